This design comes from an exercise in tuning for a short achievable clock period and few clock cycles on the open sky130 flow, not from production work.
Where RTL was checked, it was by simulation tests only, not by an equivalence proof against the original.
The runs stand in the order in which they began. Some may have run side by side, so a run need not build on the results above it, and the first need not be the original design.
The series may have gaps, and a smaller design here may also do less where the tests do not look.
Function not checked in run 2: the RTL went through the layout flow alone.
Power and IR drop assume default switching activity.

==> run.sh <==
#!/bin/bash
# synth_recipe.tcl (not shown) runs the flow's synth.tcl, then flattens the netlist and writes it again
# the make line also repeats each setting of config.mk as NAME=value (left out here)
make -C /OpenROAD-flow-scripts/flow DESIGN_CONFIG=/design/flow/config.mk WORK_HOME=/design/flow/orfs CLKGATE_MAP_FILE= SYNTH_SCRIPT=/design/flow/synth_recipe.tcl finish
==> config.mk <==
export PLATFORM = sky130hd
export DESIGN_NAME = rv_core
export DESIGN_NICKNAME = rv_core
export VERILOG_FILES = /design/flow/design.v
export SDC_FILE = /design/flow/constraint.sdc
export NUM_CORES = 4
export LEC_CHECK = 0
export CAP_MARGIN = 35
export CELL_PAD_IN_SITES_DETAIL_PLACEMENT = 1
export CELL_PAD_IN_SITES_GLOBAL_PLACEMENT = 2
export CORE_MARGIN = 2
export CORE_UTILIZATION = 25
export PLACE_DENSITY = 0.35
export SLEW_MARGIN = 20
==> constraint.sdc <==
create_clock -name core_clock -period 12.0 [get_ports {clk}]
set_input_delay 2.4000 -clock core_clock [delete_from_list [all_inputs] [get_ports {clk}]]
set_output_delay 2.4000 -clock core_clock [all_outputs]
set_load 0.01 [all_outputs]
==> design.v <==
`default_nettype none
package rv_pkg;
  localparam int XLEN           = 64;    
  localparam int INSN_BITS      = 32;
  localparam int REG_COUNT      = 32;
  localparam int REG_IDX_BITS   = 5;
  localparam int IMEM_ADDR_BITS = 6;     
  localparam int DMEM_ADDR_BITS = 6;     
  localparam logic [XLEN-1:0] PC_STEP = 64'd4;   
  localparam logic [2:0] F3_ADD_SUB = 3'b000;    
  localparam logic [2:0] F3_AND     = 3'b111;
  localparam logic [2:0] F3_OR      = 3'b110;
  localparam logic [2:0] F3_DOUBLE  = 3'b011;    
  localparam logic [6:0] F7_BASE = 7'b0000000;
  localparam logic [6:0] F7_ALT  = 7'b0100000;   
  typedef enum logic [1:0] {
    PH_FETCH     = 2'd0,
    PH_DECODE    = 2'd1,
    PH_EXECUTE   = 2'd2,
    PH_WRITEBACK = 2'd3
  } phase_e;
  typedef enum logic [6:0] {
    OPC_RTYPE  = 7'b0110011,
    OPC_ITYPE  = 7'b0010011,
    OPC_LOAD   = 7'b0000011,
    OPC_STORE  = 7'b0100011,
    OPC_BRANCH = 7'b1100011
  } opcode_e;
  typedef enum logic [3:0] {
    OP_ADD  = 4'd0,
    OP_SUB  = 4'd1,
    OP_AND  = 4'd2,
    OP_OR   = 4'd3,
    OP_ADDI = 4'd4,
    OP_LD   = 4'd5,
    OP_SD   = 4'd6,
    OP_BEQ  = 4'd7,
    OP_NOP  = 4'd8
  } op_e;
  typedef struct packed {
    op_e                     op;
    logic [REG_IDX_BITS-1:0] rd;
    logic [REG_IDX_BITS-1:0] rs1;
    logic [REG_IDX_BITS-1:0] rs2;
    logic [XLEN-1:0]         imm;    
  } decode_t;
  typedef struct packed {
    logic [XLEN-1:0]         result;    
    logic [REG_IDX_BITS-1:0] rd;
    logic                    is_load;   
    logic                    rf_we;     
  } exec_t;
endpackage
`default_nettype wire
`timescale 1ns/1ps
`default_nettype none
module phase_sequencer (
  input  wire logic     clk,
  input  wire logic     reset,
  output rv_pkg::phase_e o_phase
);
  rv_pkg::phase_e phase_next;
  always_comb
  begin
    case (o_phase)
      rv_pkg::PH_FETCH:     phase_next = rv_pkg::PH_DECODE;
      rv_pkg::PH_DECODE:    phase_next = rv_pkg::PH_EXECUTE;
      rv_pkg::PH_EXECUTE:   phase_next = rv_pkg::PH_WRITEBACK;
      default:              phase_next = rv_pkg::PH_FETCH;   
    endcase
  end
  always_ff @(posedge clk or negedge reset)
  begin
    if (!reset)
    begin
      o_phase <= rv_pkg::PH_FETCH;
    end
    else
    begin
      o_phase <= phase_next;
    end
  end
endmodule
`default_nettype wire
`timescale 1ns/1ps
`default_nettype none
module fetch_stage (
  input  wire logic                                clk,
  input  wire logic                                reset,
  input  rv_pkg::phase_e                           i_phase,
  input  wire logic                                i_branch_taken,    
  input  wire logic [rv_pkg::XLEN-1:0]             i_branch_target,
  output logic [rv_pkg::XLEN-1:0]                  o_pc,
  output logic [rv_pkg::IMEM_ADDR_BITS-1:0]        o_imem_addr
);
  logic [rv_pkg::XLEN-1:0] pc_next;
  assign pc_next = i_branch_taken ? i_branch_target : (o_pc + rv_pkg::PC_STEP);
  always_ff @(posedge clk or negedge reset)
  begin
    if (!reset)
    begin
      o_pc <= '0;
    end
    else if (i_phase == rv_pkg::PH_WRITEBACK)
    begin
      o_pc <= pc_next;
    end
  end
  assign o_imem_addr = o_pc[rv_pkg::IMEM_ADDR_BITS+1:2];
endmodule
`default_nettype wire
`timescale 1ns/1ps
`default_nettype none
module decode_stage (
  input  wire logic                          clk,
  input  wire logic                          reset,
  input  rv_pkg::phase_e                     i_phase,
  input  wire logic [rv_pkg::INSN_BITS-1:0]  i_imem_rdata,
  output rv_pkg::decode_t                    o_dec
);
  localparam int EXT = rv_pkg::XLEN - 12;   
  logic [rv_pkg::INSN_BITS-1:0] ir;         
  logic [2:0]                   funct3;
  logic [6:0]                   funct7;
  logic [rv_pkg::XLEN-1:0]      imm_i;
  logic [rv_pkg::XLEN-1:0]      imm_s;
  logic [rv_pkg::XLEN-1:0]      imm_b;
  always_ff @(posedge clk or negedge reset)
  begin
    if (!reset)
    begin
      ir <= '0;   
    end
    else if (i_phase == rv_pkg::PH_DECODE)
    begin
      ir <= i_imem_rdata;
    end
  end
  assign funct3 = ir[14:12];
  assign funct7 = ir[31:25];
  assign imm_i = {{EXT{ir[31]}}, ir[31:20]};
  assign imm_s = {{EXT{ir[31]}}, ir[31:25], ir[11:7]};
  assign imm_b = {{(EXT-1){ir[31]}}, ir[31], ir[7], ir[30:25], ir[11:8], 1'b0};   
  always_comb
  begin
    o_dec     = '0;
    o_dec.op  = rv_pkg::OP_NOP;
    o_dec.rd  = ir[11:7];    
    o_dec.rs1 = ir[19:15];
    o_dec.rs2 = ir[24:20];
    case (ir[6:0])
      rv_pkg::OPC_RTYPE:
      begin
        if (funct3 == rv_pkg::F3_ADD_SUB && funct7 == rv_pkg::F7_BASE)
          o_dec.op = rv_pkg::OP_ADD;
        else if (funct3 == rv_pkg::F3_ADD_SUB && funct7 == rv_pkg::F7_ALT)
          o_dec.op = rv_pkg::OP_SUB;
        else if (funct3 == rv_pkg::F3_AND && funct7 == rv_pkg::F7_BASE)
          o_dec.op = rv_pkg::OP_AND;
        else if (funct3 == rv_pkg::F3_OR && funct7 == rv_pkg::F7_BASE)
          o_dec.op = rv_pkg::OP_OR;
      end
      rv_pkg::OPC_ITYPE:
      begin
        o_dec.imm = imm_i;
        if (funct3 == rv_pkg::F3_ADD_SUB)
          o_dec.op = rv_pkg::OP_ADDI;
      end
      rv_pkg::OPC_LOAD:
      begin
        o_dec.imm = imm_i;
        if (funct3 == rv_pkg::F3_DOUBLE)
          o_dec.op = rv_pkg::OP_LD;
      end
      rv_pkg::OPC_STORE:
      begin
        o_dec.imm = imm_s;
        if (funct3 == rv_pkg::F3_DOUBLE)
          o_dec.op = rv_pkg::OP_SD;
      end
      rv_pkg::OPC_BRANCH:
      begin
        o_dec.imm = imm_b;
        if (funct3 == rv_pkg::F3_ADD_SUB)
          o_dec.op = rv_pkg::OP_BEQ;   
      end
      default:
      begin
        o_dec.op = rv_pkg::OP_NOP;   
      end
    endcase
  end
endmodule
`default_nettype wire
`timescale 1ns/1ps
`default_nettype none
module register_file (
  input  wire logic                             clk,
  input  wire logic                             reset,
  input  wire logic [rv_pkg::REG_IDX_BITS-1:0]  i_rs1,
  input  wire logic [rv_pkg::REG_IDX_BITS-1:0]  i_rs2,
  input  wire logic [rv_pkg::REG_IDX_BITS-1:0]  i_rd,
  input  wire logic                             i_we,
  input  wire logic [rv_pkg::XLEN-1:0]          i_wdata,
  output logic [rv_pkg::XLEN-1:0]               o_rs1_data,
  output logic [rv_pkg::XLEN-1:0]               o_rs2_data
);
  logic [rv_pkg::XLEN-1:0] regs [rv_pkg::REG_COUNT];
  always_ff @(posedge clk or negedge reset)
  begin
    if (!reset)
    begin
      for (int i = 0; i < rv_pkg::REG_COUNT; i++)
      begin
        regs[i] <= '0;
      end
    end
    else if (i_we && (i_rd != '0))   
    begin
      regs[i_rd] <= i_wdata;
    end
  end
  assign o_rs1_data = (i_rs1 == '0) ? '0 : regs[i_rs1];
  assign o_rs2_data = (i_rs2 == '0) ? '0 : regs[i_rs2];
endmodule
`default_nettype wire
`timescale 1ns/1ps
`default_nettype none
module execute_stage (
  input  wire logic                               clk,
  input  wire logic                               reset,
  input  rv_pkg::phase_e                          i_phase,
  input  rv_pkg::decode_t                         i_dec,
  input  wire logic [rv_pkg::XLEN-1:0]            i_pc,
  input  wire logic [rv_pkg::XLEN-1:0]            i_rs1_data,
  input  wire logic [rv_pkg::XLEN-1:0]            i_rs2_data,
  output rv_pkg::exec_t                           o_exec,
  output logic                                    o_branch_taken,
  output logic [rv_pkg::XLEN-1:0]                 o_branch_target,
  output logic [rv_pkg::DMEM_ADDR_BITS-1:0]       o_dmem_addr,
  output logic                                    o_dmem_we,
  output logic [rv_pkg::XLEN-1:0]                 o_dmem_wdata
);
  logic                          use_imm;      
  logic                          writes_rd;
  logic                          beq_taken;
  logic [rv_pkg::XLEN-1:0]       operand_b;
  logic [rv_pkg::XLEN-1:0]       alu_result;
  logic [rv_pkg::XLEN-1:0]       result_q;
  logic [rv_pkg::REG_IDX_BITS-1:0] rd_q;
  logic                          load_q;
  logic                          rf_we_q;
  logic                          in_execute;
  assign in_execute = (i_phase == rv_pkg::PH_EXECUTE);
  assign use_imm    = (i_dec.op == rv_pkg::OP_ADDI) || (i_dec.op == rv_pkg::OP_LD) ||
                      (i_dec.op == rv_pkg::OP_SD);
  assign writes_rd  = (i_dec.op == rv_pkg::OP_ADD) || (i_dec.op == rv_pkg::OP_SUB) ||
                      (i_dec.op == rv_pkg::OP_AND) || (i_dec.op == rv_pkg::OP_OR) ||
                      (i_dec.op == rv_pkg::OP_ADDI) || (i_dec.op == rv_pkg::OP_LD);
  assign operand_b  = use_imm ? i_dec.imm : i_rs2_data;
  always_comb
  begin
    case (i_dec.op)
      rv_pkg::OP_SUB: alu_result = i_rs1_data - operand_b;
      rv_pkg::OP_AND: alu_result = i_rs1_data & operand_b;
      rv_pkg::OP_OR:  alu_result = i_rs1_data | operand_b;
      default:        alu_result = i_rs1_data + operand_b;
    endcase
  end
  assign beq_taken = (i_dec.op == rv_pkg::OP_BEQ) && (i_rs1_data == i_rs2_data);
  assign o_dmem_addr  = alu_result[rv_pkg::DMEM_ADDR_BITS+2:3];   
  assign o_dmem_wdata = i_rs2_data;
  assign o_dmem_we    = in_execute && (i_dec.op == rv_pkg::OP_SD);
  always_ff @(posedge clk or negedge reset)
  begin
    if (!reset)
    begin
      result_q        <= '0;
      rd_q            <= '0;
      load_q          <= 1'b0;
      rf_we_q         <= 1'b0;
      o_branch_taken  <= 1'b0;
      o_branch_target <= '0;
    end
    else if (in_execute)
    begin
      result_q        <= alu_result;
      rd_q            <= i_dec.rd;
      load_q          <= (i_dec.op == rv_pkg::OP_LD);
      rf_we_q         <= writes_rd;
      o_branch_taken  <= beq_taken;
      o_branch_target <= i_pc + i_dec.imm;   
    end
  end
  assign o_exec.result  = result_q;
  assign o_exec.rd      = rd_q;
  assign o_exec.is_load = load_q;
  assign o_exec.rf_we   = rf_we_q;
endmodule
`default_nettype wire
`timescale 1ns/1ps
`default_nettype none
module writeback_stage (
  input  rv_pkg::phase_e                        i_phase,
  input  rv_pkg::exec_t                         i_exec,
  input  wire logic [rv_pkg::XLEN-1:0]          i_dmem_rdata,    
  output logic [rv_pkg::REG_IDX_BITS-1:0]       o_rd,
  output logic                                  o_rf_we,
  output logic [rv_pkg::XLEN-1:0]               o_rf_wdata
);
  assign o_rd = i_exec.rd;
  assign o_rf_we = (i_phase == rv_pkg::PH_WRITEBACK) && i_exec.rf_we;
  assign o_rf_wdata = i_exec.is_load ? i_dmem_rdata : i_exec.result;
endmodule
`default_nettype wire
`timescale 1ns/1ps
`default_nettype none
module rv_core (
  input  wire logic                               clk,
  input  wire logic                               reset,
  output logic [rv_pkg::IMEM_ADDR_BITS-1:0]       o_imem_addr,
  input  wire logic [rv_pkg::INSN_BITS-1:0]       i_imem_rdata,
  output logic [rv_pkg::DMEM_ADDR_BITS-1:0]       o_dmem_addr,
  output logic                                    o_dmem_we,
  output logic [rv_pkg::XLEN-1:0]                 o_dmem_wdata,
  input  wire logic [rv_pkg::XLEN-1:0]            i_dmem_rdata
);
  rv_pkg::phase_e                  phase;
  rv_pkg::decode_t                 dec;
  rv_pkg::exec_t                   exec;
  logic [rv_pkg::XLEN-1:0]         pc;
  logic [rv_pkg::XLEN-1:0]         rs1_data;
  logic [rv_pkg::XLEN-1:0]         rs2_data;
  logic                            branch_taken;
  logic [rv_pkg::XLEN-1:0]         branch_target;
  logic [rv_pkg::REG_IDX_BITS-1:0] wb_rd;
  logic                            wb_we;
  logic [rv_pkg::XLEN-1:0]         wb_wdata;
  phase_sequencer u_seq (
    .clk     (clk),
    .reset   (reset),
    .o_phase (phase)
  );
  fetch_stage u_fetch (
    .clk             (clk),
    .reset           (reset),
    .i_phase         (phase),
    .i_branch_taken  (branch_taken),
    .i_branch_target (branch_target),
    .o_pc            (pc),
    .o_imem_addr     (o_imem_addr)
  );
  decode_stage u_decode (
    .clk          (clk),
    .reset        (reset),
    .i_phase      (phase),
    .i_imem_rdata (i_imem_rdata),
    .o_dec        (dec)
  );
  register_file u_rf (
    .clk        (clk),
    .reset      (reset),
    .i_rs1      (dec.rs1),
    .i_rs2      (dec.rs2),
    .i_rd       (wb_rd),
    .i_we       (wb_we),
    .i_wdata    (wb_wdata),
    .o_rs1_data (rs1_data),
    .o_rs2_data (rs2_data)
  );
  execute_stage u_exec (
    .clk             (clk),
    .reset           (reset),
    .i_phase         (phase),
    .i_dec           (dec),
    .i_pc            (pc),
    .i_rs1_data      (rs1_data),
    .i_rs2_data      (rs2_data),
    .o_exec          (exec),
    .o_branch_taken  (branch_taken),
    .o_branch_target (branch_target),
    .o_dmem_addr     (o_dmem_addr),
    .o_dmem_we       (o_dmem_we),
    .o_dmem_wdata    (o_dmem_wdata)
  );
  writeback_stage u_wb (
    .i_phase      (phase),
    .i_exec       (exec),
    .i_dmem_rdata (i_dmem_rdata),
    .o_rd         (wb_rd),
    .o_rf_we      (wb_we),
    .o_rf_wdata   (wb_wdata)
  );
endmodule
`default_nettype wire
==> results of run 1 <==
-- metrics by stage --
step                cell area [µm²]  util, %
floorplan                    109400        -
global placement             119700    27.51
detailed placement           121100    27.83
CTS                          130700    30.03
global route                 130900    30.09
finish                       131100    30.12
-- flip-flops by register name, summed over array words and instances (netlist names) --
register,flops
u_exec.o_branch_taken,1
u_exec.load_q,1
u_exec.result_q,64
u_exec.rd_q,5
u_fetch.o_pc,8
u_rf.regs,1984
u_seq.o_phase,2
u_exec.o_branch_target,8
u_exec.rf_we_q,1
u_decode.ir,32
-- cells by family after synthesis --
group | Yosys count
flops | 2106
xor+xnor | 182
simple gates | 4430
mux | 131
buf+inv | 1345
fa+ha+maj | 133
compound gates | 4263
-- cells in the mapped netlist, types with 77 or more instances --
master / count / share of area, %
nor2_1: 1573 / 5.4
a2111oi_0: 150 / 1.2
nor4_1: 77 / 0.44
nor3_1: 119 / 0.54
dfrtp_1: 2106 / 48
nand4_1: 312 / 1.8
a21oi_1: 1711 / 7.8
o21ai_0: 813 / 3.7
ha_1: 78 / 0.89
nand2_1: 1140 / 3.9
mux2i_1: 78 / 0.71
buf_1: 114 / 0.39
clkbuf_1: 1086 / 3.7
xnor2_1: 127 / 1.0
a221oi_1: 84 / 0.67
a22oi_1: 1082 / 7.4
nand3_1: 418 / 1.9
and3_1: 593 / 3.4
-- worst paths after layout --
path | to | slack (ns) | depth (start not counted)
max | o_dmem_addr[4] | 1.55 | 21
min | u_rf.regs[17][35] | 0.51 | 2
max reg2reg | u_exec.result_q[56] | 1.99 | 27
min reg2reg | u_rf.regs[17][35] | 0.51 | 2
max in group asynchronous | u_rf.regs[29][24] | 8.03 | 4
min in group asynchronous | u_rf.regs[19][11] | 1.31 | 1
-- worst max-delay path: cells and delay by family (launching register included) --
kind | cells | cell delay, ns
flip-flops | 1 | 0.88
buffers and inverters | 3 | 1.16
multiplexers | 1 | 0.36
XOR/XNOR | 2 | 0.32
adder cells (fa/ha/maj) | 2 | 0.66
AND/OR/NAND/NOR | 4 | 1.41
AO/OA/AOI/OAI | 9 | 2.22
-- layout by cell type, fill, tap and decap left out, types with 27 or more instances in the layout --
cell type and instances:
mux2_2 53, nor2_4 76, a21oi_1 1685, clkbuf_16 294, nor4_1 75, clkinv_2 40
inv_1 67, a31oi_1 27, clkbuf_8 64, diode_2 59, nor2_1 1488, a2111oi_0 150
xnor2_1 127, ha_1 76, nand3_1 412, mux2i_4 62, nand2_1 1132, nor3_1 113
a22oi_1 1081, nand4_1 312, o21ai_0 810, nand2b_1 27, clkdlybuf4s50_1 173, buf_12 67
a222oi_1 68, buf_16 35, a221oi_1 84, a22o_1 39, xor2_1 55, dfrtp_1 2099
clkbuf_1 62, buf_4 457, and3_1 592, maj3_1 53, a21o_1 68
-- power by group through the flow --
| stage | clock network [W] | logic (W) | registers [W] |
|---|---|---|---|
| after floorplan | 0 | 0.00250 | 0.00743 |
| after global placement | 0 | 0.00549 | 0.00760 |
| after detailed placement | 0 | 0.00560 | 0.00760 |
| after CTS | 0.00934 | 0.00562 | 0.00748 |
| after global routing | 0.00957 | 0.00594 | 0.00749 |
| final | 0.00918 | 0.00576 | 0.00748 |
-- layer usage --
metal / share of wire [%] / up-vias / GRT usage, %
li1: - / 45350 / -
met1: 44 / 61700 / 53.56
met2: 43 / 6604 / 57.02
met3: 8.6 / 1617 / 8.138
met4: 4.8 / 26 / 16.17
met5: 0.020 / - / 0
-- area by class of cell --
cell class	count	area, µm²	area share [%]
Timing Repair Buffer	760	7814	5.961
Clock buffer	420	8471	6.463
Antenna cell	59	147.6	0.1126
Tap cell	5734	7174	5.474
Clock inverter	84	1130	0.8620
Multi-Input combinational cell	9139	53350	40.71
Sequential cell	2106	52720	40.23
Inverter	68	255.2	0.1947
==> out/metrics.csv, run 1 <==
stage,metric,value,unit
floorplanning,dieArea,443000,µm²
synth,synth_comb_area_leader,compound AO/OA/AOI/OAI gates,
global_route,gr-usage-all-layers,38.34,%
synth,post_synth_xor_area_fraction,1.457,%
cts,clk_latency,0.98,ns
synth,synth.area.mux_share,1.259,%
synth,syn-num-nets,12770,
route,drtIter0Drc,15210,
final_layout,fillers,49290,
cts,cts-resized-gates,0,
cts,numCtsBuffers,287,
global_route,grt-ovfl-total,0,
sta,worst_clock_skew,0.04902,ns
floorplanning,core,435100,µm²
critical_path,end_kind,output port,
global_route,grt_start_max_net_pins,148,
sta,hold_ws,0.5056,ns
critical_path,critPathKind,reg -> out,
cts,cts_buffer_depth,4,
sta,worst_slew_pin_slew,1.297,ns
route,routed_wl,872.3,mm
place,dpl_worst_slack,2.145,ns
sta,max_slew_margin,13.53,%
power,p_sw,0.008271,W
sta,fin_crit_sh,87.06,%
power,seqPwrFrac,33.4,%
synth,synthesis.area,109400,µm²
floorplanning,die_y,665.6,µm
route,viasPerCell,6.277,
synth,synth-compound-area-share,24.15,%
synth,seq_area_frac_synth,48.17,%
outcome,status,finished clean,
sta,setup-tns-final,0,ns
route,first_pass_iters,8,
synth,synthFlopType,dfrtp_1,
critical_path,critPathArrivalTime,8.05,ns
run,drv_cap,0,
power,combPwrFrac,25.7,%
floorplanning,fp.dieW,665.6,µm
power,p_leak,52.28,nW
power,switching_share,36.89,%
power,power,0.02242,W
route,postRouteAntennaNets,0,
floorplanning,initial_core_util,25.15,%
sta,layout_setup_ws,1.553,ns
cts,cts_setup_buffers,0,
critical_path,cp-start-kind,flop,
synth,avgSynthCellArea,8.690,µm²
synth,synth-simple-area-share,18.78,%
sta,rsz0062_at_grt,no,
sta,layout_min_cycle_time,10.45,ns
global_route,grt_pass1_vias,112400,
power,ir_drop,0.0001496,V
cts,root_buffer,clkbuf_16,
place,portBuffers,174,
final_layout,drive_gt1_share,11.00,%
worst_hold_path,min-delay-start,u_rf.regs[17][35],
critical_path,path_cells,"buf_4, or3b_2, nor2_4, a221oi_1, nand4_1, a2bb2oi_1, mux2i_1, ha_1, inv_1, a311oi_2, a21oi_1, xor2_1, ha_1, o211ai_1, a21oi_1, o21ai_0, nand2b_1, a21oi_1, xor2_1, o21ai_0, clkdlybuf4s50_1",
global_route,antenna_found_initial,100,
power,pwr-share-clk,40.9,%
synth,ys_async_sr_fraction,100.0,%
cts,cts_tree,done,
sta,hold_viol,0,
final_layout,nets,12540,
synth,ys_ff_latch,2106,
critical_path,critPathMaxStageDelay,0.88,ns
cts,clock_sinks,2106,
sta,finalSetupViolCount,0,
sta,drv_slew,0,
final_layout,syn_to_final_growth,19.80,%
cts,clk_pin_slew,0.06,ns
route,wire_per_inst,47.48,µm
synth,synthAdderAreaFrac,1.413,%
synth,synth_edf_count,0,
floorplanning,io_pins,175,
critical_path,critPathRequiredTime,9.60,ns
critical_path,cp_max_fo,39,
cts,htree_levels,5,
place,dp_hpwl,550.2,mm
power,powerDensity,171.0,nW/µm²
critical_path,crit_slowest_cell,dfrtp_4,
place,routabilityCongestion,0.9046,
place,place_inst,17790,
synth,synth_warnings,6,
cts,hold_buffers,0,
power,internal_power,0.01415,W
critical_path,critPathLaunch,u_decode.ir[22],
synth,netlist_instances,12590,
synth,synth_cell_types,95,
route,vias,115300,
critical_path,crit_top_cell,a21oi_1,
critical_path,worstReg2RegStart,u_decode.ir[22],
route,drc,0,
global_route,grt_pass1_wl,1145,mm
sta,fmax,0.09572,GHz
final_layout,layout.cells.non_filler,18370,
floorplanning,rows,242,
worst_hold_path,worstHoldPathType,reg -> reg,
Testbench counts, summed over its fixed seeds: cycles 181,636.
==> run 2, diff against run 1 <==
==> design.v (replaced) <==
`timescale 1ns/1ps
`default_nettype none
module rv_core (
  input  wire logic         clk,
  input  wire logic         reset,
  output logic [5:0]        o_imem_addr,
  input  wire logic [31:0]  i_imem_rdata,
  output logic [5:0]        o_dmem_addr,
  output logic              o_dmem_we,
  output logic [63:0]       o_dmem_wdata,
  input  wire logic [63:0]  i_dmem_rdata
);
  logic [7:1]  pc_f;         
  logic [7:1]  m_pc;         
  logic        m_valid;      
  logic        m_bt;         
  logic        x_valid;
  logic [63:0] x_a;          
  logic [63:0] x_b;          
  logic        x_fa;         
  logic        x_fb;
  logic [31:1] x_alu_oh;     
  logic [31:1] x_ld_oh;      
  logic [4:0]  x_rd;
  logic        x_ldw;        
  logic        x_ld;
  logic        x_sd;
  logic        x_beq;
  logic        x_sub;
  logic        x_and;
  logic        x_or;
  logic        x_pred;
  logic [11:0] x_imm;
  logic [7:1]  x_alt;        
  logic [63:0] x_res;        
  logic [31:1] w_oh;         
  logic        w_v;          
  logic [4:0]  w_rd;
  logic        lp1_v;        
  logic [4:0]  lp1_rd;
  logic [31:1] lp1_oh;
  logic [31:1] lp2_oh;       
  logic        lp2_v;
  logic [4:0]  lp2_rd;
  logic [5:0]  dq_addr;
  logic        dq_we;
  logic [63:0] dq_wdata;
  logic [63:0] regs [1:31];
  logic [3:0]  bt_v;
  logic [7:1]  bt_pc [0:3];
  logic [7:1]  bt_t  [0:3];
  logic [1:0]  bt_ptr;
  logic        bt_hit;
  logic [7:1]  bt_tgt;
  assign o_imem_addr  = pc_f[7:2];
  assign o_dmem_addr  = dq_addr;
  assign o_dmem_we    = dq_we;
  assign o_dmem_wdata = dq_wdata;
  logic [63:0] a, b, sum_add, sum_sub, res;
  logic [8:0]  addr9;
  logic        x_redirect;
  assign a     = x_fa ? x_res : x_a;
  assign b     = x_fb ? x_res : x_b;
  assign sum_add = a + b;
  assign sum_sub = a - b;
  assign res     = x_and ? (a & b) : (x_or ? (a | b) : (x_sub ? sum_sub : sum_add));
  assign addr9 = a[8:0] + x_imm[8:0];
  assign x_redirect = x_valid && x_beq && ((a == b) != x_pred);
  logic [31:0] w;
  logic [6:0]  opc;
  logic [2:0]  f3;
  logic [6:0]  f7;
  logic [4:0]  wd, w_rs1, w_rs2;
  logic        is_r, d_add, d_sub, d_and, d_or, d_addi, d_ld, d_sd, d_beq;
  logic        pred, always_t;
  logic [7:1]  target, seq;
  logic        hz;
  logic        accept, m_redirect, replay;
  logic [31:0] rs1_dec, rs2_dec, rd_dec;
  logic [63:0] rd1, rd2, ra, rb;
  logic        fw1, fw2, fl1, fl2, imm_op, rs2_op;
  assign w     = i_imem_rdata;
  assign opc   = w[6:0];
  assign f3    = w[14:12];
  assign f7    = w[31:25];
  assign wd    = w[11:7];
  assign w_rs1 = w[19:15];
  assign w_rs2 = w[24:20];
  assign is_r   = (opc == 7'b0110011);
  assign d_add  = is_r && (f3 == 3'b000) && (f7 == 7'b0000000);
  assign d_sub  = is_r && (f3 == 3'b000) && (f7 == 7'b0100000);
  assign d_and  = is_r && (f3 == 3'b111) && (f7 == 7'b0000000);
  assign d_or   = is_r && (f3 == 3'b110) && (f7 == 7'b0000000);
  assign d_addi = (opc == 7'b0010011) && (f3 == 3'b000);
  assign d_ld   = (opc == 7'b0000011) && (f3 == 3'b011);
  assign d_sd   = (opc == 7'b0100011) && (f3 == 3'b011);
  assign d_beq  = (opc == 7'b1100011) && (f3 == 3'b000);
  always_comb
  begin
    rs1_dec = '0;
    rs2_dec = '0;
    rd_dec  = '0;
    rs1_dec[w_rs1] = 1'b1;
    rs2_dec[w_rs2] = 1'b1;
    rd_dec[wd]     = 1'b1;
  end
  always_comb
  begin
    rd1 = '0;
    rd2 = '0;
    for (int r = 1; r < 32; r++)
    begin
      rd1 = rd1 | ({64{rs1_dec[r]}} & regs[r]);
      rd2 = rd2 | ({64{rs2_dec[r]}} & regs[r]);
    end
  end
  assign fw1    = w_v && (w_rs1 == w_rd);
  assign fw2    = w_v && (w_rs2 == w_rd);
  assign fl1    = lp2_v && (w_rs1 == lp2_rd);
  assign fl2    = lp2_v && (w_rs2 == lp2_rd);
  assign imm_op = d_addi || d_ld;
  assign rs2_op = w[5];    
  assign ra     = fw1 ? x_res : (fl1 ? i_dmem_rdata : rd1);
  assign rb     = imm_op ? {{52{w[31]}}, w[31:20]} :
                  (fw2 ? x_res : (fl2 ? i_dmem_rdata : rd2));
  assign always_t = d_beq && (w_rs1 == w_rs2);
  assign pred     = always_t || (d_beq && w[31]);
  assign target   = m_pc + {w[27:25], w[11:8]};
  assign seq      = m_pc + 7'd2;
  assign hz = (x_valid && x_ldw && ((w_rs1 == x_rd) || (rs2_op && (w_rs2 == x_rd)))) ||
              (lp1_v && ((w_rs1 == lp1_rd) || (rs2_op && (w_rs2 == lp1_rd))));
  assign accept     = m_valid && !x_redirect && !hz;
  assign replay     = m_valid && !x_redirect && hz;
  assign m_redirect = accept && pred && !(m_bt && always_t);
  always_comb
  begin
    bt_hit = 1'b0;
    bt_tgt = '0;
    for (int i = 0; i < 4; i++)
    begin
      if (bt_v[i] && (bt_pc[i] == pc_f))
      begin
        bt_hit = 1'b1;
        bt_tgt = bt_tgt | bt_t[i];
      end
    end
  end
  always_ff @(posedge clk or negedge reset)
  begin
    if (!reset)
    begin
      bt_v   <= '0;
      bt_ptr <= '0;
    end
    else if (m_valid && always_t && !m_bt)
    begin
      bt_v[bt_ptr] <= 1'b1;
      bt_ptr       <= bt_ptr + 2'd1;
    end
  end
  always_ff @(posedge clk)
  begin
    if (m_valid && always_t && !m_bt)
    begin
      bt_pc[bt_ptr] <= m_pc;
      bt_t[bt_ptr]  <= target;
    end
  end
  always_ff @(posedge clk or negedge reset)
  begin
    if (!reset)
    begin
      pc_f    <= '0;
      m_valid <= 1'b0;
      m_bt    <= 1'b0;
    end
    else
    begin
      if (x_redirect)
        pc_f <= x_alt;
      else if (replay)
        pc_f <= m_pc;
      else if (m_redirect)
        pc_f <= target;
      else
        pc_f <= bt_hit ? bt_tgt : (pc_f + 7'd2);
      m_bt    <= bt_hit;
      m_valid <= !(x_redirect || m_redirect || replay);
    end
  end
  always_ff @(posedge clk)
  begin
    m_pc <= pc_f;
  end
  always_ff @(posedge clk or negedge reset)
  begin
    if (!reset)
      x_valid <= 1'b0;
    else
      x_valid <= accept;
  end
  always_ff @(posedge clk)
  begin
    x_a      <= ra;
    x_b      <= rb;
    x_fa     <= x_valid && |(rs1_dec[31:1] & x_alu_oh);
    x_fb     <= x_valid && !imm_op && |(rs2_dec[31:1] & x_alu_oh);
    x_alu_oh <= (d_add || d_sub || d_and || d_or || d_addi) ? rd_dec[31:1] : 31'd0;
    x_ld_oh  <= d_ld ? rd_dec[31:1] : 31'd0;
    x_rd     <= wd;
    x_ldw    <= d_ld && (wd != 5'd0);
    x_ld     <= d_ld;
    x_sd     <= d_sd;
    x_beq    <= d_beq;
    x_sub    <= d_sub;
    x_and    <= d_and;
    x_or     <= d_or;
    x_pred   <= pred;
    x_imm    <= d_sd ? {w[31:25], w[11:7]} : w[31:20];
    x_alt    <= pred ? seq : target;
  end
  always_ff @(posedge clk or negedge reset)
  begin
    if (!reset)
    begin
      w_oh   <= '0;
      w_v    <= 1'b0;
      lp2_v  <= 1'b0;
      lp1_v  <= 1'b0;
      lp1_oh <= '0;
      lp2_oh <= '0;
      dq_we  <= 1'b0;
    end
    else
    begin
      w_oh   <= x_valid ? x_alu_oh : 31'd0;
      lp1_v  <= x_valid && x_ldw;
      lp1_oh <= x_valid ? x_ld_oh : 31'd0;
      lp2_oh <= lp1_oh;
      dq_we  <= x_valid && x_sd;
      w_v    <= x_valid && (x_alu_oh != 31'd0);
      lp2_v  <= lp1_v;
    end
  end
  always_ff @(posedge clk)
  begin
    lp1_rd <= x_rd;
    lp2_rd <= lp1_rd;
    w_rd   <= x_rd;
    x_res  <= res;
    if (x_valid && (x_ld || x_sd))
      dq_addr <= addr9[8:3];
    if (x_valid && x_sd)
      dq_wdata <= b;
  end
  for (genvar r = 1; r < 32; r++)
  begin : g_rf
    always_ff @(posedge clk)
    begin
      if (!reset)
        regs[r] <= '0;
      else if (w_oh[r])
        regs[r] <= x_res;
      else if (lp2_oh[r])
        regs[r] <= i_dmem_rdata;
    end
  end
endmodule
`default_nettype wire
==> flow/run.sh (new file) <==
#!/bin/bash
# Standard synthesis, then the standard flow's own layout steps with two changes to how the
# layout is made (not to its constraints): repair_timing aims for SETUP_MARGIN ns
# of slack at the design's own clock period, so the timing repair keeps working
# past a positive slack, and the port buffers start as buf_4 cells.
set -euo pipefail
SETUP_MARGIN=${SETUP_MARGIN:-8.2}
bash standard.sh synth > synth.log 2>&1
bash standard.sh SETUP_SLACK_MARGIN=$SETUP_MARGIN "BUFFER_PORTS_ARGS=-buffer_cell sky130_fd_sc_hd__buf_4" finish > layout.log 2>&1
==> standard.sh (new file) <==
#!/bin/bash
# synth_recipe.tcl (not shown) runs the flow's synth.tcl, then flattens the netlist and writes it again
# the make line also repeats each setting of config.mk as NAME=value (left out here)
make -C /OpenROAD-flow-scripts/flow DESIGN_CONFIG=/design/flow/config.mk WORK_HOME=/design/flow/orfs CLKGATE_MAP_FILE= SYNTH_SCRIPT=/design/flow/synth_recipe.tcl "${@:-finish}"
--- a/config.mk
+++ b/config.mk
@@ -9,6 +9,8 @@
 export CELL_PAD_IN_SITES_DETAIL_PLACEMENT = 1
 export CELL_PAD_IN_SITES_GLOBAL_PLACEMENT = 2
 export CORE_MARGIN = 2
-export CORE_UTILIZATION = 25
-export PLACE_DENSITY = 0.35
+export CORE_UTILIZATION = 50
+export GPL_TIMING_DRIVEN = 1
+export PLACE_DENSITY = 0.6
 export SLEW_MARGIN = 20
+export TNS_END_PERCENT = 5
removed: run.sh
==> out/metrics.csv, run 2 <==
stage,metric,value,unit
outcome,status,aborted with a tool error,
outcome,stop_stage,5_1_grt,
outcome,error,[ERROR GRT-0232] Routing congestion too high. Check the congestion heatmap in the GUI.,
floorplanning,io_pins,175,
sta,worst_endpoint_kind,register data pin,
synth,synth_top_area_share,31.10,%
cts,clock_sinks,2525,
global_route,gr-usage-all-layers,71.88,%
synth,yosysTopAreaCell,dfxtp_1,
global_route,grt_start_max_net_pins,226,
synth,synthesis.area,147200,µm²
synth,ys_async_sr_fraction,4.475,%
cts,htree_levels,5,
floorplanning,rows,199,
place,portBuffers,174,
synth,synth_cell_types,96,
synth,synth_warnings,2,
synth,synth.most_common_cell,nand2_1,
synth,synth_area_leaders,"dfxtp_1 (31%), mux2i_1 (15%), and2_1 (8.8%)",
synth,synthTopCellsByCount,"nand2_1 (2404), dfxtp_1 (2286), mux2i_1 (2159)",
synth,synth_edf_count,126,
cts,cts_buffer_depth,4,
global_route,grt-ovfl-total,3,
global_route,antenna_found_initial,214,
sta,worstEndpointGrtRepair,pc_f[7]$_DFF_PN0_/D,
place,routabilityCongestion,1.030,
synth,syn-num-nets,18250,
synth,seq_area_frac_synth,35.59,%
floorplanning,fp.dieW,546.5,µm
synth,synthFlopType,dfxtp_1,
floorplanning,initial_core_util,50.17,%
synth,ys_ff_latch,2525,
cts,root_buffer,clkbuf_16,
synth,avgSynthCellArea,8.209,µm²
place,dp_hpwl,540.6,mm
floorplanning,die_y,546.5,µm
cts,numCtsBuffers,297,
synth,netlist_instances,17930,
==> run 2: cell count changes after synthesis, sizes merged, moves of 260 or more <==
| cell | before | now |
|---|---|---|
| and2 | 11 | 2075 |
| nand2 | 1140 | 2404 |
| a21oi | 1711 | 334 |
| nor2 | 1574 | 408 |
| dfrtp | 2106 | 113 |
| clkbuf | 1086 | 1481 |
| and3 | 593 | 38 |
| a221oi | 84 | 344 |
| mux2i | 78 | 2159 |
| dfxtp | 0 | 2286 |
| o21ai | 822 | 2182 |
| buf | 191 | 542 |
==> run 2: metrics by stage <==
step	worst slack [ns]	util (%)	area [µm²]	instances
CTS	7.401	59.73	175200	21600
detailed placement	4.919	51.55	151200	20490
global placement	4.969	51.20	150200	20440
floorplan	7.026	-	147600	17930
==> run 2: how the worst min path moves through the flow <==
stage / from / endpoint / slack (ns) / cells after the start
after CTS: lp1_oh[29] / lp2_oh[29] / 0.31 / 0
after detailed placement: lp1_oh[23] / lp2_oh[23] / 0.34 / 0
after global placement: lp1_oh[21] / lp2_oh[21] / 0.33 / 0
after floorplan: lp1_oh[10] / lp2_oh[10] / 0.33 / 0
==> run 2: timing repair <==
item	4_1_cts
resized for setup	1265
gates cloned	115
setup endpoints to repair	1598
setup buffers	465
hold buffers	0
pin swaps	303
==> run 2: cell families after synthesis <==
family                     share of synthesized area [%]
DFF                                                35.59
xor gates and xnor gates                          0.8332
buffers and inverters                              5.875
and+or+nand+nor                                    19.44
adders and majority gates                          1.928
muxes                                              14.86
AOI/OAI and AO/OA                                  21.47
==> run 2: per-layer routing <==
metal  track usage [%]  overflow
met1             77.66         0
met2             84.82         1
met4             62.24         2
met5             36.13         0
met3             56.26         0
==> run 3, diff against run 2 <==
==> design.v (replaced) <==
`timescale 1ns/1ps
`default_nettype none
module rv_core (
  input  wire logic         clk,
  input  wire logic         reset,
  output logic [5:0]        o_imem_addr,
  input  wire logic [31:0]  i_imem_rdata,
  output logic [5:0]        o_dmem_addr,
  output logic              o_dmem_we,
  output logic [63:0]       o_dmem_wdata,
  input  wire logic [63:0]  i_dmem_rdata
);
  logic [7:1]  pc_f;         
  logic [7:2]  pc_o;         
  logic [7:1]  m_pc;         
  logic        m_valid;      
  logic        m_bt;         
  logic        r_valid;
  logic [1:0]  r_cnt;        
  logic [31:1] r_rs1_oh;
  logic [31:1] r_rs2_oh;
  logic [4:0]  r_rs1;
  logic [4:0]  r_rs2;
  logic [31:1] r_alu_oh;     
  logic [31:1] r_ld_oh;      
  logic [4:0]  r_rd;
  logic        r_aluw;       
  logic        r_ldw;        
  logic        r_ld;
  logic        r_sd;
  logic        r_beq;
  logic        r_add;
  logic        r_addi;
  logic        r_sub;
  logic        r_and;
  logic        r_or;
  logic        r_pred;
  logic [11:0] r_imm;
  logic [7:1]  r_alt;        
  logic        x_valid;
  logic [63:0] x_a;          
  logic [63:0] x_b;
  logic [31:1] x_alu_oh;
  logic [31:1] x_ld_oh;
  logic [4:0]  x_rd;
  logic        x_aluw;
  logic        x_ldw;
  logic        x_ld;
  logic        x_sd;
  logic        x_beq;
  logic        x_add;
  logic        x_addi;
  logic        x_sub;
  logic        x_and;
  logic        x_or;
  logic        x_pred;
  logic [11:0] x_imm;
  logic [7:1]  x_alt;
  logic [63:0] x_res;        
  logic [31:1] w_oh;         
  logic        w_v;
  logic [4:0]  w_rd;
  logic        lp1_v;        
  logic [4:0]  lp1_rd;
  logic [31:1] lp1_oh;
  logic [31:1] lp2_oh;       
  logic        lp2_v;
  logic [4:0]  lp2_rd;
  logic [5:0]  dq_addr;
  logic        dq_we;
  logic [63:0] dq_wdata;
  logic [63:0] regs [1:31];
  logic [31:1] zf;           
  logic [3:0]  bt_v;
  logic [7:1]  bt_pc [0:3];
  logic [7:1]  bt_t  [0:3];
  logic [1:0]  bt_ptr;
  logic        bt_hit;
  logic [7:1]  bt_tgt;
  assign o_imem_addr  = pc_o;
  assign o_dmem_addr  = dq_addr;
  assign o_dmem_we    = dq_we;
  assign o_dmem_wdata = dq_wdata;
  logic [63:0] a, b, sum_add, sum_imm, sum_sub, res;
  logic [8:0]  addr9;
  logic        x_redirect;
  assign a       = x_a;
  assign b       = x_b;
  assign sum_add = a + b;
  assign sum_sub = a - b;
  logic [12:0] lo12;
  logic [51:0] hi_inc, hi_dec, hi_sel;
  assign lo12    = {1'b0, a[11:0]} + {1'b0, x_imm[11:0]};
  assign hi_inc  = a[63:12] + 52'd1;
  assign hi_dec  = a[63:12] - 52'd1;
  assign hi_sel  = x_imm[11] ? (lo12[12] ? a[63:12] : hi_dec) : (lo12[12] ? hi_inc : a[63:12]);
  assign sum_imm = {hi_sel, lo12[11:0]};
  assign res   = ({64{x_add}}  & sum_add) | ({64{x_addi}} & sum_imm) |
                 ({64{x_sub}}  & sum_sub) | ({64{x_and}}  & (a & b)) |
                 ({64{x_or}}   & (a | b));
  assign addr9 = a[8:0] + x_imm[8:0];
  assign x_redirect = x_valid && x_beq && ((a == b) != x_pred);
  logic [63:0] zb, zc;
  logic [11:0] zcl;
  logic        x_zero, zi_lo, zi_c, zi_hi, zi;
  assign zc     = {a[62:0] | b[62:0], 1'b0};
  assign zcl    = {a[10:0] | x_imm[10:0], 1'b0};
  assign zi_lo  = &(~(a[11:0] ^ x_imm[11:0] ^ zcl));
  assign zi_c   = |(a[11:0] | x_imm[11:0]);
  assign zi_hi  = x_imm[11] ? (zi_c ? (a[63:12] == 52'd0) : (a[63:12] == 52'd1))
                            : (zi_c ? (&a[63:12])        : (a[63:12] == 52'd0));
  assign zi     = zi_lo && zi_hi;
  assign zb     = ({64{x_add}} & ~(a ^ b ^ zc)) |
                  {64{x_addi}} |
                  ({64{x_sub}} & ~(a ^ b)) |
                  ({64{x_and}} & ~(a & b)) |
                  ({64{x_or}}  & ~(a | b));
  assign x_zero = (&zb) && (!x_addi || zi);
  logic        r_go, r_free;
  logic [31:1] keep, s1, s2;
  logic        xw, ww, lw;
  logic        s1x, s1w, s1l, s2x, s2w, s2l;
  logic [63:0] rd1, rd2;
  assign r_go   = r_valid && (r_cnt == 2'd0) && !x_redirect;
  assign r_free = !r_valid || (r_cnt == 2'd0);
  assign keep = ~((x_valid ? x_alu_oh : 31'd0) | w_oh | lp2_oh);
  assign s1   = r_rs1_oh & keep;
  assign s2   = r_rs2_oh & keep;
  assign xw  = x_valid && x_aluw;
  assign ww  = w_v && !(xw && (w_rd == x_rd));
  assign lw  = lp2_v && !(w_v && (lp2_rd == w_rd)) && !(xw && (lp2_rd == x_rd));
  assign s1x = xw && (r_rs1 == x_rd);
  assign s2x = xw && (r_rs2 == x_rd);
  assign s1w = ww && (r_rs1 == w_rd);
  assign s2w = ww && (r_rs2 == w_rd);
  assign s1l = lw && (r_rs1 == lp2_rd);
  assign s2l = lw && (r_rs2 == lp2_rd);
  always_comb
  begin
    rd1 = ({64{s1x}} & res) | ({64{s1w}} & x_res) | ({64{s1l}} & i_dmem_rdata);
    rd2 = ({64{s2x}} & res) | ({64{s2w}} & x_res) | ({64{s2l}} & i_dmem_rdata);
    for (int r = 1; r < 32; r++)
    begin
      rd1 = rd1 | ({64{s1[r]}} & regs[r]);
      rd2 = rd2 | ({64{s2[r]}} & regs[r]);
    end
  end
  logic [31:0] w;
  logic [6:0]  opc;
  logic [2:0]  f3;
  logic [6:0]  f7;
  logic [4:0]  wd, w_rs1, w_rs2;
  logic        is_r, d_add, d_sub, d_and, d_or, d_addi, d_ld, d_sd, d_beq, d_alu;
  logic        pred, always_t;
  logic [7:1]  target, seq;
  logic        hz1, hz2, rs2_op;
  logic [1:0]  dly;
  logic        accept, m_take, m_redirect, hold;
  logic [31:0] rs1_dec, rs2_dec, rd_dec;
  assign w     = i_imem_rdata;
  assign opc   = w[6:0];
  assign f3    = w[14:12];
  assign f7    = w[31:25];
  assign wd    = w[11:7];
  assign w_rs1 = w[19:15];
  assign w_rs2 = w[24:20];
  assign is_r   = (opc == 7'b0110011);
  assign d_add  = is_r && (f3 == 3'b000) && (f7 == 7'b0000000);
  assign d_sub  = is_r && (f3 == 3'b000) && (f7 == 7'b0100000);
  assign d_and  = is_r && (f3 == 3'b111) && (f7 == 7'b0000000);
  assign d_or   = is_r && (f3 == 3'b110) && (f7 == 7'b0000000);
  assign d_addi = (opc == 7'b0010011) && (f3 == 3'b000);
  assign d_ld   = (opc == 7'b0000011) && (f3 == 3'b011);
  assign d_sd   = (opc == 7'b0100011) && (f3 == 3'b011);
  assign d_beq  = (opc == 7'b1100011) && (f3 == 3'b000);
  assign d_alu  = d_add || d_sub || d_and || d_or || d_addi;
  always_comb
  begin
    rs1_dec = '0;
    rs2_dec = '0;
    rd_dec  = '0;
    rs1_dec[w_rs1] = 1'b1;
    rs2_dec[w_rs2] = 1'b1;
    rd_dec[wd]     = 1'b1;
  end
  logic w_zero, z1, z2;
  logic [31:0] zf0;
  logic        r_wr;
  assign w_zero = (x_res == 64'd0);
  assign zf0    = {zf, 1'b1};
  assign r_wr   = r_valid && (r_aluw || r_ldw);
  function automatic logic src_zero(input logic [4:0] sr, input logic [31:0] zfv,
                                    input logic rwr, input logic [4:0] rrd,
                                    input logic xv, input logic xaw, input logic xlw,
                                    input logic [4:0] xrd, input logic xz,
                                    input logic l1v, input logic [4:0] l1rd,
                                    input logic l2v, input logic [4:0] l2rd,
                                    input logic wv, input logic [4:0] wrd,
                                    input logic wz);
    logic z;
    if (sr == 5'd0)
      z = 1'b1;
    else if (rwr && (sr == rrd))
      z = 1'b0;
    else if (xv && xaw && (sr == xrd))
      z = xz;
    else if (xv && xlw && (sr == xrd))
      z = 1'b0;
    else if (l1v && (sr == l1rd))
      z = 1'b0;
    else if (wv && (sr == wrd))
      z = wz;
    else if (l2v && (sr == l2rd))
      z = 1'b0;
    else
      z = zfv[sr];
    src_zero = z;
  endfunction
  assign z1 = src_zero(w_rs1, zf0, r_wr, r_rd, x_valid, x_aluw, x_ldw, x_rd, x_zero,
                       lp1_v, lp1_rd, lp2_v, lp2_rd, w_v, w_rd, w_zero);
  assign z2 = src_zero(w_rs2, zf0, r_wr, r_rd, x_valid, x_aluw, x_ldw, x_rd, x_zero,
                       lp1_v, lp1_rd, lp2_v, lp2_rd, w_v, w_rd, w_zero);
  assign always_t = d_beq && (w_rs1 == w_rs2);
  assign pred     = always_t || (d_beq && (w[31] || (z1 && z2)));
  assign target   = m_pc + {w[27:25], w[11:8]};
  assign seq      = m_pc + 7'd2;
  assign rs2_op = w[5];
  assign hz2 = r_valid && (r_cnt == 2'd0) && r_ldw &&
               ((w_rs1 == r_rd) || (rs2_op && (w_rs2 == r_rd)));
  assign hz1 = x_valid && x_ldw && ((w_rs1 == x_rd) || (rs2_op && (w_rs2 == x_rd)));
  assign dly = hz2 ? 2'd2 : (hz1 ? 2'd1 : 2'd0);
  assign m_take     = m_valid && r_free;
  assign accept     = m_take && !x_redirect;
  assign m_redirect = accept && pred && !(m_bt && always_t);
  assign hold       = (accept && (dly != 2'd0)) || (r_valid && r_cnt[1]);
  always_comb
  begin
    bt_hit = 1'b0;
    bt_tgt = '0;
    for (int i = 0; i < 4; i++)
    begin
      if (bt_v[i] && (bt_pc[i] == pc_f))
      begin
        bt_hit = 1'b1;
        bt_tgt = bt_tgt | bt_t[i];
      end
    end
  end
  logic [7:1] pc_next;
  assign pc_next = x_redirect ? x_alt :
                   m_redirect ? target :
                   hold       ? pc_f :
                   bt_hit     ? bt_tgt : (pc_f + 7'd2);
  always_ff @(posedge clk)
  begin
    pc_o  <= reset ? pc_next[7:2] : 6'd0;
    dq_we <= reset && x_valid && x_sd;
  end
  always_ff @(posedge clk or negedge reset)
  begin
    if (!reset)
    begin
      bt_v   <= '0;
      bt_ptr <= '0;
    end
    else if (m_valid && always_t && !m_bt)
    begin
      bt_v[bt_ptr] <= 1'b1;
      bt_ptr       <= bt_ptr + 2'd1;
    end
  end
  always_ff @(posedge clk)
  begin
    if (m_valid && always_t && !m_bt)
    begin
      bt_pc[bt_ptr] <= m_pc;
      bt_t[bt_ptr]  <= target;
    end
  end
  always_ff @(posedge clk or negedge reset)
  begin
    if (!reset)
    begin
      pc_f    <= '0;
      m_valid <= 1'b0;
      m_bt    <= 1'b0;
    end
    else
    begin
      pc_f    <= pc_next;
      m_bt    <= bt_hit;
      m_valid <= !(x_redirect || m_redirect);
    end
  end
  always_ff @(posedge clk)
  begin
    m_pc <= pc_f;
  end
  always_ff @(posedge clk or negedge reset)
  begin
    if (!reset)
    begin
      r_valid <= 1'b0;
      r_cnt   <= '0;
    end
    else if (accept)
    begin
      r_valid <= 1'b1;
      r_cnt   <= dly;
    end
    else if (x_redirect || (r_valid && (r_cnt == 2'd0)))
    begin
      r_valid <= 1'b0;
      r_cnt   <= '0;
    end
    else if (r_valid)
    begin
      r_cnt <= r_cnt - 2'd1;
    end
  end
  always_ff @(posedge clk)
  begin
    if (m_take)
    begin
      r_rs1_oh <= rs1_dec[31:1];
      r_rs2_oh <= rs2_dec[31:1];
      r_rs1    <= w_rs1;
      r_rs2    <= w_rs2;
      r_alu_oh <= d_alu ? rd_dec[31:1] : 31'd0;
      r_ld_oh  <= d_ld ? rd_dec[31:1] : 31'd0;
      r_rd     <= wd;
      r_aluw   <= d_alu && (wd != 5'd0);
      r_ldw    <= d_ld && (wd != 5'd0);
      r_ld     <= d_ld;
      r_sd     <= d_sd;
      r_beq    <= d_beq;
      r_add    <= d_add;
      r_addi   <= d_addi;
      r_sub    <= d_sub;
      r_and    <= d_and;
      r_or     <= d_or;
      r_pred   <= pred;
      r_imm    <= d_sd ? {w[31:25], w[11:7]} : w[31:20];
      r_alt    <= pred ? seq : target;
    end
  end
  always_ff @(posedge clk or negedge reset)
  begin
    if (!reset)
      x_valid <= 1'b0;
    else
      x_valid <= r_go;
  end
  always_ff @(posedge clk)
  begin
    x_a      <= rd1;
    x_b      <= rd2;
    x_alu_oh <= r_alu_oh;
    x_ld_oh  <= r_ld_oh;
    x_rd     <= r_rd;
    x_aluw   <= r_aluw;
    x_ldw    <= r_ldw;
    x_ld     <= r_ld;
    x_sd     <= r_sd;
    x_beq    <= r_beq;
    x_add    <= r_add;
    x_addi   <= r_addi;
    x_sub    <= r_sub;
    x_and    <= r_and;
    x_or     <= r_or;
    x_pred   <= r_pred;
    x_imm    <= r_imm;
    x_alt    <= r_alt;
  end
  always_ff @(posedge clk or negedge reset)
  begin
    if (!reset)
    begin
      w_oh   <= '0;
      w_v    <= 1'b0;
      lp1_v  <= 1'b0;
      lp1_oh <= '0;
      lp2_v  <= 1'b0;
      lp2_oh <= '0;
      zf     <= '1;
    end
    else
    begin
      w_oh   <= x_valid ? x_alu_oh : 31'd0;
      w_v    <= x_valid && x_aluw;
      lp1_v  <= x_valid && x_ldw;
      lp1_oh <= x_valid ? x_ld_oh : 31'd0;
      lp2_v  <= lp1_v;
      lp2_oh <= lp1_oh;
      for (int r = 1; r < 32; r++)
      begin
        if (w_oh[r])
          zf[r] <= w_zero;
        else if (lp2_oh[r])
          zf[r] <= 1'b0;    
      end
    end
  end
  always_ff @(posedge clk)
  begin
    x_res    <= res;
    w_rd     <= x_rd;
    lp1_rd   <= x_rd;
    lp2_rd   <= lp1_rd;
    dq_addr  <= addr9[8:3];
    dq_wdata <= b;
  end
  for (genvar r = 1; r < 32; r++)
  begin : g_rf
    always_ff @(posedge clk)
    begin
      if (!reset)
        regs[r] <= '0;
      else if (w_oh[r])
        regs[r] <= x_res;
      else if (lp2_oh[r])
        regs[r] <= i_dmem_rdata;
    end
  end
endmodule
`default_nettype wire
--- a/flow/run.sh
+++ b/flow/run.sh
@@ -4,6 +4,6 @@
 # of slack at the design's own clock period, so the timing repair keeps working
 # past a positive slack, and the port buffers start as buf_4 cells.
 set -euo pipefail
-SETUP_MARGIN=${SETUP_MARGIN:-8.2}
+SETUP_MARGIN=${SETUP_MARGIN:-7.8}
 bash standard.sh synth > synth.log 2>&1
 bash standard.sh SETUP_SLACK_MARGIN=$SETUP_MARGIN "BUFFER_PORTS_ARGS=-buffer_cell sky130_fd_sc_hd__buf_4" finish > layout.log 2>&1
--- a/config.mk
+++ b/config.mk
@@ -9,8 +9,8 @@
 export CELL_PAD_IN_SITES_DETAIL_PLACEMENT = 1
 export CELL_PAD_IN_SITES_GLOBAL_PLACEMENT = 2
 export CORE_MARGIN = 2
-export CORE_UTILIZATION = 50
+export CORE_UTILIZATION = 40
 export GPL_TIMING_DRIVEN = 1
-export PLACE_DENSITY = 0.6
+export PLACE_DENSITY = 0.5
 export SLEW_MARGIN = 20
-export TNS_END_PERCENT = 5
+export TNS_END_PERCENT = 25
==> out/metrics.csv, run 3 <==
stage,metric,value,unit
outcome,status,finished clean,
cts,clock_sinks,2736,
global_route,gr-usage-all-layers,51.74,%
sta,hold_viol,0,
critical_path,reg2reg_depth,9,
critical_path,cp_max_fo,25,
final_layout,final_common_cell,dfxtp_1,
sta,rsz0062_at_grt,yes,
synth,seq_area_frac_synth,36.66,%
sta,setup-tns-final,0,ns
synth,synth_edf_count,224,
worst_hold_path,min_path_cells,0,
cts,root_buffer,clkbuf_16,
synth,yosysTopAreaCell,dfxtp_1,
critical_path,reg2reg_to,x_b[0],
floorplanning,io_pins,175,
synth,synth_warnings,2,
cts,cts_tree,done,
worst_hold_path,worstHoldPathType,reg -> reg,
final_layout,nets,18140,
floorplanning,die_y,631.7,µm
final_layout,largest_register_ffs,1984,
global_route,antenna_found_initial,179,
critical_path,cp-start-kind,flop,
critical_path,critPathArrivalTime,5.48,ns
floorplanning,rows,230,
sta,max_slew_margin,13.74,%
floorplanning,initial_core_util,40.18,%
global_route,grt_start_max_net_pins,226,
synth,netlist_instances,18630,
synth,synth_top_area_share,30.05,%
synth,synthFlopType,dfxtp_1,
synth,synthesis.area,157600,µm²
synth,synth_area_leaders,"dfxtp_1 (30%), mux2i_1 (13%), and2_1 (8.5%)",
sta,worst_slew_pin_slew,1.294,ns
route,drc,0,
run,drv_cap,0,
route,viasPerCell,7.300,
cts,clk_pin_slew,0.06,ns
critical_path,end_kind,flop,
global_route,grt-ovfl-total,0,
place,routabilityCongestion,1.031,
critical_path,worst-r2r-setup-slack,7.38,ns
cts,numCtsBuffers,335,
sta,finalSetupViolCount,0,
place,dp_hpwl,642.5,mm
place,portBuffers,174,
worst_hold_path,min-delay-start,r_ld_oh[2],
route,first_pass_iters,12,
cts,htree_levels,5,
synth,synth.most_common_cell,dfxtp_1,
synth,synthTopCellsByCount,"dfxtp_1 (2366), nand2_1 (2274), o21ai_0 (2227)",
critical_path,critPathRequiredTime,12.87,ns
route,wire_per_inst,46.40,µm
sta,fmax,0.2166,GHz
sta,fin_crit_sh,38.47,%
synth,synth_cell_types,98,
route,routed_wl,1087,mm
global_route,grt_pass1_wl,1427,mm
cts,clk_latency,1.06,ns
synth,ys_async_sr_fraction,5.336,%
synth,ys_ff_latch,2736,
final_layout,mostFrequentLayoutCells,"dfxtp_1 (2300), nand2_1 (2270), o21ai_0 (2203)",
worst_hold_path,min_to,x_ld_oh[2],
final_layout,syn_to_final_growth,13.30,%
route,drtIter0Drc,30740,
cts,hold_buffers,0,
route,postRouteAntennaNets,0,
synth,avgSynthCellArea,8.459,µm²
cts,cts_buffer_depth,4,
final_layout,drive_gt1_share,10.79,%
route,vias,171100,
critical_path,critPathKind,reg -> reg,
floorplanning,dieArea,399100,µm²
sta,drv_slew,0,
floorplanning,fp.dieW,631.7,µm
critical_path,worstReg2RegStart,lp2_oh[16],
synth,syn-num-nets,19000,
floorplanning,core,392200,µm²
sta,layout_min_cycle_time,4.616,ns
global_route,grt_pass1_vias,157400,
final_layout,top_register,regs,
sta,worst_clock_skew,0.05003,ns
-- run 3: changes by cell type after synthesis, sizes merged, moves of 83 or more --
cell,delta
edfxtp,+98
nand2,-130
nor2,-88
a221oi,+414
mux2i,-151
clkbuf,+83
a22o,+405
a22oi,-596
a211o,+90
-- run 3: cells by family after synthesis --
family                   Yosys count  synth area share [%]
AO/OA/AOI/OAI                   5279                 22.82
XOR/XNOR                         240                 1.334
adder cells (fa/ha/maj)          271                 2.170
buffers and inverters           2381                 5.690
flip-flops                      2736                 36.66
multiplexers                    2029                 12.99
AND/OR/NAND/NOR                 5695                 18.33
-- run 3: area by class of cell --
cell class                      count  area (µm²)
Fill cell                       44810      213700
Multi-Input combinational cell  13520       92800
Sequential cell                  2736       58150
Clock buffer                      483        9793
Timing Repair Buffer              883        8330
Tap cell                         5220        6531
Clock inverter                    120        1358
Inverter                          300        1181
Antenna cell                      173       432.9
-- run 3: metal layers --
| layer | wire length, µm | track usage (%) | vias to the layer above |
|---|---|---|---|
| li1 | - | - | 65690 |
| met1 | 409200 | 64.72 | 85380 |
| met2 | 426400 | 71.07 | 15120 |
| met3 | 146000 | 18.97 | 4790 |
| met4 | 104400 | 40.74 | 84 |
| met5 | 1157 | 1.087 | - |
-- run 3: worst max path at each step --
stage                         end        startpoint  slack, ns
after CTS                 x_b[40]          w_oh[26]       7.54
after global routing      x_b[56]            x_a[0]       7.59
final                      x_b[0]        lp2_oh[16]       7.38
after detailed placement  pc_o[3]  i_imem_rdata[20]       6.24
after global placement    pc_o[3]           x_a[40]       5.85
after floorplan           pc_o[3]  i_imem_rdata[20]       6.82
-- run 3: worst max-delay path, cell delays in order, from the launching register on --
cell and delay [ns]:
dfrtp_4 0.71, nor3_1 0.42, and2_4 0.89, buf_4 0.71, buf_4 0.62, a22oi_1 0.18, nand3_1 0.15, a221o_1 0.14
a2111oi_0 0.07, nand3_1 0.44
-- run 3: per-stage QoR --
stage	std cells	instance area, µm²	hold slack (ns)	setup slack (ns)	util, %
final	23430	178600	0.3387	7.384	45.53
after global routing	23300	178200	0.3420	7.587	45.44
after global placement	22420	162200	0.3242	5.847	41.34
after detailed placement	22460	162800	0.3285	6.239	41.50
after floorplan	18630	157700	0.3233	6.818	-
after CTS	23140	176200	0.3395	7.538	44.93
-- run 3: what timing repair did --
action | 4_1_cts | 5_1_grt
hold endpoints to repair | 0 | 0
cloned | 6 | 1
pin swaps | 33 | 46
gates resized for setup | 306 | 177
setup buffers | 74 | 108
setup endpoints to repair | 196 | 153
Testbench counts for the RTL of run 3, summed over its fixed seeds: cycles 54,592.
Power of run 3 is not shown: the default activity estimate is doubtful for this run.
==> run 4, diff against run 3 <==
--- a/design.v
+++ b/design.v
@@ -117,24 +117,37 @@
                   ({64{x_or}}  & ~(a | b));
   assign x_zero = (&zb) && (!x_addi || zi);
   logic        r_go, r_free;
-  logic [31:1] keep, s1, s2;
-  logic        xw, ww, lw;
+  logic [31:1] s1, s2;
   logic        s1x, s1w, s1l, s2x, s2w, s2l;
   logic [63:0] rd1, rd2;
+  logic [31:1] n_rs1_oh, n_rs2_oh, n_xo, n_wo, keep_n;
+  logic [4:0]  n_rs1, n_rs2;
+  logic        n_xv, n_xw, n_ww, n_lw;
   assign r_go   = r_valid && (r_cnt == 2'd0) && !x_redirect;
   assign r_free = !r_valid || (r_cnt == 2'd0);
-  assign keep = ~((x_valid ? x_alu_oh : 31'd0) | w_oh | lp2_oh);
-  assign s1   = r_rs1_oh & keep;
-  assign s2   = r_rs2_oh & keep;
-  assign xw  = x_valid && x_aluw;
-  assign ww  = w_v && !(xw && (w_rd == x_rd));
-  assign lw  = lp2_v && !(w_v && (lp2_rd == w_rd)) && !(xw && (lp2_rd == x_rd));
-  assign s1x = xw && (r_rs1 == x_rd);
-  assign s2x = xw && (r_rs2 == x_rd);
-  assign s1w = ww && (r_rs1 == w_rd);
-  assign s2w = ww && (r_rs2 == w_rd);
-  assign s1l = lw && (r_rs1 == lp2_rd);
-  assign s2l = lw && (r_rs2 == lp2_rd);
+  assign n_rs1_oh = m_take ? rs1_dec[31:1] : r_rs1_oh;
+  assign n_rs2_oh = m_take ? rs2_dec[31:1] : r_rs2_oh;
+  assign n_rs1    = m_take ? w_rs1 : r_rs1;
+  assign n_rs2    = m_take ? w_rs2 : r_rs2;
+  assign n_xv     = r_valid && (r_cnt == 2'd0);
+  assign n_xo     = n_xv ? r_alu_oh : 31'd0;
+  assign n_wo     = x_valid ? x_alu_oh : 31'd0;
+  assign keep_n   = ~(n_xo | n_wo | lp1_oh);
+  assign n_xw     = n_xv && r_aluw;
+  assign n_ww     = x_valid && x_aluw && !(n_xw && (x_rd == r_rd));
+  assign n_lw     = lp1_v && !(x_valid && x_aluw && (lp1_rd == x_rd)) &&
+                    !(n_xw && (lp1_rd == r_rd));
+  always_ff @(posedge clk)
+  begin
+    s1  <= n_rs1_oh & keep_n;
+    s2  <= n_rs2_oh & keep_n;
+    s1x <= n_xw && (n_rs1 == r_rd);
+    s2x <= n_xw && (n_rs2 == r_rd);
+    s1w <= n_ww && (n_rs1 == x_rd);
+    s2w <= n_ww && (n_rs2 == x_rd);
+    s1l <= n_lw && (n_rs1 == lp1_rd);
+    s2l <= n_lw && (n_rs2 == lp1_rd);
+  end
   always_comb
   begin
     rd1 = ({64{s1x}} & res) | ({64{s1w}} & x_res) | ({64{s1l}} & i_dmem_rdata);
==> out/metrics.csv, run 4 <==
stage,metric,value,unit
critical_path,reg2reg_depth,16,
synth,synthTopCellsByCount,"dfxtp_1 (2506), nand2_1 (2348), o21ai_0 (2233)",
place,routabilityCongestion,1.017,
synth,ys_async_sr_fraction,5.207,%
synth,synthAdderAreaFrac,2.155,%
worst_hold_path,min_path_cells,0,
floorplanning,rows,231,
cts,cts_tree,done,
synth,post_synth_xor_area_fraction,1.445,%
sta,worst_slew_pin_slew,1.448,ns
floorplanning,fp.dieW,634.0,µm
synth,seq_area_frac_synth,36.80,%
route,postRouteAntennaNets,0,
worst_hold_path,min_to,x_ld_oh[29],
cts,hold_buffers,0,
place,place_inst,22970,
floorplanning,dieArea,402000,µm²
synth,netlist_instances,19050,
route,first_pass_iters,13,
cts,clock_sinks,2804,
synth,syn-num-nets,19420,
final_layout,largest_register_ffs,1984,
global_route,antenna_found_initial,152,
synth,synthesis.area,158800,µm²
synth,synth_cell_types,97,
critical_path,worstReg2RegStart,x_a[0],
final_layout,syn_to_final_growth,14.41,%
floorplanning,initial_core_util,40.15,%
synth,synth-compound-area-share,21.92,%
critical_path,critPathRequiredTime,12.83,ns
route,viasPerCell,7.134,
critical_path,critPathArrivalTime,5.32,ns
global_route,grt-ovfl-total,0,
final_layout,top_register,regs,
synth,synth-simple-area-share,19.03,%
route,wire_per_inst,45.09,µm
synth,synth_top_area_share,31.60,%
synth,yosysTopAreaCell,dfxtp_1,
critical_path,critPathKind,reg -> reg,
global_route,grt_pass1_wl,1434,mm
synth,synth_warnings,2,
critical_path,end_kind,flop,
final_layout,drive_gt1_share,11.25,%
critical_path,cp_max_fo,7,
place,portBuffers,174,
final_layout,fillers,45400,
sta,max_slew_margin,3.436,%
route,vias,171600,
sta,setup-tns-final,0,ns
synth,avgSynthCellArea,8.333,µm²
cts,htree_levels,5,
route,drtIter0Drc,29780,
route,drc,0,
sta,layout_min_cycle_time,4.492,ns
sta,fmax,0.2226,GHz
floorplanning,core,395400,µm²
synth,synth_area_leaders,"dfxtp_1 (32%), mux2i_1 (13%), and2_1 (8.1%)",
global_route,grt_pass1_vias,158900,
critical_path,cp-start-kind,flop,
cts,cts_buffer_depth,4,
sta,drv_slew,0,
route,routed_wl,1085,mm
final_layout,final_common_cell,dfxtp_1,
place,dp_hpwl,655.9,mm
global_route,grt_start_max_net_pins,203,
synth,ys_ff_latch,2804,
global_route,gr-usage-all-layers,51.69,%
final_layout,layout.cells.non_filler,24060,
sta,fin_crit_sh,37.43,%
worst_hold_path,min-delay-start,r_ld_oh[29],
synth,synth.area.mux_share,12.88,%
worst_hold_path,worstHoldPathType,reg -> reg,
synth,synth.most_common_cell,dfxtp_1,
cts,clk_pin_slew,0.06,ns
critical_path,reg2reg_to,x_a[42],
sta,finalSetupViolCount,0,
final_layout,mostFrequentLayoutCells,"dfxtp_1 (2378), nand2_1 (2336), o21ai_0 (2217)",
cts,clk_latency,1.05,ns
outcome,status,finished clean,
floorplanning,io_pins,175,
critical_path,worst-r2r-setup-slack,7.51,ns
synth,synth_edf_count,152,
cts,root_buffer,clkbuf_16,
sta,worst_clock_skew,0.06902,ns
synth,synthFlopType,dfxtp_1,
run,drv_cap,0,
sta,rsz0062_at_grt,yes,
cts,numCtsBuffers,340,
synth,synth_comb_area_leader,compound AO/OA/AOI/OAI gates,
floorplanning,die_y,634.0,µm
final_layout,nets,18610,
sta,hold_viol,0,
==> run 4: cell count changes in the layout (fill, tap and decap cells not counted), moves of 72 or more <==
cell,change
diode_2,+132
a221o_1,-79
edfxtp_1,-72
dfxtp_1,+78
a22oi_1,+1141
nand4_1,+108
a22o_1,-501
a221oi_1,-536
nand3_1,+98
==> run 4: layout make-up <==
| type | instances | area (µm²) | area share, % |
|---|---|---|---|
| sequential | 2804 | 59040 | 32.50 |
| timing repair buffer | 943 | 9094 | 5.006 |
| inverter | 330 | 1265 | 0.6964 |
| clock buffer | 509 | 10090 | 5.554 |
| multi-input combinational | 13820 | 93590 | 51.52 |
| tap | 5242 | 6559 | 3.611 |
| antenna | 305 | 763.2 | 0.4202 |
| clock inverter | 99 | 1250 | 0.6881 |
==> run 4: layer usage <==
layer	global-route usage, %	routed length (µm)	vias up
li1	-	-	66880
met1	64.41	406200	85610
met2	71.26	430800	14540
met3	17.05	139900	4547
met4	43.99	107300	48
met5	0.5556	478	-
==> run 4: metrics by stage <==
stage	hold WS, ns	setup WS, ns	area [µm²]	utilization, %
detailed placement	0.3279	6.207	165300	41.80
global placement	0.3242	5.512	164100	41.49
CTS	0.3414	7.599	179100	45.29
floorplan	0.3233	6.991	158800	-
finish	0.3386	7.508	181700	45.94
global route	0.3465	7.452	181300	45.86
==> run 4: kinds of logic after synthesis <==
family                     after synthesis
adders and majority gates              271
muxes                                 2023
DFF                                   2804
buffers and inverters                 2424
xor gates and xnor gates               262
and+or+nand+nor                       5959
AOI/OAI and AO/OA                     5309
==> run 4: repair_timing <==
item	CTS	global route
pin swaps	74	65
endpoints found under the hold margin	0	0
gates cloned	6	4
setup buffers	82	61
endpoints found under the setup margin	197	154
gates resized for setup	361	193
==> run 4: worst max-delay path, cell delays in order, from the launching register on <==
cell	delay, ns
dfxtp_4	0.37
buf_4	0.14
ha_4	0.15
inv_2	0.04
fa_2	0.36
nor2b_2	0.14
o31a_1	0.18
o211ai_1	0.21
o21a_2	0.33
buf_12	0.18
and2_4	0.18
and3_1	0.21
a21oi_1	0.45
xnor2_1	0.12
a221oi_1	0.28
o221ai_1	0.45
a211o_1	0.56
==> run 4: how the worst max path moves through the flow <==
stage | start | to | slack [ns]
after global placement | x_a[1] | x_b[38] | 5.51
after detailed placement | i_imem_rdata[15] | r_alt[3] | 6.21
final | x_a[0] | x_a[42] | 7.51
after CTS | x_a[30] | x_b[63] | 7.60
after floorplan | i_imem_rdata[20] | r_alt[3] | 6.99
after global routing | x_a[0] | x_b[8] | 7.45
Testbench counts for the RTL of run 4, summed over its fixed seeds: cycles 54,592.
Power of run 4 is not shown: the default activity estimate is doubtful for this run.
==> run 5, diff against run 4 <==
--- a/design.v
+++ b/design.v
@@ -71,6 +71,8 @@
   logic [63:0] dq_wdata;
   logic [63:0] regs [1:31];
   logic [31:1] zf;           
+  logic [31:1] of;           
+  logic        r_am1;        
   logic [3:0]  bt_v;
   logic [7:1]  bt_pc [0:3];
   logic [7:1]  bt_t  [0:3];
@@ -196,14 +198,21 @@
     rs2_dec[w_rs2] = 1'b1;
     rd_dec[wd]     = 1'b1;
   end
-  logic w_zero, z1, z2;
-  logic [31:0] zf0;
-  logic        r_wr;
+  logic w_zero, w_one, z1, z2;
+  logic [31:0] zf0, of0;
+  logic        r_wr, r_one, r_zr;
   assign w_zero = (x_res == 64'd0);
+  assign w_one  = (x_res == 64'd1);
   assign zf0    = {zf, 1'b1};
+  assign of0    = {of, 1'b0};
   assign r_wr   = r_valid && (r_aluw || r_ldw);
+  assign r_one  = !(x_valid && (x_aluw || x_ldw) && (r_rs1 == x_rd)) &&
+                  !(lp1_v && (r_rs1 == lp1_rd)) &&
+                  ((w_v && (r_rs1 == w_rd)) ? w_one :
+                   (!(lp2_v && (r_rs1 == lp2_rd)) && of0[r_rs1]));
+  assign r_zr   = r_aluw && r_am1 && r_one;
   function automatic logic src_zero(input logic [4:0] sr, input logic [31:0] zfv,
-                                    input logic rwr, input logic [4:0] rrd,
+                                    input logic rwr, input logic [4:0] rrd, input logic rz,
                                     input logic xv, input logic xaw, input logic xlw,
                                     input logic [4:0] xrd, input logic xz,
                                     input logic l1v, input logic [4:0] l1rd,
@@ -214,7 +223,7 @@
     if (sr == 5'd0)
       z = 1'b1;
     else if (rwr && (sr == rrd))
-      z = 1'b0;
+      z = rz;
     else if (xv && xaw && (sr == xrd))
       z = xz;
     else if (xv && xlw && (sr == xrd))
@@ -229,9 +238,9 @@
       z = zfv[sr];
     src_zero = z;
   endfunction
-  assign z1 = src_zero(w_rs1, zf0, r_wr, r_rd, x_valid, x_aluw, x_ldw, x_rd, x_zero,
+  assign z1 = src_zero(w_rs1, zf0, r_wr, r_rd, r_zr, x_valid, x_aluw, x_ldw, x_rd, x_zero,
                        lp1_v, lp1_rd, lp2_v, lp2_rd, w_v, w_rd, w_zero);
-  assign z2 = src_zero(w_rs2, zf0, r_wr, r_rd, x_valid, x_aluw, x_ldw, x_rd, x_zero,
+  assign z2 = src_zero(w_rs2, zf0, r_wr, r_rd, r_zr, x_valid, x_aluw, x_ldw, x_rd, x_zero,
                        lp1_v, lp1_rd, lp2_v, lp2_rd, w_v, w_rd, w_zero);
   assign always_t = d_beq && (w_rs1 == w_rs2);
   assign pred     = always_t || (d_beq && (w[31] || (z1 && z2)));
@@ -349,6 +358,7 @@
       r_beq    <= d_beq;
       r_add    <= d_add;
       r_addi   <= d_addi;
+      r_am1    <= d_addi && (w[31:20] == 12'hfff);
       r_sub    <= d_sub;
       r_and    <= d_and;
       r_or     <= d_or;
@@ -396,6 +406,7 @@
       lp2_v  <= 1'b0;
       lp2_oh <= '0;
       zf     <= '1;
+      of     <= '0;
     end
     else
     begin
@@ -408,9 +419,15 @@
       for (int r = 1; r < 32; r++)
       begin
         if (w_oh[r])
+        begin
           zf[r] <= w_zero;
+          of[r] <= w_one;
+        end
         else if (lp2_oh[r])
+        begin
           zf[r] <= 1'b0;    
+          of[r] <= 1'b0;
+        end
       end
     end
   end
==> out/metrics.csv, run 5 <==
stage,metric,value,unit
outcome,status,finished clean,
global_route,grt_start_max_net_pins,199,
global_route,grt.met2_usage,70.82,%
sta,drv_slew,0,
critical_path,reg2reg_depth,15,
critical_path,critPathMaxStageDelay,0.60,ns
sta,fin_crit_sh,39.82,%
power,ir_drop,0.0003319,V
synth,synthesis.area,156100,µm²
place,dp_hpwl,666.1,mm
global_route,met1_usage,65.42,%
final_layout,final_common_cell,nor2_1,
final_layout,multi_input_area,89300,µm²
cts,cts_tree,done,
final_layout,top_register,regs,
final_layout,nets,18780,
critical_path,critPathKind,reg -> reg,
global_route,grt-busiest-layer,met2,
sta,max_slew_margin,4.558,%
global_route,antenna_found_initial,125,
global_route,grt_pass1_vias,160300,
final_layout,syn_to_final_growth,13.16,%
route,drtIter0Drc,32050,
sta,setup-tns-final,0,ns
cts,htree_levels,5,
route,postRouteAntennaNets,0,
route,routed_wl,1079,mm
route,first_pass_iters,28,
floorplanning,fp.dieW,628.7,µm
place,routabilityCongestion,1.032,
synth,avgSynthCellArea,8.071,µm²
critical_path,cp_max_fo,34,
route,wire_per_inst,45.03,µm
route,vias,175000,
sta,rsz0062_at_grt,yes,
cts,clk_pin_slew,0.06,ns
place,portBuffers,174,
critical_path,worst-r2r-setup-slack,7.22,ns
worst_hold_path,min_to,x_alt[1],
synth,synth_warnings,2,
synth,synthFlopType,dfxtp_1,
cts,root_buffer,clkbuf_16,
route,viasPerCell,7.301,
global_route,grt-ovfl-total,0,
power,p_leak,66.20,nW
global_route,gr-usage-all-layers,51.85,%
final_layout,mostFrequentLayoutCells,"nor2_1 (4288), dfxtp_1 (2386), a21oi_1 (2256)",
sta,worst_slew_pin_slew,1.432,ns
synth,ys_ff_latch,2836,
floorplanning,io_pins,175,
cts,clk_latency,1.06,ns
final_layout,final_util,45.43,%
final_layout,fillers,45250,
critical_path,crit_slowest_cell,nor4_4,
synth,synth_top_area_share,32.14,%
critical_path,worstReg2RegStart,x_res[44],
synth,yosysTopAreaCell,dfxtp_1,
final_layout,regArea,59850,µm²
cts,clock_sinks,2836,
synth,synth_area_leaders,"dfxtp_1 (32%), mux2i_1 (13%), nor2_1 (10%)",
floorplanning,dieArea,395200,µm²
worst_hold_path,worstHoldPathType,reg -> reg,
sta,layout_min_cycle_time,4.778,ns
critical_path,end_kind,flop,
critical_path,cp-start-kind,flop,
critical_path,critPathArrivalTime,5.55,ns
floorplanning,core,388800,µm²
critical_path,reg2reg_to,r_alt[3],
worst_hold_path,min-delay-start,r_alt[1],
power,powerDensity,365.8,nW/µm²
synth,netlist_instances,19340,
sta,finalSetupViolCount,0,
floorplanning,rows,229,
cts,numCtsBuffers,338,
floorplanning,die_y,628.7,µm
synth,seq_area_frac_synth,37.95,%
floorplanning,initial_core_util,40.14,%
global_route,grt_pass1_wl,1427,mm
sta,hold_viol,0,
synth,synthTopCellsByCount,"nor2_1 (4295), dfxtp_1 (2506), a21oi_1 (2265)",
synth,synth_edf_count,153,
final_layout,largest_register_ffs,1984,
final_layout,drive_gt1_share,10.58,%
global_route,grtUsageMet3,19.17,%
synth,synth.most_common_cell,nor2_1,
run,drv_cap,0,
synth,syn-num-nets,19710,
worst_hold_path,min_path_cells,0,
synth,synth_cell_types,92,
critical_path,critPathRequiredTime,12.77,ns
cts,cts_buffer_depth,4,
sta,worst_clock_skew,0.1082,ns
synth,ys_async_sr_fraction,6.241,%
sta,fmax,0.2093,GHz
route,drc,0,
critical_path,path_cells,"buf_4, nor4_2, buf_2, nand4_1, nor4_4, buf_4, nor2b_4, buf_12, nand2_4, o311a_1, and2_4, or4_4, and2_4, nor2b_4, mux2_4",
==> run 5: cell count changes after synthesis, moves of 28 or more <==
cell,before,now
nand2b_1,49,77
a21oi_1,294,2265
nand2_1,2348,391
and2_1,2068,82
dfrtp_1,115,146
o21ai_0,2233,278
a22oi_1,1581,1612
clkbuf_2,11,53
nor2_1,324,4295
==> run 5: area by class of cell <==
class | count | share of cell area, %
multi-input cells | 14000 | 50.56
flip-flops and latches | 2836 | 33.89
clock buffers | 497 | 5.633
repair buffers | 908 | 4.599
well taps | 5197 | 3.682
clock inverters | 103 | 0.7566
inverters | 330 | 0.7467
diodes | 96 | 0.1360
==> run 5: what timing repair did <==
item                       in CTS  in global routing
pin swaps                      28                 46
hold buffers                    0                  0
gates cloned                    4                  8
resized for setup             322                192
setup endpoints to repair     371                552
setup buffers                  48                 95
==> run 5: worst max-delay path by stage <==
stage               slack, ns  cells after the start        to             start
floorplan                6.94                     13  r_alt[1]  i_imem_rdata[15]
global placement         5.41                     14  r_alt[4]         x_res[33]
detailed placement       5.51                     11  r_alt[4]             x_add
CTS                      7.11                     15  r_alt[3]          x_res[1]
global route             7.31                     13  r_alt[4]              x_or
finish                   7.22                     15  r_alt[3]         x_res[44]
==> run 5: routing by layer <==
metal  vias up  part of all wire (%)
li1      67350                     -
met1     87380                    37
met2     15380                    39
met3      4801                    14
met4        78                   9.2
met5         -                 0.077
==> run 5: cell families after synthesis <==
group,after synthesis,share of synthesized area (%)
AO/OA/AOI/OAI,5349,22.41
multiplexers,2058,13.38
AND/OR/NAND/NOR,6057,16.49
flip-flops,2836,37.95
buffers and inverters,2499,6.088
adder cells (fa/ha/maj),270,2.184
XOR/XNOR,268,1.504
==> run 5: power breakdown <==
| group | switching [W] | internal, W | total [W] |
|---|---|---|---|
| clock | 0.00469 | 0.00622 | 0.0109 |
| combinational | 0.0241 | 0.0112 | 0.0353 |
| sequential | 0.00558 | 0.0128 | 0.0184 |
==> run 5: metrics by stage <==
step,instances,hold WS (ns),instance area (µm²),worst slack [ns],power (W)
final,23970,0.3262,176600,7.222,0.06461
after global routing,23890,0.3454,176400,7.314,0.06556
after CTS,23760,0.3380,174500,7.111,0.06141
after detailed placement,23110,0.3279,161200,5.509,0.04879
after global placement,23070,0.3235,160600,5.411,0.04829
after floorplan,19340,0.3233,156200,6.941,0.03330
==> run 5: critical path: cells and delay by family, from the launching register on <==
kind / cells / cell delay [ns]
AOI/OAI and AO/OA: 1 / 0.33
buffers and inverters: 4 / 0.81
DFF: 1 / 0.30
muxes: 1 / 0.32
and+or+nand+nor: 9 / 2.75
Testbench counts for the RTL of run 5, summed over its fixed seeds: cycles 52,992.
==> run 6, diff against run 5 <==
--- a/design.v
+++ b/design.v
@@ -201,8 +201,15 @@
   logic w_zero, w_one, z1, z2;
   logic [31:0] zf0, of0;
   logic        r_wr, r_one, r_zr;
-  assign w_zero = (x_res == 64'd0);
-  assign w_one  = (x_res == 64'd1);
+  logic        x_one;
+  logic [12:0] one_k;
+  assign one_k = 13'd1 - {x_imm[11], x_imm};
+  assign x_one = x_addi && (a == {{51{one_k[12]}}, one_k});
+  always_ff @(posedge clk)
+  begin
+    w_zero <= x_zero;
+    w_one  <= x_one;
+  end
   assign zf0    = {zf, 1'b1};
   assign of0    = {of, 1'b0};
   assign r_wr   = r_valid && (r_aluw || r_ldw);
==> out/metrics.csv, run 6 <==
stage,metric,value,unit
floorplanning,io_pins,175,
critical_path,critPathMaxStageDelay,0.79,ns
synth,ys_ff_latch,2838,
floorplanning,fp.dieW,629.6,µm
worst_hold_path,min_to,x_ld_oh[12],
cts,clock_sinks,2838,
global_route,grt_start_max_net_pins,189,
route,wl_met3,148.4,mm
sta,finalSetupViolCount,0,
place,placed_area,162200,µm²
place,portBuffers,174,
route,vias,175200,
sta,rsz0062_at_grt,yes,
floorplanning,die_y,629.6,µm
route,viasPerCell,7.235,
critical_path,critPathArrivalTime,2.03,ns
synth,synth_top_area_share,32.07,%
synth,synth_warnings,2,
cts,hold_buffers,0,
final_layout,final_cell_area,179700,µm²
critical_path,critPathTopFamily,flip-flops,
critical_path,reg2reg_to,x_a[41],
place,dp_hpwl,662.9,mm
critical_path,critPathRequiredTime,9.60,ns
synth,synth_cell_types,102,
synth,synthFlopType,dfxtp_1,
route,drtIter0Drc,31710,
sta,max_slew_margin,4.348,%
sta,setup-tns-final,0,ns
floorplanning,initial_core_util,40.20,%
sta,layout_min_cycle_time,4.427,ns
global_route,antenna_found_initial,173,
cts,clk_pin_slew,0.06,ns
synth,synth.most_common_cell,nor2_1,
cts,root_buffer,clkbuf_16,
floorplanning,core,389400,µm²
critical_path,worst-r2r-setup-slack,7.67,ns
global_route,grt_pass1_wl,1439,mm
sta,fmax,0.2259,GHz
worst_hold_path,worstHoldPathType,reg -> reg,
final_layout,syn_to_final_growth,14.81,%
cts,clk_latency,1.04,ns
run,drv_cap,0,
route,wl_met1,401.1,mm
worst_hold_path,min-delay-start,r_ld_oh[12],
final_layout,largest_register_ffs,1984,
route,wl_met2,431.9,mm
final_layout,nets,18930,
final_layout,fillers,45100,
route,postRouteAntennaNets,0,
critical_path,cp_max_fo,1,
critical_path,critPathKind,reg -> out,
critical_path,critical_path_buf_inv_count,1,
final_layout,top_register,regs,
route,routed_wl,1094,mm
sta,fin_crit_sh,36.89,%
global_route,grt_pass1_vias,160100,
synth,synthTopCellsByCount,"nor2_1 (4301), dfxtp_1 (2508), a21oi_1 (2325)",
final_layout,drive_gt1_share,11.98,%
sta,hold_viol,0,
floorplanning,rows,229,
cts,htree_levels,5,
global_route,grt-ovfl-total,0,
floorplanning,dieArea,396400,µm²
critical_path,cp-start-kind,flop,
critical_path,worstReg2RegStart,x_b[28],
synth,yosysTopAreaCell,dfxtp_1,
outcome,status,finished clean,
synth,seq_area_frac_synth,37.86,%
final_layout,mostFrequentLayoutCells,"nor2_1 (4286), dfxtp_1 (2333), a21oi_1 (2302)",
global_route,gr-usage-all-layers,52.30,%
route,top_layer,met5,
worst_hold_path,min_path_cells,0,
critical_path,end_kind,output port,
synth,synth_edf_count,153,
route,wire_per_inst,45.20,µm
synth,netlist_instances,19400,
critical_path,path_cells,buf_4,
synth,avgSynthCellArea,8.071,µm²
critical_path,reg2reg_depth,13,
synth,synthesis.area,156600,µm²
sta,drv_slew,0,
route,first_pass_iters,15,
place,routabilityCongestion,1.033,
sta,worst_clock_skew,0.09462,ns
route,drc,0,
cts,cts_buffer_depth,4,
synth,syn-num-nets,19770,
cts,numCtsBuffers,343,
cts,cts_tree,done,
synth,synth_area_leaders,"dfxtp_1 (32%), mux2i_1 (13%), nor2_1 (10%)",
sta,worst_slew_pin_slew,1.435,ns
synth,ys_async_sr_fraction,6.237,%
final_layout,final_common_cell,nor2_1,
critical_path,crit_slowest_cell,dfxtp_1,
-- run 6: changes by cell type after synthesis, moves of 16 or more --
| cell | delta |
|---|---|
| inv_1 | -24 |
| o211ai_1 | -26 |
| o21ai_0 | -26 |
| nor4_1 | -17 |
| clkbuf_1 | +20 |
| buf_2 | +40 |
| a22oi_1 | -22 |
| buf_1 | -54 |
| a21oi_1 | +60 |
| a221oi_1 | -26 |
| a22o_1 | +17 |
| o221ai_1 | +28 |
| nor3_1 | +16 |
-- run 6: layout make-up --
class | count | area [µm²] | area share [%]
timing repair buffer | 1001 | 9502 | 5.286
clock inverter | 112 | 1199 | 0.6669
sequential | 2838 | 59990 | 33.37
inverter | 301 | 1225 | 0.6815
antenna | 175 | 437.9 | 0.2436
multi-input combinational | 14080 | 90620 | 50.42
tap | 5197 | 6502 | 3.618
clock buffer | 505 | 10260 | 5.708
-- run 6: logic make-up (layout without fill, tap and decap cells) --
logic type	after synthesis	count (layout)	synth area share (%)
compound gates	5395	5396	22.52
buf+inv	2480	1919	6.073
mux	2055	2055	13.28
xor+xnor	275	275	1.538
flops	2838	2838	37.86
simple gates	6082	6082	16.54
other cells	0	175	0
fa+ha+maj	271	271	2.185
-- run 6: worst max path at each step --
stage | startpoint | endpoint | slack [ns] | cells past startpoint
floorplan | i_imem_rdata[20] | pc_o[2] | 7.02 | 14
global placement | x_imm[11] | x_a[30] | 6.13 | 13
detailed placement | x_and | pc_f[6] | 6.10 | 13
CTS | dq_wdata[34] | o_dmem_wdata[34] | 7.58 | 1
global route | i_imem_rdata[3] | bt_pc[3][5] | 7.61 | 8
finish | dq_wdata[33] | o_dmem_wdata[33] | 7.57 | 1
-- run 6: stage by stage --
step                cells  util (%)  hold WS (ns)  setup slack, ns
CTS                 23830     45.20        0.3300            7.581
global route        24100     46.09        0.3270            7.614
finish              24210     46.16        0.3233            7.573
global placement    23110     41.42        0.3235            6.133
detailed placement  23160     41.65        0.3276            6.101
floorplan           19400         -        0.3233            7.015
-- run 6: layer usage --
layer	vias to the layer above	GRT usage (%)
li1	67960	-
met1	87100	64.69
met2	15260	72.16
met3	4754	18.14
met4	80	44.54
met5	-	0.1812
-- run 6: timing repair --
action,CTS,global route
gates resized for setup,415,314
cloned,1,12
endpoints found under the setup margin,340,647
pin swaps,61,106
endpoints found under the hold margin,0,0
setup buffers,53,173
Testbench counts for the RTL of run 6, summed over its fixed seeds: cycles 52,992.
Power of run 6 is not shown: the default activity estimate is doubtful for this run.
==> run 7, diff against run 6 <==
--- a/design.v
+++ b/design.v
@@ -218,37 +218,21 @@
                   ((w_v && (r_rs1 == w_rd)) ? w_one :
                    (!(lp2_v && (r_rs1 == lp2_rd)) && of0[r_rs1]));
   assign r_zr   = r_aluw && r_am1 && r_one;
-  function automatic logic src_zero(input logic [4:0] sr, input logic [31:0] zfv,
-                                    input logic rwr, input logic [4:0] rrd, input logic rz,
-                                    input logic xv, input logic xaw, input logic xlw,
-                                    input logic [4:0] xrd, input logic xz,
-                                    input logic l1v, input logic [4:0] l1rd,
-                                    input logic l2v, input logic [4:0] l2rd,
-                                    input logic wv, input logic [4:0] wrd,
-                                    input logic wz);
-    logic z;
-    if (sr == 5'd0)
-      z = 1'b1;
-    else if (rwr && (sr == rrd))
-      z = rz;
-    else if (xv && xaw && (sr == xrd))
-      z = xz;
-    else if (xv && xlw && (sr == xrd))
-      z = 1'b0;
-    else if (l1v && (sr == l1rd))
-      z = 1'b0;
-    else if (wv && (sr == wrd))
-      z = wz;
-    else if (l2v && (sr == l2rd))
-      z = 1'b0;
-    else
-      z = zfv[sr];
-    src_zero = z;
-  endfunction
-  assign z1 = src_zero(w_rs1, zf0, r_wr, r_rd, r_zr, x_valid, x_aluw, x_ldw, x_rd, x_zero,
-                       lp1_v, lp1_rd, lp2_v, lp2_rd, w_v, w_rd, w_zero);
-  assign z2 = src_zero(w_rs2, zf0, r_wr, r_rd, r_zr, x_valid, x_aluw, x_ldw, x_rd, x_zero,
-                       lp1_v, lp1_rd, lp2_v, lp2_rd, w_v, w_rd, w_zero);
+  logic [31:1] x_ld_v, zrest;
+  logic [31:0] zrest0;
+  logic        r_s1, r_s2, x_s1, x_s2;
+  assign x_ld_v = x_valid ? x_ld_oh : 31'd0;
+  always_comb
+    for (int r = 1; r < 32; r++)
+      zrest[r] = !x_ld_v[r] && !lp1_oh[r] &&
+                 (w_oh[r] ? w_zero : (!lp2_oh[r] && zf[r]));
+  assign zrest0 = {zrest, 1'b1};
+  assign r_s1   = r_wr && (w_rs1 == r_rd) && (w_rs1 != 5'd0);
+  assign r_s2   = r_wr && (w_rs2 == r_rd) && (w_rs2 != 5'd0);
+  assign x_s1   = x_valid && x_aluw && (w_rs1 == x_rd);
+  assign x_s2   = x_valid && x_aluw && (w_rs2 == x_rd);
+  assign z1     = r_s1 ? r_zr : (x_s1 ? x_zero : zrest0[w_rs1]);
+  assign z2     = r_s2 ? r_zr : (x_s2 ? x_zero : zrest0[w_rs2]);
   assign always_t = d_beq && (w_rs1 == w_rs2);
   assign pred     = always_t || (d_beq && (w[31] || (z1 && z2)));
   assign target   = m_pc + {w[27:25], w[11:8]};
==> out/metrics.csv, run 7 <==
stage,metric,value,unit
outcome,status,finished clean,
cts,numCtsBuffers,342,
synth,synth.most_common_cell,nor2_1,
final_layout,syn_to_final_growth,13.21,%
power,p_leak,66.41,nW
place,routabilityCongestion,1.060,
critical_path,end_kind,flop,
sta,worst_clock_skew,0.07734,ns
synth,synth_top_area_share,32.12,%
sta,layout_min_cycle_time,4.559,ns
sta,worst_slew_pin_slew,1.271,ns
power,ir_drop,0.0002601,V
global_route,gr-usage-all-layers,51.56,%
floorplanning,rows,229,
synth,synth_cell_types,103,
synth,synth_warnings,2,
critical_path,critPathRequiredTime,12.81,ns
cts,cts_buffer_depth,4,
cts,root_buffer,clkbuf_16,
final_layout,fillers,45400,
worst_hold_path,worstHoldPathType,reg -> reg,
synth,synth_area_leaders,"dfxtp_1 (32%), mux2i_1 (13%), nor2_1 (10%)",
synth,yosysTopAreaCell,dfxtp_1,
sta,setup-tns-final,0,ns
critical_path,cp-start-kind,flop,
final_layout,nets,18830,
route,wire_per_inst,44.54,µm
power,powerDensity,364.7,nW/µm²
final_layout,top_register,regs,
synth,ys_async_sr_fraction,6.237,%
route,vias,175800,
cts,htree_levels,5,
critical_path,reg2reg_to,x_a[51],
sta,max_slew_margin,15.23,%
critical_path,critPathKind,reg -> reg,
final_layout,final_common_cell,nor2_1,
critical_path,worst-r2r-setup-slack,7.44,ns
critical_path,critPathArrivalTime,5.37,ns
final_layout,final_util,45.49,%
cts,cts_tree,done,
cts,clk_pin_slew,0.06,ns
sta,fmax,0.2193,GHz
critical_path,critical_path_buf_inv_count,3,
critical_path,reg2reg_depth,14,
place,portBuffers,174,
final_layout,drive_gt1_share,10.82,%
floorplanning,io_pins,175,
global_route,grt_pass1_vias,161400,
route,viasPerCell,7.302,
final_layout,regArea,59950,µm²
run,drv_cap,0,
critical_path,critPathMaxStageDelay,0.84,ns
floorplanning,dieArea,395800,µm²
critical_path,cp_max_fo,5,
sta,finalSetupViolCount,0,
cts,clk_latency,1.03,ns
global_route,grt_start_max_net_pins,181,
synth,synthTopCellsByCount,"nor2_1 (4364), dfxtp_1 (2508), a21oi_1 (2309)",
synth,syn-num-nets,19750,
worst_hold_path,min_to,x_beq,
sta,drv_slew,0,
sta,fin_crit_sh,37.99,%
floorplanning,initial_core_util,40.18,%
critical_path,critPathTopFamily,compound AO/OA/AOI/OAI gates,
route,postRouteAntennaNets,0,
floorplanning,fp.dieW,629.2,µm
synth,ys_ff_latch,2838,
final_layout,layout.cells.non_filler,24080,
global_route,grt-ovfl-total,0,
worst_hold_path,min-delay-start,r_beq,
synth,seq_area_frac_synth,37.91,%
critical_path,path_cells,"inv_1, ha_1, o21a_1, o31a_1, buf_12, o31a_4, buf_4, nor4_1, a21oi_4, nor2_2, xnor2_1, a21oi_1, o311a_4, o211ai_1",
synth,netlist_instances,19370,
floorplanning,core,389100,µm²
global_route,grt_pass1_wl,1423,mm
global_route,antenna_found_initial,125,
final_layout,largest_register_ffs,1984,
cts,clock_sinks,2838,
critical_path,worstReg2RegStart,x_imm[5],
power,power,0.06454,W
final_layout,multi_input_area,89990,µm²
synth,synthesis.area,156300,µm²
synth,synthFlopType,dfxtp_1,
final_layout,mostFrequentLayoutCells,"nor2_1 (4350), dfxtp_1 (2348), a21oi_1 (2291)",
route,first_pass_iters,9,
route,drtIter0Drc,32150,
sta,rsz0062_at_grt,yes,
route,routed_wl,1072,mm
sta,hold_viol,0,
synth,avgSynthCellArea,8.069,µm²
worst_hold_path,min_path_cells,0,
route,drc,0,
place,place_inst,23180,
critical_path,crit_slowest_cell,o211ai_1,
place,dp_hpwl,656.1,mm
floorplanning,die_y,629.2,µm
synth,synth_edf_count,153,
sta,hold_ws,0.3384,ns
-- run 7: cell count changes after synthesis, moves of 21 or more --
cell / delta
a22o_1: +28
o21bai_1: +24
buf_1: +64
o21ai_1: +29
o221ai_1: -21
nand2b_1: -59
clkbuf_1: -80
o21ai_0: -34
nor2_1: +63
-- run 7: metal layers --
metal / up-vias / track usage (%) / part of all wire, %
met1: 87790 / 65.46 / 38
met4: 64 / 37.87 / 8.6
li1: 67700 / - / -
met5: - / 0.3623 / 0.047
met2: 15620 / 71.31 / 40
met3: 4637 / 18.49 / 14
-- run 7: per-stage QoR --
step | instance area (µm²) | setup slack, ns
global route | 176700 | 7.559
detailed placement | 161600 | 5.871
finish | 177000 | 7.441
CTS | 175600 | 7.615
global placement | 160700 | 5.620
floorplan | 156500 | 7.110
-- run 7: how the worst max path moves through the flow --
| stage | start | to | slack (ns) | cells past startpoint |
|---|---|---|---|---|
| final | x_imm[5] | x_a[51] | 7.44 | 14 |
| after global routing | x_a[4] | x_a[47] | 7.56 | 14 |
| after CTS | x_a[0] | x_b[49] | 7.61 | 16 |
| after detailed placement | x_imm[11] | x_b[49] | 5.87 | 14 |
| after global placement | x_imm[11] | x_b[49] | 5.62 | 13 |
| after floorplan | i_imem_rdata[15] | pc_o[2] | 7.11 | 17 |
-- run 7: report_power, final --
group / switching [W] / internal (W) / leakage [nW]
logic: 0.0243 / 0.0113 / 36.6
registers: 0.00521 / 0.0128 / 24.2
clock network: 0.00472 / 0.00621 / 5.54
-- run 7: cell families (layout without fill, tap and decap cells) --
logic type	after synthesis	in the layout	share of synthesized area [%]
buffers and inverters	2448	1807	5.945
AO/OA/AOI/OAI	5434	5435	22.88
adder cells (fa/ha/maj)	273	273	2.204
flip-flops	2838	2838	37.91
AND/OR/NAND/NOR	6085	6085	16.48
multiplexers	2032	2032	13.10
XOR/XNOR	264	264	1.479
other	0	145	0
-- run 7: timing repair --
action	CTS	global route
hold buffers	0	0
cloned	2	4
gates resized for setup	437	122
pin swaps	79	65
endpoints found under the hold margin	0	0
setup endpoints to repair	912	877
setup buffers	83	34
-- run 7: final cells by class --
| cell class | instances | share of cell area (%) |
|---|---|---|
| diodes | 145 | 0.2050 |
| clock inverters | 121 | 0.7260 |
| clock buffers | 501 | 5.658 |
| multi-input cells | 14090 | 50.85 |
| well taps | 5197 | 3.674 |
| repair buffers | 855 | 4.288 |
| flip-flops and latches | 2838 | 33.87 |
| inverters | 330 | 0.7324 |
Testbench counts for the RTL of run 7, summed over its fixed seeds: cycles 52,992.
==> run 8, diff against run 7 <==
--- a/design.v
+++ b/design.v
@@ -40,6 +40,7 @@
   logic        x_valid;
   logic [63:0] x_a;          
   logic [63:0] x_b;
+  logic [63:0] x_sdat;       
   logic [31:1] x_alu_oh;
   logic [31:1] x_ld_oh;
   logic [4:0]  x_rd;
@@ -369,6 +370,8 @@
   begin
     x_a      <= rd1;
     x_b      <= rd2;
+    if (r_sd)
+      x_sdat <= rd2;
     x_alu_oh <= r_alu_oh;
     x_ld_oh  <= r_ld_oh;
     x_rd     <= r_rd;
@@ -429,7 +432,7 @@
     lp1_rd   <= x_rd;
     lp2_rd   <= lp1_rd;
     dq_addr  <= addr9[8:3];
-    dq_wdata <= b;
+    dq_wdata <= x_sdat;
   end
   for (genvar r = 1; r < 32; r++)
   begin : g_rf
==> out/metrics.csv, run 8 <==
stage,metric,value,unit
route,postRouteAntennaNets,0,
place,place_inst,23290,
sta,fin_crit_sh,36.31,%
sta,finalSetupViolCount,0,
power,powerDensity,368.2,nW/µm²
final_layout,largest_register_ffs,1984,
power,ir_drop,0.0002456,V
global_route,antenna_found_initial,120,
critical_path,cp-start-kind,primary input,
floorplanning,initial_core_util,40.11,%
power,power,0.06653,W
place,portBuffers,174,
sta,hold_ws,0.3228,ns
cts,cts_buffer_depth,4,
final_layout,mostFrequentLayoutCells,"nor2_1 (4352), dfxtp_1 (2357), a21oi_1 (2240)",
sta,worst_slew_pin_slew,1.523,ns
outcome,status,failed layout checks,
synth,synth_area_leaders,"dfxtp_1 (32%), mux2i_1 (13%), nor2_1 (10%)",
route,vias,176800,
critical_path,critical_path_buf_inv_count,4,
floorplanning,die_y,633.6,µm
synth,avgSynthCellArea,8.143,µm²
cts,cts_tree,done,
critical_path,critPathRequiredTime,12.79,ns
cts,numCtsBuffers,346,
synth,syn-num-nets,19840,
sta,hold_viol,0,
synth,synth_top_area_share,31.66,%
global_route,grt_start_max_net_pins,176,
critical_path,path_cells,"clkbuf_8, inv_8, buf_12, buf_4, nor2_1",
sta,fmax,0.2295,GHz
route,viasPerCell,7.289,
global_route,gr-usage-all-layers,51.59,%
route,first_pass_iters,12,
final_layout,final_common_cell,nor2_1,
critical_path,crit_slowest_cell,buf_4,
synth,seq_area_frac_synth,38.59,%
cts,hold_buffers,0,
synth,synth_warnings,2,
place,routabilityCongestion,1.060,
sta,max_slew_margin,-1.514,%
final_layout,layout.cells.non_filler,24250,
place,dpl_worst_slack,6.191,ns
cts,clock_sinks,2902,
synth,synth.most_common_cell,nor2_1,
synth,synth_cell_types,104,
global_route,grt_pass1_wl,1434,mm
power,p_leak,67.98,nW
outcome,check-failures,max-slew violations,
sta,worst_clock_skew,0.1173,ns
worst_hold_path,worstHoldPathType,reg -> reg,
sta,rsz0062_at_grt,yes,
sta,drv_slew,6,
synth,synthFlopType,dfxtp_1,
floorplanning,dieArea,401500,µm²
run,drv_cap,0,
floorplanning,io_pins,175,
synth,synthesis.area,158600,µm²
cts,clk_latency,1.06,ns
sta,layout_setup_ws,7.642,ns
floorplanning,fp.dieW,633.6,µm
critical_path,critPathMaxStageDelay,0.79,ns
place,dp_hpwl,665.5,mm
sta,setup-tns-final,0,ns
route,wire_per_inst,44.81,µm
route,drtIter0Drc,31490,
synth,synthTopCellsByCount,"nor2_1 (4362), dfxtp_1 (2508), a21oi_1 (2265)",
route,drc,0,
critical_path,critPathTopFamily,buffers and inverters,
synth,ys_ff_latch,2902,
critical_path,critPathArrivalTime,5.15,ns
synth,yosysTopAreaCell,dfxtp_1,
critical_path,worst-r2r-setup-slack,7.66,ns
cts,htree_levels,5,
global_route,grt-ovfl-total,0,
route,routed_wl,1087,mm
cts,clk_pin_slew,0.06,ns
floorplanning,rows,231,
synth,synth_edf_count,217,
synth,ys_async_sr_fraction,6.099,%
final_layout,top_register,regs,
cts,root_buffer,clkbuf_16,
final_layout,nets,18990,
floorplanning,core,395400,µm²
critical_path,end_kind,flop,
final_layout,drive_gt1_share,11.63,%
synth,netlist_instances,19470,
critical_path,critPathKind,in -> reg,
global_route,grt_pass1_vias,161000,
final_layout,syn_to_final_growth,13.95,%
critical_path,cp_max_fo,133,
sta,layout_min_cycle_time,4.358,ns
-- run 8: cell types whose count changed after synthesis, moves of 13 or more --
| cell | before | now |
|---|---|---|
| nand3b_1 | 5 | 20 |
| edfxtp_1 | 153 | 217 |
| a21oi_1 | 2309 | 2265 |
| buf_2 | 37 | 20 |
| a31oi_1 | 38 | 51 |
| buf_1 | 489 | 432 |
| o21ai_0 | 218 | 276 |
| o31ai_1 | 30 | 15 |
| or3b_2 | 0 | 31 |
| o21bai_1 | 58 | 36 |
| a211oi_1 | 32 | 51 |
| o21ai_1 | 37 | 3 |
| clkbuf_1 | 1554 | 1658 |
-- run 8: metal layers --
layer | wire length [µm] | share of wire (%) | GRT usage [%]
met1 | 409900 | 38 | 64.86
met2 | 421600 | 39 | 70.29
met3 | 156100 | 14 | 20.85
met4 | 98010 | 9.0 | 37.89
met5 | 1156 | 0.11 | 0.6884
-- run 8: cells by family (layout without fill, tap and decap cells) --
kind of cell	after synthesis	after routing	share of synthesized area, %
other cells	0	108	0
compound gates	5404	5404	22.40
simple gates	6120	6121	16.46
flops	2902	2902	38.59
mux	2045	2045	13.04
fa+ha+maj	272	272	2.165
xor+xnor	258	258	1.425
buf+inv	2473	1902	5.917
-- run 8: power by group --
part / internal (W) / switching (W)
Clock: 0.00632 / 0.00481
Sequential: 0.0132 / 0.00519
Combinational: 0.0120 / 0.0250
-- run 8: worst reg2reg max path: cells and delay by family (launching register included) --
family	cells	cell delay, ns
buffers and inverters	3	0.38
flip-flops	1	0.42
AND/OR/NAND/NOR	4	0.82
adder cells (fa/ha/maj)	1	0.49
AO/OA/AOI/OAI	6	2.03
-- run 8: layout make-up --
class                      count  area (µm²)
antenna                      108       270.3
sequential                  2902       61870
clock buffer                 498       10060
tap                         5242        6559
fill                       45690      214700
timing repair inverter         1       7.507
timing repair buffer         948        8499
multi-input combinational  14100       90780
inverter                     321        1254
clock inverter               134        1408
-- run 8: what timing repair did --
item / CTS / global route
cloned: 7 / 1
setup buffers: 73 / 126
endpoints found under the setup margin: 231 / 526
pin swaps: 75 / 111
gates resized for setup: 408 / 244
-- run 8: path summary, 6_finish.rpt --
check	start	end	depth (start not counted)
max in group asynchronous	reset	w_oh[12]	3
setup / recovery	reset	regs[3][36]	5
setup reg to reg	x_a[17]	x_a[55]	14
min in group asynchronous	reset	lp1_oh[30]	1
hold / removal	r_ld_oh[16]	x_ld_oh[16]	0
hold reg to reg	r_ld_oh[16]	x_ld_oh[16]	0
-- run 8: stage by stage --
step	cell area, µm²	util [%]
floorplan	158800	-
global placement	163200	41.27
detailed placement	163900	41.45
CTS	178100	45.03
global route	180500	45.64
finish	180700	45.70
Testbench counts for the RTL of run 8, summed over its fixed seeds: cycles 52,992.
==> run 9, diff against run 8 <==
--- a/design.v
+++ b/design.v
@@ -219,21 +219,37 @@
                   ((w_v && (r_rs1 == w_rd)) ? w_one :
                    (!(lp2_v && (r_rs1 == lp2_rd)) && of0[r_rs1]));
   assign r_zr   = r_aluw && r_am1 && r_one;
-  logic [31:1] x_ld_v, zrest;
-  logic [31:0] zrest0;
-  logic        r_s1, r_s2, x_s1, x_s2;
-  assign x_ld_v = x_valid ? x_ld_oh : 31'd0;
-  always_comb
-    for (int r = 1; r < 32; r++)
-      zrest[r] = !x_ld_v[r] && !lp1_oh[r] &&
-                 (w_oh[r] ? w_zero : (!lp2_oh[r] && zf[r]));
-  assign zrest0 = {zrest, 1'b1};
-  assign r_s1   = r_wr && (w_rs1 == r_rd) && (w_rs1 != 5'd0);
-  assign r_s2   = r_wr && (w_rs2 == r_rd) && (w_rs2 != 5'd0);
-  assign x_s1   = x_valid && x_aluw && (w_rs1 == x_rd);
-  assign x_s2   = x_valid && x_aluw && (w_rs2 == x_rd);
-  assign z1     = r_s1 ? r_zr : (x_s1 ? x_zero : zrest0[w_rs1]);
-  assign z2     = r_s2 ? r_zr : (x_s2 ? x_zero : zrest0[w_rs2]);
+  function automatic logic src_zero(input logic [4:0] sr, input logic [31:0] zfv,
+                                    input logic rwr, input logic [4:0] rrd, input logic rz,
+                                    input logic xv, input logic xaw, input logic xlw,
+                                    input logic [4:0] xrd, input logic xz,
+                                    input logic l1v, input logic [4:0] l1rd,
+                                    input logic l2v, input logic [4:0] l2rd,
+                                    input logic wv, input logic [4:0] wrd,
+                                    input logic wz);
+    logic z;
+    if (sr == 5'd0)
+      z = 1'b1;
+    else if (rwr && (sr == rrd))
+      z = rz;
+    else if (xv && xaw && (sr == xrd))
+      z = xz;
+    else if (xv && xlw && (sr == xrd))
+      z = 1'b0;
+    else if (l1v && (sr == l1rd))
+      z = 1'b0;
+    else if (wv && (sr == wrd))
+      z = wz;
+    else if (l2v && (sr == l2rd))
+      z = 1'b0;
+    else
+      z = zfv[sr];
+    src_zero = z;
+  endfunction
+  assign z1 = src_zero(w_rs1, zf0, r_wr, r_rd, r_zr, x_valid, x_aluw, x_ldw, x_rd, x_zero,
+                       lp1_v, lp1_rd, lp2_v, lp2_rd, w_v, w_rd, w_zero);
+  assign z2 = src_zero(w_rs2, zf0, r_wr, r_rd, r_zr, x_valid, x_aluw, x_ldw, x_rd, x_zero,
+                       lp1_v, lp1_rd, lp2_v, lp2_rd, w_v, w_rd, w_zero);
   assign always_t = d_beq && (w_rs1 == w_rs2);
   assign pred     = always_t || (d_beq && (w[31] || (z1 && z2)));
   assign target   = m_pc + {w[27:25], w[11:8]};
==> out/metrics.csv, run 9 <==
stage,metric,value,unit
critical_path,end_kind,flop,
run,drv_cap,0,
critical_path,reg2reg_to,x_sdat[60],
power,seqPwrFrac,28.0,%
critical_path,cp-start-kind,flop,
global_route,gr-usage-all-layers,51.48,%
power,internal_power,0.03139,W
cts,cts_buffer_depth,4,
cts,hold_buffers,0,
floorplanning,rows,230,
route,routed_wl,1081,mm
global_route,grt-ovfl-total,0,
sta,layout_min_cycle_time,4.364,ns
critical_path,critPathCapture,x_sdat[60],
synth,synth_warnings,2,
power,combPwrFrac,55.2,%
global_route,grt_pass1_wl,1429,mm
sta,fin_crit_sh,36.37,%
final_layout,nets,18890,
synth,avgSynthCellArea,8.165,µm²
sta,setup-tns-final,0,ns
cts,clk_latency,1.05,ns
synth,synth_area_leaders,"dfxtp_1 (32%), mux2i_1 (13%), nor2_1 (10%)",
route,postRouteAntennaNets,0,
synth,yosysTopAreaCell,dfxtp_1,
sta,worst_clock_skew,0.1075,ns
floorplanning,core,393100,µm²
global_route,grt_pass1_vias,161200,
cts,clock_sinks,2902,
critical_path,critPathLaunch,x_b[6],
sta,hold_viol,0,
global_route,antenna_found_initial,116,
cts,htree_levels,5,
synth,synthTopCellsByCount,"nor2_1 (4274), dfxtp_1 (2508), a21oi_1 (2311)",
global_route,grt_start_max_net_pins,178,
floorplanning,initial_core_util,40.23,%
synth,synthFlopType,dfxtp_1,
critical_path,cp_max_fo,4,
sta,finalSetupViolCount,0,
place,portBuffers,174,
floorplanning,fp.dieW,632.8,µm
floorplanning,io_pins,175,
place,routabilityCongestion,1.029,
cts,numCtsBuffers,344,
power,pwr-share-clk,16.8,%
critical_path,critPathArrivalTime,5.11,ns
sta,drv_slew,0,
route,drc,0,
floorplanning,dieArea,400400,µm²
sta,max_slew_margin,2.198,%
power,ir_drop,0.0002609,V
final_layout,mostFrequentLayoutCells,"nor2_1 (4267), dfxtp_1 (2357), a21oi_1 (2280)",
power,p_leak,67.53,nW
worst_hold_path,worstHoldPathType,reg -> reg,
final_layout,final_cell_area,180300,µm²
critical_path,critPathRequiredTime,12.75,ns
floorplanning,die_y,632.8,µm
power,powerDensity,365.9,nW/µm²
synth,seq_area_frac_synth,38.70,%
route,vias,175400,
synth,synth_cell_types,98,
route,wire_per_inst,44.75,µm
final_layout,layout.cells.non_filler,24170,
synth,synth_edf_count,217,
final_layout,final_common_cell,nor2_1,
power,p_sw,0.03459,W
critical_path,critPathKind,reg -> reg,
synth,ys_async_sr_fraction,6.099,%
cts,clk_pin_slew,0.07,ns
synth,syn-num-nets,19740,
route,drtIter0Drc,31520,
place,place_inst,23140,
synth,netlist_instances,19370,
route,first_pass_iters,8,
critical_path,worst-r2r-setup-slack,7.64,ns
synth,synthesis.area,158100,µm²
place,dp_hpwl,659.9,mm
final_layout,syn_to_final_growth,14.02,%
sta,worst_slew_pin_slew,1.467,ns
synth,synth_top_area_share,31.75,%
cts,cts_tree,done,
place,placed_area,163100,µm²
final_layout,drive_gt1_share,11.66,%
route,viasPerCell,7.258,
synth,synth.most_common_cell,nor2_1,
sta,rsz0062_at_grt,yes,
power,switching_share,52.43,%
final_layout,fillers,45520,
sta,fmax,0.2292,GHz
synth,ys_ff_latch,2902,
outcome,status,finished clean,
cts,root_buffer,clkbuf_16,
final_layout,largest_register_ffs,1984,
critical_path,reg2reg_depth,15,
final_layout,top_register,regs,
critical_path,worstReg2RegStart,x_b[6],
==> run 9: cell types whose count changed after synthesis, moves of 30 or more <==
cell / previous run / this run
nand2b_1: 20 / 84
o21ai_0: 276 / 246
a221oi_1: 207 / 238
buf_1: 432 / 464
or3b_2: 31 / 1
or3_1: 16 / 50
clkbuf_1: 1658 / 1622
nor2_1: 4362 / 4274
a21oi_1: 2265 / 2311
nand2_1: 412 / 368
==> run 9: worst min-delay path by stage <==
stage                     start          end  slack [ns]  cells past startpoint
CTS                  r_ld_oh[8]   x_ld_oh[8]        0.33                      0
detailed placement  r_ld_oh[17]  x_ld_oh[17]        0.33                      0
floorplan             x_sdat[0]  dq_wdata[0]        0.32                      0
global placement          r_beq        x_beq        0.32                      0
global route        r_ld_oh[23]  x_ld_oh[23]        0.34                      0
finish               r_ld_oh[8]   x_ld_oh[8]        0.32                      0
==> run 9: timing repair <==
item	in CTS	in global routing
pin swaps	84	120
setup buffers	111	120
gates resized for setup	427	223
setup endpoints to repair	1021	1234
cloned	5	6
==> run 9: through the flow <==
| step | hold slack, ns | total power, W | worst slack [ns] | utilization (%) |
|---|---|---|---|---|
| finish | 0.3206 | 0.06598 | 7.636 | 45.87 |
| global route | 0.3406 | 0.06703 | 7.586 | 45.80 |
| CTS | 0.3308 | 0.06247 | 7.645 | 45.17 |
| detailed placement | 0.3281 | 0.04863 | 5.753 | 41.50 |
| global placement | 0.3237 | 0.04814 | 5.831 | 41.34 |
| floorplan | 0.3233 | 0.03352 | 7.082 | - |
==> run 9: layer usage <==
| metal | up-vias | GRT usage [%] | share of wire [%] |
|---|---|---|---|
| li1 | 67720 | - | - |
| met1 | 87620 | 65.81 | 38 |
| met2 | 15360 | 70.21 | 39 |
| met3 | 4642 | 19.24 | 14 |
| met4 | 70 | 37.35 | 8.7 |
| met5 | - | 0.8454 | 0.067 |
==> run 9: cell families after synthesis <==
| family | share of synthesized area, % |
|---|---|
| simple gates | 16.08 |
| fa+ha+maj | 2.163 |
| xor+xnor | 1.567 |
| compound gates | 22.31 |
| flops | 38.70 |
| mux | 13.20 |
| buf+inv | 5.980 |
==> run 9: power groups by stage <==
stage,logic (W),registers [W],clock network (W)
finish,0.0364,0.0185,0.0111
global route,0.0372,0.0184,0.0114
floorplan,0.0187,0.0148,0
CTS,0.0334,0.0180,0.0110
detailed placement,0.0304,0.0182,0
global placement,0.0298,0.0183,0
==> run 9: cell type report <==
class	count	area, µm²	area share [%]
Clock buffer	501	10020	5.558
Multi-Input combinational cell	13980	90000	49.91
Tap cell	5220	6531	3.622
Sequential cell	2902	61870	34.32
Antenna cell	135	337.8	0.1874
Clock inverter	136	1438	0.7973
Inverter	320	1323	0.7335
Timing Repair Buffer	973	8785	4.872
==> run 9: worst max-delay path, stage by stage, from the launching register on <==
cell and delay [ns]:
dfxtp_2 0.34, inv_2 0.05, ha_4 0.25, or4_4 0.51, or3_4 0.41, o22a_4 0.27, a211o_1 0.37, o21ai_4 0.15
a2111oi_4 0.13, buf_4 0.20, o31ai_4 0.29, mux2i_1 0.25, o211a_1 0.20, o211ai_1 0.10, buf_4 0.18, a211o_4 0.37
Testbench counts for the RTL of run 9, summed over its fixed seeds: cycles 52,992.

==> what the ideal ports hide <==
In the flow no input, the clock included, has a driving cell. The finished layouts below were timed again as built, in two steps. Step 1 assumes that a clkbuf_16 drives the clock port and a buf_2 every other input. Step 2 also shifts input and output timing later by t, the mid clock arrival at the registers, as if the neighbouring blocks saw the same clock. Three values: ideal ports, drivers, drivers and shift; two values: the first two.
run	t, ns	setup WS [ns]	clock arrival spread, ns
run 1	1.069	1.553 / 1.437 / 1.994	0.055 / 0.054
run 3	1.170	7.384 / 7.384 / 6.452	0.051 / 0.052
run 4	1.145	7.508 / 7.508 / 6.466	0.070 / 0.070
run 5	1.137	7.222 / 7.222 / 6.552	0.110 / 0.109
run 6	1.128	7.573 / 7.439 / 6.673	0.095 / 0.095
run 7	1.118	7.441 / 7.441 / 6.614	0.079 / 0.079
run 8	1.130	7.642 / 7.658 / 6.614	0.124 / 0.124
run 9	1.117	7.636 / 7.615 / 6.711	0.112 / 0.112
The setup slack of run 4, which loses most, moves by 0.000 ns with the drivers and by -1.042 ns with both steps.
